From an optimization exercise on the open Yosys and OpenROAD flow, aimed at small area; shortcuts taken in it are not production practice.
The RTL was checked by simulation tests, not by an equivalence proof against the original design.
Order is by start time. A run may have started before the one above it ended, and the first run may already hold edits.
Some runs may be left out. An edit can pass the tests and still lose a function that they never use.
Power figures rest on the tool's default switching activity, not on a simulated workload. No driver is modelled on the clock port, so clocking that relies on it looks cheaper here than on a real chip.

==> flow/design.v <==
`timescale 1ns/100ps
package fprint_pkg;
	localparam int addr_width = 8;
	localparam int data_width = 32;
	localparam int num_phys_cores = 16;
	localparam int phys_width = $clog2(num_phys_cores);
	localparam int offset_width = addr_width - phys_width;
	localparam int task_width = 4;
	localparam int num_tasks = 2 ** task_width;
	localparam int crc_width = 32;
	localparam int half_width = crc_width / 2;
	localparam logic [offset_width-1:0] cs_offset = 0;
	localparam logic [offset_width-1:0] crc_offset = 1;
	localparam logic [offset_width-1:0] map_offset = 2;
	localparam int checkout_bit = 4;
	localparam int block_bit = 5;
endpackage
`timescale 1ns/100ps
`timescale 1ns/100ps
`timescale 1ns/100ps
`timescale 1ns/100ps
`timescale 1ns/100ps
module fprint_unit #(
	parameter int ram_addr_width = 4
) (
	input  logic                              clk,
	input  logic                              reset,
	input  logic [fprint_pkg::addr_width-1:0] address,
	input  logic                              write,
	input  logic [fprint_pkg::data_width-1:0] writedata,
	output logic                              waitrequest,
	output logic                              mismatch,
	output logic [fprint_pkg::task_width-1:0] mismatch_task,
	output logic                              verified,
	output logic [fprint_pkg::task_width-1:0] verified_task
);
	localparam int nslot = 14;
	localparam int ew    = 36;    
	typedef enum logic [3:0] {
		s_idle  = 4'd0,
		s_reg   = 4'd1,    
		s_drop  = 4'd2,    
		s_lo1   = 4'd3,    
		s_lo2   = 4'd4,
		s_hi1   = 4'd5,    
		s_hi2   = 4'd6,
		s_hi3   = 4'd7,
		s_hi4   = 4'd8,
		s_wr    = 4'd9,    
		s_wrp   = 4'd10,   
		s_v1    = 4'd11,   
		s_v2    = 4'd12,   
		s_v3    = 4'd13
	} state_t;
	state_t state;
	logic [3:0]  phys;
	logic [3:0]  offset;
	logic [3:0]  wr_task;
	logic [15:0] wr_half;
	logic        lc;
	logic        checked_out;
	logic        crc_sel;
	logic [15:0] core_map;
	logic [15:0] co0, co1, ci0, ci1;
	logic [15:0] cb;
	logic        req;
	logic [3:0]  vtask;
	logic [15:0] lobuf0, lobuf1;
	logic [15:0] lo_sel;
	logic [ew-1:0] entry;
	logic [nslot-1:0][ew-1:0] ring;
	logic [3:0]  hp;         
	logic [3:0]  tp;         
	logic        empty;
	logic        leader;     
	logic        ins_pend;
	logic        is_pop;
	logic        ins0, ins1, ins2;
	logic        rd0, rd1, rd2;
	logic        rd_any;
	logic [ew-1:0] rd;
	logic        diff_q;
	logic [3:0]  mt_q;
	logic        start;
	assign phys    = address[7:4];
	assign offset  = address[3:0];
	assign wr_task = writedata[3:0];
	assign wr_half = writedata[31:16];
	assign crc_sel = (offset == 4'd1);
	assign lc          = core_map[phys];
	assign checked_out = lc ? co1[wr_task] : co0[wr_task];
	assign cb          = ci0 & ci1;
	assign start  = (state == s_idle) && write;
	assign is_pop = !empty && (leader != lc);
	always_ff @(posedge clk or posedge reset) begin
		if (reset) begin
			state <= s_idle;
		end else begin
			case (state)
				s_idle: begin
					if (write) begin
						if (!crc_sel)
							state <= s_reg;
						else if (!checked_out)
							state <= s_drop;
						else if (writedata[fprint_pkg::block_bit])
							state <= s_hi1;
						else
							state <= s_lo1;
					end else if (req) begin
						state <= s_v1;
					end
				end
				s_reg:   state <= s_wr;
				s_drop:  state <= s_wr;
				s_lo1:   state <= s_lo2;
				s_lo2:   state <= s_wr;
				s_hi1:   state <= s_hi2;
				s_hi2:   state <= s_hi3;
				s_hi3:   state <= s_hi4;
				s_hi4:   state <= is_pop ? s_wrp : s_wr;
				s_v1:    state <= s_v2;
				s_v2:    state <= s_v3;
				default: state <= s_idle;
			endcase
		end
	end
	assign waitrequest = !((state == s_wr) || (state == s_wrp));
	assign mismatch    = (state == s_wrp) && diff_q;
	assign mismatch_task = mt_q;
	assign verified      = (state == s_v2);
	assign verified_task = vtask;
	always_ff @(posedge clk or posedge reset) begin
		if (reset)
			core_map <= '0;
		else if (state == s_reg && offset == 4'd2)
			core_map[phys] <= writedata[0];
	end
	always_ff @(posedge clk or posedge reset) begin
		if (reset) begin
			co0 <= '0;
			co1 <= '0;
			ci0 <= '0;
			ci1 <= '0;
		end else if (state == s_v1) begin
			co0[vtask] <= 1'b0;
			co1[vtask] <= 1'b0;
			ci0[vtask] <= 1'b0;
			ci1[vtask] <= 1'b0;
		end else if (state == s_reg && offset == 4'd0) begin
			if (writedata[fprint_pkg::checkout_bit]) begin
				if (lc) co1[wr_task] <= 1'b1;
				else    co0[wr_task] <= 1'b1;
			end else if (checked_out) begin
				if (lc) ci1[wr_task] <= 1'b1;
				else    ci0[wr_task] <= 1'b1;
			end
		end
	end
	function automatic logic [3:0] lowest_task(input logic [15:0] mask);
		lowest_task = '0;
		for (int i = 15; i >= 0; i = i - 1) begin
			if (mask[i])
				lowest_task = i[3:0];
		end
	endfunction
	always_ff @(posedge clk or posedge reset) begin
		if (reset) begin
			req <= 1'b0;
		end else if (req) begin
			if (state == s_v2)
				req <= 1'b0;
		end else if (state != s_v3 && empty && (|cb)) begin
			req <= 1'b1;
		end
	end
	always_ff @(posedge clk) begin
		if (!req && state != s_v3)
			vtask <= lowest_task(cb);
	end
	always_ff @(posedge clk) begin
		if (start && crc_sel && checked_out && !writedata[fprint_pkg::block_bit]) begin
			if (lc) lobuf1 <= wr_half;
			else    lobuf0 <= wr_half;
		end
	end
	assign lo_sel = lc ? lobuf1 : lobuf0;
	assign entry  = {wr_half, lo_sel, wr_task};
	function automatic logic [3:0] step(input logic [3:0] p, input logic two);
		logic [4:0] s;
		s = {1'b0, p} + (two ? 5'd2 : 5'd1);
		step = (s >= 5'd14) ? 4'(s - 5'd14) : s[3:0];
	endfunction
	assign ins0 = ins_pend && (tp == 4'd13);
	assign ins1 = ins_pend && (tp == 4'd4);
	assign ins2 = ins_pend && (tp == 4'd9);
	always_ff @(posedge clk or posedge reset) begin
		if (reset) begin
			hp       <= '0;
			tp       <= '0;
			empty    <= 1'b1;
			leader   <= 1'b0;
			ins_pend <= 1'b0;
		end else begin
			hp <= step(hp, state == s_hi4 && is_pop);
			tp <= step(tp, ins0 || ins1 || ins2);
			if (start && crc_sel && checked_out && writedata[fprint_pkg::block_bit] && !is_pop)
				ins_pend <= 1'b1;
			else if (ins0 || ins1 || ins2)
				ins_pend <= 1'b0;
			if (state == s_hi3 && !is_pop) begin
				empty  <= 1'b0;
				leader <= lc;
			end else if (state == s_hi4 && is_pop) begin
				empty  <= (step(hp, 1'b0) == tp);
			end
		end
	end
	always_ff @(posedge clk) begin
		for (int p = 0; p < nslot; p = p + 1)
			ring[p] <= ring[(p + nslot - 1) % nslot];
		if (ins0) ring[0]  <= entry;
		if (ins1) ring[5]  <= entry;
		if (ins2) ring[10] <= entry;
	end
	assign rd0 = (hp == 4'd0);
	assign rd1 = (hp == 4'd5);
	assign rd2 = (hp == 4'd10);
	assign rd_any = rd0 || rd1 || rd2;
	assign rd = ({ew{rd0}} & ring[0]) | ({ew{rd1}} & ring[5]) | ({ew{rd2}} & ring[10]);
	always_ff @(posedge clk) begin
		if (rd_any) begin
			diff_q <= (rd != entry);
			mt_q   <= lc ? rd[3:0] : wr_task;
		end
	end
endmodule
==> flow/run.sh <==
#!/bin/bash
# synth_recipe.tcl (not shown) runs the flow's synth.tcl, then flattens the netlist and writes it again
# the make line also repeats each setting of config.mk as NAME=value (left out here)
make -C /OpenROAD-flow-scripts/flow DESIGN_CONFIG=/design/flow/config.mk WORK_HOME=/design/flow/orfs CLKGATE_MAP_FILE= SYNTH_SCRIPT=/design/flow/synth_recipe.tcl finish
==> flow/config.mk <==
export PLATFORM = sky130hd
export DESIGN_NAME = fprint_unit
export DESIGN_NICKNAME = fprint_unit
export VERILOG_FILES = /design/flow/design.v
export SDC_FILE = /design/flow/constraint.sdc
export NUM_CORES = 4
export LEC_CHECK = 0
export CAP_MARGIN = 20
export CORE_MARGIN = 2
export CORE_UTILIZATION = 40
export SLEW_MARGIN = 20
==> flow/constraint.sdc <==
create_clock -name core_clock -period 5.0 [get_ports {clk}]
set_input_delay 1.0000 -clock core_clock [delete_from_list [all_inputs] [get_ports {clk}]]
set_output_delay 1.0000 -clock core_clock [all_outputs]
set_load 0.01 [all_outputs]
==> results of run 1 <==
## report_power, final
group	switching, mW	leakage [nW]	total, mW	internal (mW)
clock network	1.94	1.02	4.64	2.69
registers	0.349	5.64	6.00	5.65
logic	0.903	2.64	1.58	0.676
## cells by family after synthesis
logic type	synth area share (%)
AOI/OAI and AO/OA	9.68
xor gates and xnor gates	2.57
adders and majority gates	1.62
buffers and inverters	1.77
DFF	70.6
muxes	5.83
and+or+nand+nor	7.93
## through the flow
stage | setup WS, ps | instances
finish | 917 | 2274
CTS | 959 | 2274
detailed placement | 291 | 2162
floorplan | -34.5 | 1519
global route | 610 | 2274
global placement | 314 | 2162
## routing by layer
layer / track usage (%) / wire [µm] / share of wire (%) / vias to the layer above
met2: 25.7 / 18300 / 46 / 254
met4: 6.49 / 1260 / 3.2 / 0
met3: 2.66 / 1810 / 4.5 / 82
met1: 21.6 / 18700 / 47 / 5640
met5: 0 / 0 / 0 / -
li1: - / - / - / 5528
## final timing paths
| path | slack (ps) | endpoint | depth (start not counted) |
|---|---|---|---|
| worst max-delay path | 920 | lobuf0[12] | 11 |
| worst min-delay path | 290 | ring[293] | 0 |
| worst max register to register | 1500 | diff_q | 10 |
| worst min register to register | 290 | ring[293] | 0 |
| max in group asynchronous | 3250 | co1[8] | 3 |
| min in group asynchronous | 830 | co0[6] | 2 |
## cell usage in the layout (no fill, tap or decap), types with 13 or more instances in the layout
| cell | n |
|---|---|
| nand2_1 | 147 |
| a222oi_1 | 37 |
| dfxtp_1 | 504 |
| inv_1 | 23 |
| mux2_2 | 68 |
| clkdlybuf4s50_1 | 43 |
| o31ai_1 | 15 |
| nor2_1 | 58 |
| nand3_1 | 35 |
| buf_4 | 39 |
| mux2i_1 | 34 |
| clkbuf_1 | 13 |
| clkbuf_16 | 65 |
| dfrtp_1 | 95 |
| o21ai_0 | 105 |
| xnor2_1 | 33 |
| xor2_1 | 24 |
| ha_1 | 22 |
| a22o_1 | 27 |
| and3_1 | 23 |
| nor3_1 | 17 |
| edfxtp_1 | 41 |
| a21oi_1 | 33 |
## cell usage after synthesis (all sizes together) (2+ instances only)
master	instances
a21oi	34
nor3b	7
o32ai	3
dfrtp	95
dfxtp	504
clkbuf	46
edfxtp	41
or3	2
nand4	10
o21bai	2
a22oi	7
and2	3
xor2	24
xnor2	33
nand3b	2
or2	2
buf	11
a222oi	37
o22ai	8
mux2	70
o21ai	108
o31ai	15
nand3	36
nor2b	6
nand2b	8
mux2i	34
and3	24
a22o	27
nor4	8
a31oi	10
inv	24
nor3	17
o41ai	5
fa	2
ha	22
nor2	60
a21o	5
nand2	147
o21a	2
a211oi	4
## flip-flops by register name, summed over array words and instances, names as in the netlist
name and cells:
ci0 16, hp 4, co1 16, tp 4, vtask 4, ci1 16
req 1, lobuf1 16, lobuf0 16, leader 1, core_map 16, state 4
ring 504, ins_pend 1, mt_q 4, co0 16, diff_q 1, empty 1
## cell type report
| class | instances | area (µm²) |
|---|---|---|
| clock buffers | 88 | 1810 |
| clock inverters | 24 | 283 |
| fillers | 4244 | 25000 |
| inverters | 24 | 91.3 |
| multi-input cells | 797 | 5420 |
| flip-flops and latches | 641 | 13700 |
| well taps | 615 | 769 |
| repair buffers | 85 | 783 |
==> results.txt, run 1 <==
PortBufs: 43
Max-slew headroom: 35.1%
CP peak stage delay: 750 ps
Clock Latency Late Sink: 640 ps
final hold slack: 290 ps
Critical path origin: address[4]
Routed Antenna Nets: 0
GRT Total Usage: 16.0%
io pins: 54
finished layout cell area: 22,900 µm²
Top delay family on crit path: buffers and inverters
largest net degree at the start of global routing: 55
max-cap violations: 0
post-synthesis cell area: 19,400 µm²
worst path cell trace: clkdlybuf4s50_1 -> mux2_4 -> a311oi_4 -> buf_4 -> mux2_2 -> a21oi_1 -> o211ai_2 -> o2bb2ai_1 -> a211oi_4 -> nor4_2 -> buf_12
CTS tree: done
Core Region: 47,800 µm²
Final setup violation count: 0
drt first-iter violations: 888
Worst setup SP type: input port
r2r startpoint: hp[0]
antenna violations before repair: 0
Final Cycle Share: 81.7%
Fin. Hold Viols: 0
number of global-route vias before repair: 11,380
critical path required time: 5330 ps
Via Count: 11,504
crit end category: flop
Seq/Total Area, Yosys: 70.6%
status: finished clean
Main synth FF type: dfxtp_1
CTS Hold Bufs: 0
post-synth top area share: 51.9%
FFs w/ async S/R, synth: 15.0%
Post-synth EDFFs: 41
skew final: 51.7 ps
Starting Density: 40.6%
min-delay src: ring[257]
Tmin final: 4080 ps
WL final: 40,000 µm
clk slew on worst S/H paths: 60 ps
DIE WIDTH: 224 µm
Die ar.: 50,400 µm²
total negative slack: 0 ps
fin. max-slew vios: 0
Ys Warns: 1
CP bufs+invs: 3
dpl cell area: 20,800 µm²
final core utilization: 47.8%
# resized after CTS: 0
Clock Sinks: 641
fmax: 245 MHz
Mapped Cells: 1,519
Residual DRC: 0
Hold Path Class: reg2reg
area grow syn2layout: 17.7%
gpl congestion: 0.836
Worst Path Arrival: 4420 ps
row count: 80
top cells by area, synth: dfxtp_1 (52%), dfrtp_1 (12%), edfxtp_1 (6.3%), mux2_2 (3.9%), nand2_1 (2.8%)
Static Leak: 9.30 nW
setup bufs post-CTS: 0
largest fanout on the critical path: 16
wire per inst: 17.6 µm
RSZ-0062 raised after global routing: false
Yosys reg bits: 641
grt total ovfl: 0
CP max-delay cell: clkdlybuf4s50_1
fin nets: 1,676
Syn Area/Cell: 12.8 µm²
syn_nets: 1,586
clk buf depth: 3
share of layout cells above drive strength 1: 13.7%
post-DR vias/cell: 5.06
Die Ht: 224 µm
DR pass1 iterations: 5
post-synth cell types: 66
DP HPWL: 24,800 µm
Max IR drop VDD: 389 µV
Crit Path Category: in2reg
Worst Tran Pin Value: 972 ps
PD cells: 534 nW/µm²
root cell of the clock tree: clkbuf_16
area leader, netlist: dfxtp_1
CTS buffer count: 60
htree depth: 2
overall power: 12.2 mW
ANT cells: 0
first-pass GRT wire length: 63,300 µm
==> run 2: changes to the inputs <==
--- a/flow/design.v
+++ b/flow/design.v
@@ -64,4 +64,6 @@
 	logic [15:0] co0, co1, ci0, ci1;
 	logic [15:0] cb;
+	logic [15:0] dw, dv;
+	logic        reg_cs, set_co, set_ci;
 	logic        req;
 	logic [3:0]  vtask;
@@ -131,5 +133,10 @@
 	assign verified      = (state == s_v2);
 	assign verified_task = vtask;
-	always_ff @(posedge clk or posedge reset) begin
+	assign dw = 16'd1 << wr_task;
+	assign dv = (state == s_v1) ? (16'd1 << vtask) : 16'd0;
+	assign reg_cs  = (state == s_reg) && (offset == 4'd0);
+	assign set_co  = reg_cs && writedata[fprint_pkg::checkout_bit];
+	assign set_ci  = reg_cs && !writedata[fprint_pkg::checkout_bit];
+	always_ff @(posedge clk) begin
 		if (reset)
 			core_map <= '0;
@@ -137,5 +144,5 @@
 			core_map[phys] <= writedata[0];
 	end
-	always_ff @(posedge clk or posedge reset) begin
+	always_ff @(posedge clk) begin
 		if (reset) begin
 			co0 <= '0;
@@ -143,17 +150,9 @@
 			ci0 <= '0;
 			ci1 <= '0;
-		end else if (state == s_v1) begin
-			co0[vtask] <= 1'b0;
-			co1[vtask] <= 1'b0;
-			ci0[vtask] <= 1'b0;
-			ci1[vtask] <= 1'b0;
-		end else if (state == s_reg && offset == 4'd0) begin
-			if (writedata[fprint_pkg::checkout_bit]) begin
-				if (lc) co1[wr_task] <= 1'b1;
-				else    co0[wr_task] <= 1'b1;
-			end else if (checked_out) begin
-				if (lc) ci1[wr_task] <= 1'b1;
-				else    ci0[wr_task] <= 1'b1;
-			end
+		end else begin
+			co0 <= ~dv & (co0 | ({16{set_co && !lc}} & dw));
+			co1 <= ~dv & (co1 | ({16{set_co &&  lc}} & dw));
+			ci0 <= ~dv & (ci0 | ({16{set_ci && !lc}} & dw & co0));
+			ci1 <= ~dv & (ci1 | ({16{set_ci &&  lc}} & dw & co1));
 		end
 	end
@@ -188,7 +187,13 @@
 	assign entry  = {wr_half, lo_sel, wr_task};
 	function automatic logic [3:0] step(input logic [3:0] p, input logic two);
-		logic [4:0] s;
-		s = {1'b0, p} + (two ? 5'd2 : 5'd1);
-		step = (s >= 5'd14) ? 4'(s - 5'd14) : s[3:0];
+		logic [3:0] n1;
+		case (p)
+			4'd13:   n1 = 4'd0;
+			default: n1 = p + 4'd1;
+		endcase
+		case (n1)
+			4'd13:   step = two ? 4'd0 : n1;
+			default: step = two ? n1 + 4'd1 : n1;
+		endcase
 	endfunction
 	assign ins0 = ins_pend && (tp == 4'd13);
--- a/flow/config.mk
+++ b/flow/config.mk
@@ -9,3 +9,5 @@
 export CORE_MARGIN = 2
 export CORE_UTILIZATION = 40
+export CTS_CLUSTER_DIAMETER = 100
+export CTS_CLUSTER_SIZE = 20
 export SLEW_MARGIN = 20
==> results.txt, run 2 <==
DR pass1 iterations: 7
main combinational cell family by area after synthesis: compound AO/OA/AOI/OAI gates
Final Cycle Share: 84.1%
post-DR vias/cell: 4.99
finished layout cell area: 20,600 µm²
Largest register FFs: 504
critical path required time: 5270 ps
Worst setup SP type: input port
post-synthesis cell area: 18,400 µm²
Routed Antenna Nets: 0
PD cells: 454 nW/µm²
Syn Area/Cell: 12.7 µm²
most frequent cells after synthesis: dfxtp_1 (584), nand2_1 (136), nor2_1 (115)
fmax: 238 MHz
Seq/Total Area, Yosys: 72.5%
wire per inst: 16.9 µm
Die ar.: 47,700 µm²
FFs w/ async S/R, synth: 2.50%
compound-cell area share of the yosys netlist: 8.89%
Clock Sinks: 641
most frequent cells in the layout: dfxtp_1 (584), nand2_1 (135), nor2_1 (115)
skew final: 18.2 ps
Core Region: 45,400 µm²
final core utilization: 45.5%
share of layout cells above drive strength 1: 10.2%
total negative slack: 0 ps
Tmin final: 4210 ps
Mapped Cells: 1,446
post-synthesis xor/xnor area fraction: 2.19%
Final Non-Filler Cells: 2,115
area leader, netlist: dfxtp_1
Fin. Hold Viols: 0
Hold Path Class: reg2reg
R2R setup slack: 1660 ps
post-synthesis adder-cell area fraction: 0.409%
CTS tree: done
DP HPWL: 21,800 µm
gpl congestion: 0.813
status: finished clean
DIE WIDTH: 218 µm
GRT Total Usage: 15.1%
Max-slew headroom: 42.3%
antenna violations before repair: 0
Max IR drop VDD: 255 µV
Residual DRC: 0
setup bufs post-CTS: 0
Biggest register: ring
first-pass GRT wire length: 56,600 µm
crit end category: flop
simple-gate share of the synthesized area: 8.14%
syn_nets: 1,495
Crit Path Category: in2reg
fin nets: 1,549
max-cap violations: 0
clk buf depth: 3
Worst Tran Pin Value: 854 ps
overall power: 9.37 mW
root cell of the clock tree: clkbuf_16
# resized after CTS: 0
Clock Latency Late Sink: 580 ps
Worst Reg-to-Reg Cells: 8
Min-Delay Path Depth: 0
Die Ht: 218 µm
largest net degree at the start of global routing: 54
ANT cells: 0
area grow syn2layout: 12.3%
final hold slack: 314 ps
r2r startpoint: hp[1]
DP Worst Slack: 256 ps
Final setup violation count: 0
htree depth: 2
Yosys reg bits: 641
Worst Path Arrival: 4480 ps
top cells by area, synth: dfxtp_1 (64%), edfxtp_1 (6.7%), mux2_2 (4.1%), nand2_1 (2.8%), nor2_1 (2.3%)
CTS Hold Bufs: 0
Post-synth EDFFs: 41
Hold Path Sink: ring[164]
setup slack after layout: 794 ps
WL final: 35,800 µm
post-synth cell types: 67
row count: 78
reg2reg end: diff_q
placed cells: 2,060
io pins: 54
grt total ovfl: 0
Static Leak: 7.96 nW
commonest non-fill, non-tap cell in the layout: dfxtp_1
CTS buffer count: 38
dpl cell area: 19,600 µm²
largest fanout on the critical path: 30
clk slew on worst S/H paths: 80 ps
fin. max-slew vios: 0
number of global-route vias before repair: 10,302
post-synth top area share: 63.6%
Main synth FF type: dfxtp_1
RSZ-0062 raised after global routing: false
Via Count: 10,562
count leader, synth: dfxtp_1
PortBufs: 43
min-delay src: ring[128]
Starting Density: 40.5%
multiplexer share of the synthesized area: 6.07%
drt first-iter violations: 730
Ys Warns: 1
==> run 2: critical path, cell delays in order <==
cell	delay, ps
clkdlybuf4s50_1	720
mux4_1	620
mux2i_1	130
mux2_2	210
buf_12	220
or3_1	140
o311ai_1	100
a211oi_1	390
a311o_1	250
o22ai_4	110
nor4_2	340
buf_12	220
==> run 2: how the worst max path moves through the flow <==
stage	start	slack [ps]	depth (start not counted)	end
3_5_place_dp	address[6]	260	12	lobuf1[8]
6_report	address[6]	790	12	lobuf1[3]
4_1_cts	address[6]	870	12	lobuf1[3]
3_3_place_gp	address[6]	320	12	lobuf1[0]
5_1_grt	address[6]	660	11	lobuf1[3]
2_1_floorplan	address[6]	70	11	lobuf0[0]
==> run 2: routing by layer <==
layer	part of all wire (%)	GRT usage, %	up-vias
met5	0	0	-
met4	2.2	5.35	0
met3	4.1	2.00	53
met2	45	23.6	223
met1	49	21.4	5160
li1	-	-	5126
==> run 2: cell type report <==
| type | count | area, µm² |
|---|---|---|
| fill | 4103 | 24700 |
| sequential | 641 | 13300 |
| multi-input combinational | 733 | 4760 |
| clock buffer | 51 | 1000 |
| tap | 600 | 751 |
| timing repair buffer | 71 | 691 |
| clock inverter | 4 | 63.8 |
| inverter | 15 | 56.3 |
==> run 2: logic make-up after synthesis <==
logic type,Yosys count
AOI/OAI and AO/OA,241
and+or+nand+nor,343
adders and majority gates,6
DFF,641
muxes,97
xor gates and xnor gates,46
buffers and inverters,72
==> run 2: power breakdown <==
part | switching (mW) | internal (mW) | total (mW)
sequential | 0.200 | 5.35 | 5.55
clock | 1.62 | 1.42 | 3.04
combinational | 0.462 | 0.320 | 0.782
total | 2.28 | 7.09 | 9.37
==> run 3: changes to the inputs <==
==> flow/flow/run.sh (new file) <==
#!/bin/bash
# Standard ORFS layout with two changes: the port buffers are the smallest
# buffer cell, and clock tree synthesis clusters 25 sinks per leaf buffer and
# adds no dummy loads. Runs in the standard flow's work folder; the full tool output goes
# to standard.log there (ORFS's per-step logs stay under orfs/logs).
set -euo pipefail
export BUFFER_PORTS_ARGS="-buffer_cell sky130_fd_sc_hd__buf_1"
export CTS_ARGS="-sink_clustering_enable -repair_clock_nets -sink_clustering_size 25 -sink_clustering_max_diameter 100 -dont_use_dummy_load"
bash standard.sh finish > standard.log 2>&1
==> flow/standard.sh (new file) <==
#!/bin/bash
# synth_recipe.tcl (not shown) runs the flow's synth.tcl, then flattens the netlist and writes it again
# the make line also repeats each setting of config.mk as NAME=value (left out here)
make -C /OpenROAD-flow-scripts/flow DESIGN_CONFIG=/design/flow/config.mk WORK_HOME=/design/flow/orfs CLKGATE_MAP_FILE= SYNTH_SCRIPT=/design/flow/synth_recipe.tcl "${@:-finish}"
--- a/flow/config.mk
+++ b/flow/config.mk
@@ -9,5 +9,3 @@
 export CORE_MARGIN = 2
 export CORE_UTILIZATION = 40
-export CTS_CLUSTER_DIAMETER = 100
-export CTS_CLUSTER_SIZE = 20
 export SLEW_MARGIN = 20
removed: flow/run.sh
==> results.txt, run 3 <==
Static Leak: 7.66 nW
dpl cell area: 19,200 µm²
Residual DRC: 0
post-synth cell types: 67
skew final: 30.7 ps
post-synth top area share: 63.6%
gpl congestion: 0.847
Final Cycle Share: 79.8%
DR top layer: met4
drt first-iter violations: 825
wire per inst: 16.7 µm
Die ar.: 47,700 µm²
Crit Path Category: in2reg
crit end category: flop
Worst Path Arrival: 4300 ps
Starting Density: 40.5%
CTS buffer count: 29
fin nets: 1,534
count leader, synth: dfxtp_1
WL final: 34,700 µm
Hold Path Class: reg2reg
area leader, netlist: dfxtp_1
status: finished clean
Die Ht: 218 µm
largest net degree at the start of global routing: 54
ANT cells: 0
max-cap violations: 0
Fin. Hold Viols: 0
metal2 WL: 15,400 µm
post-synthesis cell area: 18,400 µm²
fin. max-slew vios: 0
Clock Sinks: 641
# resized after CTS: 0
most frequent cells after synthesis: dfxtp_1 (584), nand2_1 (136), nor2_1 (115)
io pins: 54
Worst Reg-to-Reg Cells: 10
Max-slew headroom: 32.7%
r2r startpoint: core_map[6]
Top delay family on crit path: multiplexers
Tmin final: 3990 ps
Min-Delay Path Depth: 0
Seq/Total Area, Yosys: 72.5%
top cells by area, synth: dfxtp_1 (64%), edfxtp_1 (6.7%), mux2_2 (4.1%), nand2_1 (2.8%), nor2_1 (2.3%)
post-DR vias/cell: 4.96
Syn Area/Cell: 12.7 µm²
Mapped Cells: 1,446
worst path cell trace: buf_1 -> mux4_1 -> mux2i_1 -> mux2_2 -> mux2_2 -> o22ai_1 -> a211oi_1 -> a311o_1 -> o22ai_4 -> nor4_2 -> buf_4
final hold slack: 304 ps
CP bufs+invs: 2
Routed Antenna Nets: 0
Hold Path Sink: ring[264]
PD cells: 439 nW/µm²
CP max-delay cell: mux4_1
finished layout cell area: 20,000 µm²
htree depth: 1
clk slew on worst S/H paths: 90 ps
commonest non-fill, non-tap cell in the layout: dfxtp_1
RSZ-0062 raised after global routing: false
GRT Total Usage: 14.6%
row count: 78
Final Non-Filler Cells: 2,083
root cell of the clock tree: clkbuf_16
clk buf depth: 3
total negative slack: 0 ps
first-pass GRT wire length: 55,500 µm
CP peak stage delay: 610 ps
min-delay src: ring[228]
CTS tree: done
Biggest register: ring
Final setup violation count: 0
Largest register FFs: 504
Ys Warns: 1
DR pass1 iterations: 5
area grow syn2layout: 8.66%
Clock Latency Late Sink: 590 ps
PortBufs: 43
Via Count: 10,338
syn_nets: 1,495
DIE WIDTH: 218 µm
antenna violations before repair: 0
grt total ovfl: 0
Core Region: 45,400 µm²
most frequent cells in the layout: dfxtp_1 (584), nand2_1 (135), nor2_1 (115)
DRT met1 WL: 17,200 µm
largest fanout on the critical path: 18
fmax: 251 MHz
FFs w/ async S/R, synth: 2.50%
Post-synth EDFFs: 41
share of layout cells above drive strength 1: 9.17%
setup bufs post-CTS: 0
placed cells: 2,054
metal3 WL: 1390 µm
R2R setup slack: 1600 ps
reg2reg end: lobuf1[14]
Worst Tran Pin Value: 995 ps
Worst setup SP type: input port
Yosys reg bits: 641
critical path required time: 5310 ps
CTS Hold Bufs: 0
critical path's most frequent cell: mux2_2
FILL cells: 4,138
DP HPWL: 21,800 µm
Max IR drop VDD: 314 µV
number of global-route vias before repair: 10,093
Main synth FF type: dfxtp_1
==> run 3: cell count changes in the layout (fill, tap and decap cells not counted), sizes merged <==
cell           previous run  this run
clkdlybuf4s50            43         0
buf                      28        65
clkbuf                   51        29
clkinv                    4         1
inv                      15        14
==> run 3: worst max path at each step <==
stage | startpoint | end | slack, ps | depth (start not counted)
after floorplan | address[6] | lobuf0[0] | 70 | 11
after global routing | address[6] | lobuf0[14] | 830 | 10
after global placement | address[6] | lobuf1[8] | 450 | 11
final | address[6] | lobuf1[14] | 1010 | 11
after detailed placement | address[6] | lobuf1[8] | 400 | 11
after CTS | address[6] | lobuf1[14] | 1020 | 11
==> run 3: per-stage QoR <==
| stage | power, mW | worst slack (ps) | utilization, % |
|---|---|---|---|
| floorplan | 6.12 | 68.5 | - |
| global placement | 6.38 | 451 | 42.4 |
| detailed placement | 6.40 | 400 | 42.4 |
| CTS | 8.85 | 1020 | 44.0 |
| global route | 9.15 | 833 | 44.0 |
| finish | 8.76 | 1010 | 44.0 |
==> run 3: where the power goes <==
group	switching [mW]	leakage [nW]	internal, mW
clock	1.45	0.357	1.03
sequential	0.195	5.38	5.35
combinational	0.462	1.92	0.269
total	2.11	7.66	6.66
==> run 3: area by class of cell <==
| type | instances | area (µm²) | share of cell area, % |
|---|---|---|---|
| sequential | 641 | 13300 | 66.7 |
| inverter | 15 | 56.3 | 0.282 |
| multi-input combinational | 733 | 4760 | 23.8 |
| tap | 600 | 751 | 3.76 |
| clock buffer | 29 | 726 | 3.64 |
| timing repair buffer | 65 | 352 | 1.76 |
==> run 3: cells by family (layout without fill, tap and decap cells) <==
group                      after synthesis  in the layout  synth area share (%)
AOI/OAI and AO/OA                      241            241                  8.89
xor gates and xnor gates                46             46                  2.19
adders and majority gates                6              6                 0.409
buffers and inverters                   72            109                  1.76
DFF                                    641            641                  72.5
muxes                                   97             97                  6.07
and+or+nand+nor                        343            343                  8.14
==> run 3: layer usage <==
metal,global-route usage [%],vias up
met5,0,-
met4,3.95,0
met3,1.49,32
met2,23.0,202
met1,21.3,5029
li1,-,5075
==> run 3: worst register-to-register path, cell delays in order (launching register included) <==
cell and delay, ps:
dfxtp_1 330, mux4_1 490, mux2i_1 170, mux2_2 530, mux2_2 420, o22ai_1 150
a211oi_1 60, a311o_1 340, o22ai_4 310, nor4_2 90, buf_4 240
==> run 4: changes to the inputs <==
==> flow/flow/run.sh (replaced) <==
#!/bin/bash
# Standard ORFS layout with three changes:
#  - synthesis is the standard flow's script with an area-oriented ABC mapping script
#    (flow/area_synth.tcl, flow/area.abc);
#  - the port buffers are the smallest buffer cell;
#  - clock tree synthesis clusters 30 sinks per leaf buffer and adds no dummy
#    loads.
# Runs in the standard flow's work folder. Each tool run's full output goes to a log here:
# synth.log (synthesis) and standard.log (the rest); ORFS's per-step logs stay
# under orfs/logs.
set -euo pipefail
W=$PWD
export FLOW_WORK=$W
export AREA_ABC_SCRIPT=$W/flow/area.abc
export BUFFER_PORTS_ARGS="-buffer_cell sky130_fd_sc_hd__buf_1"
export CTS_ARGS="-sink_clustering_enable -repair_clock_nets -sink_clustering_size 30 -sink_clustering_max_diameter 100 -dont_use_dummy_load"
# standard.sh with our synthesis script in place of synth_recipe.tcl
sed "s#SYNTH_SCRIPT=[^ ]*synth_recipe.tcl#SYNTH_SCRIPT=$W/flow/area_synth.tcl#" standard.sh > area_standard.sh
grep -q "SYNTH_SCRIPT=$W/flow/area_synth.tcl" area_standard.sh
bash area_standard.sh synth > synth.log 2>&1
bash standard.sh finish > standard.log 2>&1
==> flow/flow/area.abc (new file) <==
&get -n
&st
&syn2
&dch -f
&nf -a -R 1000
&put
==> flow/flow/area_synth.tcl (new file) <==
# The standard flow's synthesis script (synth_recipe.tcl, sourced unchanged), except that
# the ABC technology-mapping step runs flow/area.abc, an area-oriented script,
# in place of ORFS's speed script. Registers are mapped before ABC runs, so
# they come out as in the standard synthesis.
proc abc {args} {
  set keep {}
  set skip 0
  foreach a $args {
    if {$skip} { set skip 0; continue }
    if {$a in {-script -D -constr}} { set skip 1; continue }
    lappend keep $a
  }
  yosys abc -script $::env(AREA_ABC_SCRIPT) {*}$keep
}
source $::env(FLOW_WORK)/synth_recipe.tcl
==> results.txt, run 4 <==
PD cells: 443 nW/µm²
CP max-delay cell: mux4_2
Max IR drop VDD: 291 µV
Largest register FFs: 504
top cells by area, synth: dfxtp_1 (66%), edfxtp_1 (6.9%), mux2_1 (3.9%), nor2_1 (3.7%), a21oi_1 (3.0%)
status: finished clean
CTS Hold Bufs: 0
Seq/Total Area, Yosys: 74.7%
Via Count: 10,100
fin nets: 1,496
Worst setup SP type: input port
CP peak stage delay: 570 ps
CP bufs+invs: 3
DP HPWL: 20,700 µm
Yosys reg bits: 641
clk slew on worst S/H paths: 100 ps
htree depth: 1
Syn Area/Cell: 13.2 µm²
Main synth FF type: dfxtp_1
WL final: 33,900 µm
row count: 77
Die ar.: 46,300 µm²
# resized after CTS: 0
count leader, synth: dfxtp_1
Routed Antenna Nets: 0
Final setup violation count: 0
critical path's most frequent cell: mux2i_1
total negative slack: 0 ps
Fin. Hold Viols: 0
Max-slew headroom: 36.5%
Ys Warns: 1
Starting Density: 40.4%
max-cap violations: 0
syn_nets: 1,403
Crit Path Category: in2reg
post-synth top area share: 65.5%
DR pass1 iterations: 8
worst path cell trace: buf_1 -> mux4_2 -> mux2i_1 -> nor2_1 -> a21oi_4 -> buf_12 -> buf_4 -> mux2i_1 -> xor2_1 -> nor4_1 -> nand4_1
Clock Sinks: 641
FFs w/ async S/R, synth: 2.50%
CTS buffer count: 25
share of layout cells above drive strength 1: 4.71%
Mapped Cells: 1,354
most frequent cells after synthesis: dfxtp_1 (584), nor2_1 (175), a21oi_1 (108)
Final Cycle Share: 80.4%
setup slack after layout: 982 ps
drt first-iter violations: 835
largest net degree at the start of global routing: 54
crit end category: flop
Hold Path Class: reg2reg
fin. max-slew vios: 0
Static Leak: 7.57 nW
root cell of the clock tree: clkbuf_16
number of global-route vias before repair: 9,914
Post-synth EDFFs: 41
io pins: 54
area grow syn2layout: 10.0%
CTS tree: done
Biggest register: ring
first-pass GRT wire length: 55,100 µm
Worst Path Arrival: 4280 ps
commonest non-fill, non-tap cell in the layout: dfxtp_1
DP Worst Slack: 381 ps
Tmin final: 4020 ps
critical path required time: 5260 ps
area leader, netlist: dfxtp_1
Clock Latency Late Sink: 590 ps
GRT Total Usage: 14.8%
RSZ-0062 raised after global routing: false
clk buf depth: 3
skew final: 69.9 ps
ANT cells: 0
post-DR vias/cell: 4.96
largest fanout on the critical path: 30
gpl congestion: 0.860
fmax: 249 MHz
most frequent cells in the layout: dfxtp_1 (584), nor2_1 (173), a21oi_1 (107)
setup bufs post-CTS: 0
antenna violations before repair: 0
post-synthesis cell area: 17,800 µm²
PortBufs: 43
grt total ovfl: 0
Core Region: 44,100 µm²
wire per inst: 16.6 µm
Die Ht: 215 µm
Worst Tran Pin Value: 946 ps
Top delay family on crit path: multiplexers
DIE WIDTH: 215 µm
Residual DRC: 0
post-synth cell types: 43
[run 4: kinds of logic (layout without fill, tap and decap cells)]
family	Yosys count	after routing	synth area share, %
AO/OA/AOI/OAI	228	228	8.14
XOR/XNOR	40	40	1.96
adder cells (fa/ha/maj)	6	6	0.421
buffers and inverters	11	102	0.231
flip-flops	641	641	74.7
multiplexers	93	93	6.49
AND/OR/NAND/NOR	335	335	8.06
[run 4: power breakdown]
| part | total (mW) | switching, mW | internal [mW] |
|---|---|---|---|
| Combinational | 0.668 | 0.440 | 0.228 |
| Clock | 2.31 | 1.41 | 0.902 |
| Sequential | 5.71 | 0.205 | 5.50 |
[run 4: path summary, 6_finish.rpt]
check,startpoint,to,slack [ps],cells after the start
max,address[4],diff_q,980,11
min,ring[261],ring[297],300,0
max reg2reg,hp[1],diff_q,1610,10
min reg2reg,ring[261],ring[297],300,0
max in group asynchronous,reset,empty,4020,3
min in group asynchronous,reset,state[3],630,3
[run 4: worst register-to-register path: stages (launching register included)]
cell and delay, ps:
dfrtp_1 490, or2_0 370, nor3_2 150, buf_4 520
a222oi_1 290, nand2_1 170, o21ai_0 180, nor4_1 450
nand3_1 230, nor2_1 150, nand4_1 130
[run 4: routing by layer]
| metal | GRT usage [%] | vias up | wire (µm) |
|---|---|---|---|
| met4 | 3.22 | 0 | 599 |
| met2 | 22.8 | 257 | 14800 |
| met1 | 21.9 | 4864 | 16800 |
| met3 | 2.15 | 38 | 1730 |
| met5 | 0 | - | 0 |
| li1 | - | 4941 | - |
[run 4: area by class of cell]
cell class                 count  area, µm²
fill                        4116      24500
sequential                   641      13300
multi-input combinational    702       4530
tap                          592        741
clock buffer                  25        626
timing repair buffer          66        372
inverter                      11       41.3
[run 4: through the flow]
step           power (mW)  area, µm²  util (%)  hold slack [ps]  std cells
3_3_place_gp         6.47      19000      43.1              310       2012
3_5_place_dp         6.50      19000      43.1              312       2012
2_1_floorplan        6.16      17800         -              310       1354
6_report             8.69      19600      44.5              296       2037
5_1_grt              9.09      19600      44.5              321       2037
4_1_cts              8.79      19600      44.5              294       2037
==> run 5: changes to the inputs <==
--- a/flow/design.v
+++ b/flow/design.v
@@ -68,5 +68,7 @@
 	logic        req;
 	logic [3:0]  vtask;
-	logic [15:0] lobuf0, lobuf1;
+	logic [15:0] lo_a, lo_b;
+	logic        lo_ph;
+	logic        lo_wr;
 	logic [15:0] lo_sel;
 	logic [ew-1:0] entry;
@@ -178,11 +180,17 @@
 			vtask <= lowest_task(cb);
 	end
-	always_ff @(posedge clk) begin
-		if (start && crc_sel && checked_out && !writedata[fprint_pkg::block_bit]) begin
-			if (lc) lobuf1 <= wr_half;
-			else    lobuf0 <= wr_half;
-		end
-	end
-	assign lo_sel = lc ? lobuf1 : lobuf0;
+	always_ff @(posedge clk or posedge reset) begin
+		if (reset)
+			lo_ph <= 1'b0;
+		else
+			lo_ph <= !lo_ph;
+	end
+	assign lo_wr = ((state == s_lo1) || (start && crc_sel && checked_out && !writedata[fprint_pkg::block_bit]))
+	               && (lc == lo_ph);
+	always_ff @(posedge clk) begin
+		lo_a <= lo_b;
+		lo_b <= lo_wr ? wr_half : lo_a;
+	end
+	assign lo_sel = (lc == lo_ph) ? lo_a : lo_b;
 	assign entry  = {wr_half, lo_sel, wr_task};
 	function automatic logic [3:0] step(input logic [3:0] p, input logic two);
==> results.txt, run 5 <==
status: finished clean
PortBufs: 43
top cells by area, synth: dfxtp_1 (69%), mux2_1 (4.6%), nor2_1 (3.2%), a21oi_1 (2.8%), dfrtp_1 (2.3%)
area leader, netlist: dfxtp_1
post-synth top area share: 69.4%
RSZ-0062 raised after global routing: false
clk buf depth: 3
post-synthesis cell area: 17,800 µm²
WL final: 34,100 µm
htree depth: 1
clk slew on worst S/H paths: 100 ps
antenna violations before repair: 0
GRT Total Usage: 14.7%
Residual DRC: 0
commonest non-fill, non-tap cell in the layout: dfxtp_1
area grow syn2layout: 10.2%
drt first-iter violations: 785
Mapped Cells: 1,381
skew final: 120 ps
Ys Warns: 1
Top delay family on crit path: multiplexers
CP peak stage delay: 540 ps
Syn Area/Cell: 12.9 µm²
Die ar.: 46,100 µm²
CP bufs+invs: 3
Hold Path Class: reg2reg
Main synth FF type: dfxtp_1
setup bufs post-CTS: 0
crit end category: flop
Max-slew headroom: 32.4%
CTS tree: done
Starting Density: 40.4%
worst path cell trace: buf_1 -> mux4_2 -> nand2_1 -> nand2_1 -> a21oi_4 -> buf_12 -> mux4_2 -> mux2i_1 -> a21oi_1 -> a22oi_1 -> nor4_1 -> o21ai_2 -> buf_12 -> mux2_1
grt total ovfl: 0
CP max-delay cell: mux4_2
max-cap violations: 0
critical path required time: 5440 ps
DR pass1 iterations: 5
syn_nets: 1,430
Via Count: 10,242
Routed Antenna Nets: 0
Fin. Hold Viols: 0
DP HPWL: 20,900 µm
fmax: 247 MHz
Largest register FFs: 504
share of layout cells above drive strength 1: 4.76%
Die Ht: 215 µm
Crit Path Category: in2reg
row count: 77
Final Cycle Share: 80.8%
fin nets: 1,523
post-synth cell types: 45
Clock Latency Late Sink: 600 ps
Yosys reg bits: 642
Static Leak: 7.52 nW
PD cells: 448 nW/µm²
most frequent cells in the layout: dfxtp_1 (616), nor2_1 (151), nand2_1 (98)
Clock Sinks: 642
Worst Path Arrival: 4480 ps
number of global-route vias before repair: 10,236
most frequent cells after synthesis: dfxtp_1 (616), nor2_1 (153), a21oi_1 (98), nand2_1 (98), mux2_1 (72)
Post-synth EDFFs: 9
finished layout cell area: 19,600 µm²
CTS Hold Bufs: 0
largest fanout on the critical path: 21
io pins: 54
wire per inst: 16.5 µm
Worst Tran Pin Value: 1010 ps
Core Region: 44,000 µm²
dpl cell area: 18,900 µm²
first-pass GRT wire length: 54,900 µm
post-DR vias/cell: 4.96
ANT cells: 0
fin. max-slew vios: 0
root cell of the clock tree: clkbuf_16
CTS buffer count: 26
total negative slack: 0 ps
Worst setup SP type: input port
largest net degree at the start of global routing: 55
# resized after CTS: 0
FFs w/ async S/R, synth: 2.65%
Max IR drop VDD: 284 µV
count leader, synth: dfxtp_1
Final setup violation count: 0
DIE WIDTH: 215 µm
gpl congestion: 0.823
Seq/Total Area, Yosys: 73.3%
Tmin final: 4040 ps
R2R setup slack: 1410 ps
Biggest register: ring
-- run 5: cell families (layout without fill, tap and decap cells) --
group / after synthesis / in the layout / synth area share [%]
AND/OR/NAND/NOR: 337 / 337 / 8.16
AO/OA/AOI/OAI: 231 / 231 / 8.26
XOR/XNOR: 43 / 43 / 2.12
adder cells (fa/ha/maj): 6 / 6 / 0.422
buffers and inverters: 14 / 105 / 0.296
multiplexers: 108 / 108 / 7.43
flip-flops: 642 / 642 / 73.3
-- run 5: routing by layer --
metal / vias up / share of wire (%) / global-route usage (%)
met5: - / 0 / 0
li1: 5001 / - / -
met2: 216 / 45 / 23.8
met1: 4976 / 48 / 20.3
met3: 49 / 4.7 / 2.32
met4: 0 / 2.4 / 4.75
-- run 5: worst reg2reg max path, stage by stage (launching register included) --
cell and delay, ps:
dfxtp_1 350, mux4_2 450, mux2i_1 140, nor2_1 80
a21oi_4 160, buf_12 220, mux4_2 540, mux2i_1 180
a21oi_1 90, a22oi_1 380, nor4_1 170, o21ai_2 210
buf_12 190, mux2_1 330
-- run 5: layout make-up --
| type | count | area [µm²] |
|---|---|---|
| Inverter | 14 | 52.6 |
| Fill cell | 4048 | 24400 |
| Tap cell | 592 | 741 |
| Sequential cell | 642 | 13000 |
| Clock buffer | 26 | 651 |
| Timing Repair Buffer | 65 | 364 |
| Multi-Input combinational cell | 725 | 4760 |
-- run 5: report_power, final --
group	total (mW)	internal [mW]	switching, mW	leakage [nW]
sequential	5.61	5.41	0.195	5.35
clock	2.37	0.935	1.44	0.320
combinational	0.800	0.274	0.525	1.85
-- run 5: per-stage QoR --
| step | utilization [%] | instances | setup WS [ps] | total power [mW] | hold WS, ps |
|---|---|---|---|---|---|
| floorplan | - | 1381 | 7.35 | 6.17 | 310 |
| global placement | 43.0 | 2038 | 434 | 6.51 | 310 |
| detailed placement | 43.0 | 2038 | 382 | 6.53 | 312 |
| CTS | 44.5 | 2064 | 993 | 8.87 | 272 |
| global route | 44.5 | 2064 | 844 | 9.18 | 274 |
| finish | 44.5 | 2064 | 959 | 8.78 | 273 |
-- run 5: worst paths after layout --
check,depth (start not counted),startpoint,endpoint
worst min register to register,0,ring[133],ring[169]
max in group asynchronous,3,reset,req
worst max-delay path,14,address[5],lo_b[4]
min in group asynchronous,3,reset,state[2]
worst min-delay path,0,ring[133],ring[169]
worst max register to register,13,core_map[8],lo_b[4]
==> run 6: changes to the inputs <==
--- a/flow/config.mk
+++ b/flow/config.mk
@@ -9,3 +9,4 @@
 export CORE_MARGIN = 2
 export CORE_UTILIZATION = 40
+export PLACE_DENSITY = 0.8
 export SLEW_MARGIN = 20
==> results.txt, run 6 <==
htree depth: 1
Worst Reg-to-Reg Cells: 13
clk buf depth: 3
status: finished clean
fin nets: 1,521
Crit Path Category: in2reg
CTS Hold Bufs: 0
skew final: 47.8 ps
Yosys reg bits: 642
post-synthesis adder-cell area fraction: 0.422%
Fin. Hold Viols: 0
post-DR vias/cell: 5.07
Residual DRC: 0
min-delay src: ring[458]
fmax: 244 MHz
first-pass GRT wire length: 54,800 µm
Clock Sinks: 642
CP max-delay cell: mux4_2
Main synth FF type: dfxtp_1
DR pass1 iterations: 6
worst path cell trace: buf_1 -> mux4_2 -> mux2i_1 -> nor2_1 -> a21oi_4 -> buf_12 -> mux4_2 -> mux2i_1 -> nand2_1 -> a22oi_1 -> nor4_1 -> o21ai_2 -> buf_12 -> mux2_1
PD cells: 446 nW/µm²
Post-synth EDFFs: 9
Max IR drop VDD: 268 µV
Clock Latency Late Sink: 560 ps
largest fanout on the critical path: 21
overall power: 8.72 mW
commonest non-fill, non-tap cell in the layout: dfxtp_1
setup bufs post-CTS: 0
post-synthesis cell area: 17,800 µm²
Mapped Cells: 1,381
crit end category: flop
Worst setup SP type: input port
Sequential Area: 13,000 µm²
Final setup violation count: 0
Most Crowded Layer GR: met2
multi-input gate area in the final layout: 4760 µm²
gpl congestion: 0.889
clk slew on worst S/H paths: 100 ps
drt first-iter violations: 960
Starting Density: 40.4%
io pins: 54
Core Region: 44,000 µm²
CP bufs+invs: 3
# resized after CTS: 0
max-cap violations: 0
Final Cycle Share: 81.9%
DP HPWL: 21,800 µm
WL final: 33,900 µm
count leader, synth: dfxtp_1
met2 Use GR: 24.7%
fin. max-slew vios: 0
row count: 77
CTS buffer count: 25
GRT Total Usage: 14.4%
multiplexer share of the synthesized area: 7.43%
Seq/Total Area, Yosys: 73.3%
Via Count: 10,462
area grow syn2layout: 10.1%
Routed Antenna Nets: 0
Critical path origin: address[4]
RSZ-0062 raised after global routing: false
simple-gate share of the synthesized area: 8.16%
r2r startpoint: core_map[11]
CTS tree: done
most frequent cells in the layout: dfxtp_1 (616), nor2_1 (151), nand2_1 (98)
Worst Path Arrival: 4530 ps
FFs w/ async S/R, synth: 2.65%
Worst Tran Pin Value: 1070 ps
final hold slack: 311 ps
Ys Warns: 1
Syn Area/Cell: 12.9 µm²
compound-cell area share of the yosys netlist: 8.26%
grt total ovfl: 0
Static Leak: 7.50 nW
most frequent cells after synthesis: dfxtp_1 (616), nor2_1 (153), a21oi_1 (98), nand2_1 (98), mux2_1 (72)
post-synthesis xor/xnor area fraction: 2.12%
GR Util met1: 18.5%
number of global-route vias before repair: 10,641
Hold Path Class: reg2reg
FILL cells: 3,877
CP peak stage delay: 560 ps
Tmin final: 4090 ps
syn_nets: 1,430
critical path required time: 5440 ps
main combinational cell family by area after synthesis: compound AO/OA/AOI/OAI gates
largest net degree at the start of global routing: 55
Top delay family on crit path: multiplexers
share of layout cells above drive strength 1: 4.69%
DIE WIDTH: 215 µm
top cells by area, synth: dfxtp_1 (69%), mux2_1 (4.6%), nor2_1 (3.2%), a21oi_1 (2.8%), dfrtp_1 (2.3%)
Die Ht: 215 µm
ANT cells: 0
area leader, netlist: dfxtp_1
PortBufs: 43
Max-slew headroom: 28.6%
root cell of the clock tree: clkbuf_16
met3 usage in global routing: 1.97%
WP depth: 14
Biggest register: ring
wire per inst: 16.5 µm
total negative slack: 0 ps
post-synth cell types: 45
post-synth top area share: 69.4%
Die ar.: 46,100 µm²
antenna violations before repair: 0
Largest register FFs: 504
Min-Delay Path Depth: 0
-- run 6: cell counts after synthesis --
No cell type changed its count.
-- run 6: worst paths after layout --
path,to,slack (ps)
min in group asynchronous,state[3],860
worst min register to register,ring[494],310
worst max register to register,lo_b[5],1530
worst min-delay path,ring[494],310
max in group asynchronous,empty,3730
worst max-delay path,lo_b[5],910
-- run 6: area by class of cell --
| class | instances | share of cell area (%) |
|---|---|---|
| inverters | 14 | 0.275 |
| repair buffers | 64 | 1.82 |
| well taps | 592 | 3.79 |
| clock buffers | 25 | 3.20 |
| multi-input cells | 725 | 24.3 |
| flip-flops and latches | 642 | 66.6 |
-- run 6: per-stage QoR --
stage | setup slack (ps) | utilization [%] | cell area, µm² | cells
after global routing | 594 | 44.4 | 19600 | 2062
after global placement | 410 | 43.0 | 18900 | 2037
after floorplan | 7.35 | - | 17800 | 1381
after detailed placement | 354 | 43.0 | 18900 | 2037
after CTS | 950 | 44.4 | 19600 | 2062
final | 906 | 44.4 | 19600 | 2062
-- run 6: layer usage --
metal	part of all wire (%)	wire length, µm
met5	0	0
met4	3.2	1070
met3	5.5	1860
met2	48	16200
met1	44	14800
-- run 6: kinds of logic after synthesis --
family                   count (synthesis)
AO/OA/AOI/OAI                          231
XOR/XNOR                                43
adder cells (fa/ha/maj)                  6
buffers and inverters                   14
flip-flops                             642
multiplexers                           108
AND/OR/NAND/NOR                        337
-- run 6: power by group --
part           internal (mW)  total [mW]  switching, mW
registers               5.41        5.61          0.203
clock network          0.902        2.30           1.40
logic                  0.277       0.798          0.522
total                   6.59        8.72           2.12
==> run 7: changes to the inputs <==
--- a/flow/design.v
+++ b/flow/design.v
@@ -61,5 +61,7 @@
 	logic        checked_out;
 	logic        crc_sel;
-	logic [15:0] core_map;
+	logic [15:0] map_q;
+	logic        map_wr;
+	logic        map_pend;
 	logic [15:0] co0, co1, ci0, ci1;
 	logic [15:0] cb;
@@ -92,5 +94,5 @@
 	assign wr_half = writedata[31:16];
 	assign crc_sel = (offset == 4'd1);
-	assign lc          = core_map[phys];
+	assign lc          = map_q[{phys[3:1], phys[0] ^ lo_ph}];
 	assign checked_out = lc ? co1[wr_task] : co0[wr_task];
 	assign cb          = ci0 & ci1;
@@ -141,8 +143,17 @@
 	assign set_ci  = reg_cs && !writedata[fprint_pkg::checkout_bit];
 	always_ff @(posedge clk) begin
+		for (int k = 0; k < 8; k = k + 1) begin
+			map_q[2*k]   <= reset ? 1'b0 : map_q[2*k+1];
+			map_q[2*k+1] <= reset ? 1'b0 :
+			                (map_wr && phys[3:1] == k[2:0]) ? writedata[0] : map_q[2*k];
+		end
+	end
+	assign map_wr = ((state == s_reg && offset == 4'd2) || (state == s_wr && map_pend))
+	                && (phys[0] == lo_ph);
+	always_ff @(posedge clk) begin
 		if (reset)
-			core_map <= '0;
-		else if (state == s_reg && offset == 4'd2)
-			core_map[phys] <= writedata[0];
+			map_pend <= 1'b0;
+		else
+			map_pend <= (state == s_reg) && (offset == 4'd2) && (phys[0] != lo_ph);
 	end
 	always_ff @(posedge clk) begin
@@ -166,5 +177,5 @@
 		end
 	endfunction
-	always_ff @(posedge clk or posedge reset) begin
+	always_ff @(posedge clk) begin
 		if (reset) begin
 			req <= 1'b0;
@@ -180,5 +191,5 @@
 			vtask <= lowest_task(cb);
 	end
-	always_ff @(posedge clk or posedge reset) begin
+	always_ff @(posedge clk) begin
 		if (reset)
 			lo_ph <= 1'b0;
@@ -208,5 +219,5 @@
 	assign ins1 = ins_pend && (tp == 4'd4);
 	assign ins2 = ins_pend && (tp == 4'd9);
-	always_ff @(posedge clk or posedge reset) begin
+	always_ff @(posedge clk) begin
 		if (reset) begin
 			hp       <= '0;
==> results.txt, run 7 <==
Static Leak: 7.40 nW
share of layout cells above drive strength 1: 4.19%
fmax: 248 MHz
commonest non-fill, non-tap cell in the layout: dfxtp_1
finished layout cell area: 19,300 µm²
worst path cell trace: buf_1 -> xor2_1 -> buf_4 -> mux4_2 -> mux2i_1 -> o21ai_2 -> buf_4 -> mux2i_1 -> o22ai_1 -> nor3_1 -> o31a_1 -> nor3_1 -> nand2_1 -> a21oi_2 -> buf_4 -> mux2_1
htree depth: 1
FFs w/ async S/R, synth: 0.622%
count leader, synth: dfxtp_1
setup bufs post-CTS: 0
Main synth FF type: dfxtp_1
DIE WIDTH: 214 µm
post-DR vias/cell: 5.05
DR pass1 iterations: 6
post-synthesis cell area: 17,600 µm²
post-synthesis xor/xnor area fraction: 1.79%
Final Cycle Share: 80.6%
critical path's most frequent cell: buf_4
DP HPWL: 20,700 µm
min-delay src: ring[134]
end of the critical path: lo_b[4]
FILL cells: 3,870
antenna violations before repair: 2
Die ar.: 45,700 µm²
# resized after CTS: 0
Sequential Area: 13,000 µm²
grt total ovfl: 0
ANT cells: 0
Seq/Total Area, Yosys: 73.8%
critical path required time: 5480 ps
drt first-iter violations: 923
wire per inst: 16.2 µm
R2R setup slack: 990 ps
CTS Hold Bufs: 0
fin. max-slew vios: 0
fin nets: 1,504
Via Count: 10,303
io pins: 54
row count: 76
compound-cell area share of the yosys netlist: 8.60%
Clock Latency Late Sink: 590 ps
Die Ht: 214 µm
WL final: 33,100 µm
WP depth: 16
CP max-delay cell: mux4_2
Top delay family on crit path: multiplexers
r2r startpoint: lo_ph
Largest register FFs: 504
Final setup violation count: 0
GRT Total Usage: 14.5%
largest fanout on the critical path: 28
post-synth top area share: 71.7%
area leader, netlist: dfxtp_1
dpl cell area: 18,700 µm²
status: finished clean
Yosys reg bits: 643
Routed Antenna Nets: 0
Crit Path Category: in2reg
Max-slew headroom: 44.0%
Starting Density: 40.7%
Residual DRC: 0
area grow syn2layout: 9.91%
syn_nets: 1,413
skew final: 55.7 ps
CTS buffer count: 25
PD cells: 428 nW/µm²
Core Region: 43,300 µm²
Fin. Hold Viols: 0
simple-gate share of the synthesized area: 8.16%
root cell of the clock tree: clkbuf_16
main combinational cell family by area after synthesis: compound AO/OA/AOI/OAI gates
CTS tree: done
most frequent cells after synthesis: dfxtp_1 (630), nor2_1 (162), a21oi_1 (104)
Worst Path Arrival: 4510 ps
Post-synth EDFFs: 9
max-cap violations: 0
total negative slack: 0 ps
first-pass GRT wire length: 52,800 µm
Biggest register: ring
multi-input gate area in the final layout: 4640 µm²
multiplexer share of the synthesized area: 7.36%
CP bufs+invs: 4
reg2reg end: lo_b[4]
Hold Path Class: reg2reg
post-synth cell types: 45
CP peak stage delay: 490 ps
Ys Warns: 1
Clock Sinks: 643
clk slew on worst S/H paths: 110 ps
post-synthesis adder-cell area fraction: 0.142%
top cells by area, synth: dfxtp_1 (72%), mux2_1 (4.5%), nor2_1 (3.5%), a21oi_1 (3.0%), a222oi_1 (2.0%)
Max IR drop VDD: 359 µV
Critical path origin: address[4]
clk buf depth: 3
Syn Area/Cell: 12.9 µm²
RSZ-0062 raised after global routing: false
Mapped Cells: 1,368
most frequent cells in the layout: dfxtp_1 (630), nor2_1 (161), a21oi_1 (103)
Worst Tran Pin Value: 837 ps
largest net degree at the start of global routing: 55
Worst Reg-to-Reg Cells: 15
number of global-route vias before repair: 10,081
gpl congestion: 0.899
PortBufs: 43
Worst setup SP type: input port
Tmin final: 4030 ps
crit end category: flop
## run 7: cell count changes in the layout (fill, tap and decap cells not counted), moves of 7 or more
cell / delta
nand3_1: +8
mux2i_1: +12
dfrtp_1: -12
o22ai_1: +7
dfxtp_1: +14
a22oi_1: -13
nand2_1: -28
nor2b_1: +14
nor3_1: -10
nor2_1: +10
## run 7: logic make-up after synthesis
logic type | Yosys count
flip-flops | 643
adder cells (fa/ha/maj) | 2
XOR/XNOR | 36
buffers and inverters | 7
AND/OR/NAND/NOR | 330
AO/OA/AOI/OAI | 237
multiplexers | 113
## run 7: cell type report
class                           count  area share [%]
Clock buffer                       25            3.23
Inverter                            7           0.136
Multi-Input combinational cell    718            24.0
Sequential cell                   643            67.1
Tap cell                          585            3.78
Timing Repair Buffer               64            1.71
## run 7: worst min path at each step
stage | end | slack, ps | cells past startpoint
finish | ring[170] | 290 | 0
detailed placement | ring[174] | 310 | 0
global placement | ring[353] | 310 | 0
global route | ring[89] | 290 | 0
floorplan | ring[100] | 310 | 0
CTS | ring[89] | 290 | 0
## run 7: report_power, final
part	switching (mW)	leakage (nW)	internal (mW)
registers	0.120	5.33	5.29
logic	0.348	1.77	0.206
clock network	1.41	0.308	0.903
total	1.87	7.40	6.39
## run 7: worst reg2reg max path: stages, from the launching register on
cell and delay [ps]:
dfxtp_1 480, xor2_1 190, buf_4 170, mux4_2 490, mux2i_1 190, o21ai_2 60, buf_4 270, mux2i_1 180
o22ai_1 170, nor3_1 80, o31a_1 360, nor3_1 250, nand2_1 110, a21oi_2 220, buf_4 320, mux2_1 390
## run 7: per-layer routing
| metal | up-vias | share of wire [%] | GRT usage [%] |
|---|---|---|---|
| met3 | 46 | 6.2 | 2.86 |
| li1 | 4975 | - | - |
| met2 | 297 | 46 | 23.9 |
| met4 | 2 | 1.8 | 3.35 |
| met1 | 4983 | 46 | 19.6 |
| met5 | - | 0.039 | 0 |
## run 7: stage by stage
step           std cells  hold WS (ps)  total power [mW]  setup slack (ps)  utilization (%)
3_5_place_dp        2017           312              6.06               430             43.3
4_1_cts             2042           292              8.32              1010             44.7
2_1_floorplan       1368           310              5.86              15.4                -
6_report            2042           294              8.27               969             44.7
3_3_place_gp        2017           310              6.03               454             43.2
5_1_grt             2042           292              8.58               839             44.7
==> run 8: changes to the inputs <==
--- a/flow/flow/run.sh
+++ b/flow/flow/run.sh
@@ -4,5 +4,5 @@
 #    (flow/area_synth.tcl, flow/area.abc);
 #  - the port buffers are the smallest buffer cell;
-#  - clock tree synthesis clusters 30 sinks per leaf buffer and adds no dummy
+#  - clock tree synthesis clusters 33 sinks per leaf buffer and adds no dummy
 #    loads.
 # Runs in the standard flow's work folder. Each tool run's full output goes to a log here:
@@ -14,5 +14,5 @@
 export AREA_ABC_SCRIPT=$W/flow/area.abc
 export BUFFER_PORTS_ARGS="-buffer_cell sky130_fd_sc_hd__buf_1"
-export CTS_ARGS="-sink_clustering_enable -repair_clock_nets -sink_clustering_size 30 -sink_clustering_max_diameter 100 -dont_use_dummy_load"
+export CTS_ARGS="-sink_clustering_enable -repair_clock_nets -sink_clustering_size 33 -sink_clustering_max_diameter 100 -dont_use_dummy_load"
 # standard.sh with our synthesis script in place of synth_recipe.tcl
 sed "s#SYNTH_SCRIPT=[^ ]*synth_recipe.tcl#SYNTH_SCRIPT=$W/flow/area_synth.tcl#" standard.sh > area_standard.sh
==> results.txt, run 8 <==
Mapped Cells: 1,368
clk slew on worst S/H paths: 110 ps
row count: 76
post-synth cell types: 45
CTS Hold Bufs: 0
Main synth FF type: dfxtp_1
# resized after CTS: 0
htree depth: 1
Starting Density: 40.7%
share of layout cells above drive strength 1: 4.05%
area grow syn2layout: 9.63%
reg2reg end: lo_b[12]
Clock Latency Late Sink: 580 ps
Worst Path Arrival: 4470 ps
largest fanout on the critical path: 28
Routed Antenna Nets: 0
max-cap violations: 0
total negative slack: 0 ps
setup bufs post-CTS: 0
number of global-route vias before repair: 10,063
multi-input gate area in the final layout: 4640 µm²
count leader, synth: dfxtp_1
post-DR vias/cell: 5.02
critical path required time: 5430 ps
finished layout cell area: 19,300 µm²
FILL cells: 3,868
Min-Delay Path Depth: 0
PD cells: 424 nW/µm²
crit end category: flop
ANT cells: 0
Syn Area/Cell: 12.9 µm²
Clock Sinks: 643
gpl congestion: 0.899
most frequent cells in the layout: dfxtp_1 (630), nor2_1 (161), a21oi_1 (103)
syn_nets: 1,413
wire per inst: 16.2 µm
skew final: 46.1 ps
Psw: 1.86 mW
placed cells: 2,017
Die ar.: 45,700 µm²
Tmin final: 4040 ps
Die Ht: 214 µm
first-pass GRT wire length: 52,400 µm
fin nets: 1,502
Yosys reg bits: 643
Final setup violation count: 0
Final Cycle Share: 80.8%
Fin. Hold Viols: 0
post-synthesis cell area: 17,600 µm²
GRT Total Usage: 14.3%
Hold Path Sink: ring[83]
min-delay src: ring[47]
area leader, netlist: dfxtp_1
PortBufs: 43
Biggest register: ring
DR pass1 iterations: 5
dpl cell area: 18,700 µm²
Hold Path Class: reg2reg
Core Region: 43,300 µm²
Clock Power Share: 27.2%
Max-slew headroom: 45.8%
root cell of the clock tree: clkbuf_16
Residual DRC: 0
Ys Warns: 1
Post-synth EDFFs: 9
commonest non-fill, non-tap cell in the layout: dfxtp_1
RSZ-0062 raised after global routing: false
fmax: 248 MHz
Static Leak: 7.38 nW
most frequent cells after synthesis: dfxtp_1 (630), nor2_1 (162), a21oi_1 (104)
sequential share of power: 66.0%
drt first-iter violations: 888
Largest register FFs: 504
status: finished clean
post-synth top area share: 71.7%
FFs w/ async S/R, synth: 0.622%
DP HPWL: 20,700 µm
DIE WIDTH: 214 µm
Worst setup SP type: flop
antenna violations before repair: 1
Max IR drop VDD: 354 µV
Worst Reg-to-Reg Cells: 15
r2r startpoint: lo_ph
clk buf depth: 3
logic gate share of total power: 6.7%
P_int: 6.33 mW
CTS buffer count: 23
Final Non-Filler Cells: 2,040
Sequential Area: 13,000 µm²
io pins: 54
fin. max-slew vios: 0
Crit Path Category: reg2reg
grt total ovfl: 0
Worst Tran Pin Value: 810 ps
Net Sw Frac: 22.7%
top cells by area, synth: dfxtp_1 (72%), mux2_1 (4.5%), nor2_1 (3.5%), a21oi_1 (3.0%), a222oi_1 (2.0%)
WL final: 33,000 µm
Seq/Total Area, Yosys: 73.8%
CTS tree: done
largest net degree at the start of global routing: 55
Via Count: 10,240
R2R setup slack: 960 ps
## run 8: per-stage QoR
step	hold slack [ps]	utilization, %	worst slack [ps]	total power, mW
after global placement	310	43.2	454	6.03
after global routing	297	44.6	799	8.48
after detailed placement	312	43.3	430	6.06
after floorplan	310	-	15.4	5.86
after CTS	294	44.6	989	8.23
final	292	44.6	960	8.19
## run 8: cell type report
class	instances	share of cell area, %
Sequential cell	643	67.3
Multi-Input combinational cell	718	24.1
Tap cell	585	3.79
Clock buffer	23	2.98
Timing Repair Buffer	64	1.72
Inverter	7	0.136
## run 8: metal layers
metal / part of all wire, % / track usage (%)
met5: 0.036 / 0
met4: 2.1 / 3.50
met3: 6.0 / 2.67
met2: 45 / 23.5
met1: 47 / 19.7
## run 8: power by group through the flow
stage | Sequential [mW] | Combinational [mW] | Clock, mW
3_3_place_gp | 5.51 | 0.523 | 0
5_1_grt | 5.43 | 0.609 | 2.44
3_5_place_dp | 5.52 | 0.541 | 0
2_1_floorplan | 5.48 | 0.373 | 0
6_report | 5.41 | 0.551 | 2.23
4_1_cts | 5.40 | 0.548 | 2.27
## run 8: how the worst max path moves through the flow
stage                    start       end  slack [ps]  cells past startpoint
finish                   lo_ph  lo_b[12]         960                     15
global route             lo_ph   lo_b[7]         800                     15
CTS                      lo_ph  lo_b[12]         990                     15
detailed placement  address[4]   lo_b[2]         430                     16
global placement    address[5]   lo_b[7]         450                     15
floorplan           address[4]    diff_q          20                     10
## run 8: logic make-up after synthesis
group,count (synthesis),share of synthesized area [%]
simple gates,330,8.16
xor+xnor,36,1.79
flops,643,73.8
mux,113,7.36
fa+ha+maj,2,0.142
buf+inv,7,0.149
compound gates,237,8.60
## run 8: critical path, stage by stage, from the launching register on
cell and delay (ps):
dfxtp_1 510, xor2_1 190, buf_4 180, mux4_2 490
mux2i_1 190, o21ai_2 60, buf_4 270, mux2i_1 170
o22ai_1 170, nor3_1 90, o31a_1 360, nor3_1 250
nand2_1 110, a21oi_2 200, buf_4 300, mux2_1 370
==> run 9: changes to the inputs <==
--- a/flow/config.mk
+++ b/flow/config.mk
@@ -8,5 +8,5 @@
 export CAP_MARGIN = 20
 export CORE_MARGIN = 2
-export CORE_UTILIZATION = 40
+export CORE_UTILIZATION = 65
 export PLACE_DENSITY = 0.8
 export SLEW_MARGIN = 20
==> results.txt, run 9 <==
status: finished clean
PD cells: 431 nW/µm²
Clock Sinks: 643
FILL cells: 1,857
Worst Path Arrival: 4540 ps
Tmin final: 4120 ps
Hold Path Class: reg2reg
Static Leak: 7.36 nW
row count: 60
count leader, synth: dfxtp_1
top cells by area, synth: dfxtp_1 (72%), mux2_1 (4.5%), nor2_1 (3.5%), a21oi_1 (3.0%), a222oi_1 (2.0%)
area leader, netlist: dfxtp_1
area grow syn2layout: 7.72%
antenna violations before repair: 0
post-synthesis adder-cell area fraction: 0.142%
fmax: 243 MHz
critical path required time: 5430 ps
post-DR vias/cell: 5.70
compound-cell area share of the yosys netlist: 8.60%
Worst Tran Pin Value: 993 ps
PortBufs: 43
WL final: 32,500 µm
main combinational cell family by area after synthesis: compound AO/OA/AOI/OAI gates
Biggest register: ring
final core utilization: 70.7%
Core Region: 26,800 µm²
Die ar.: 28,400 µm²
Max IR drop VDD: 301 µV
total negative slack: 0 ps
RSZ-0062 raised after global routing: false
ANT cells: 0
largest net degree at the start of global routing: 55
skew final: 38.1 ps
fin nets: 1,497
Via Count: 10,210
syn_nets: 1,413
post-synthesis xor/xnor area fraction: 1.79%
Clock Latency Late Sink: 560 ps
setup bufs post-CTS: 0
post-synth top area share: 71.7%
Main synth FF type: dfxtp_1
simple-gate share of the synthesized area: 8.16%
htree depth: 1
Sequential Area: 13,000 µm²
Die Ht: 169 µm
multi-input gate area in the final layout: 4630 µm²
Residual DRC: 0
drt first-iter violations: 798
CTS tree: done
gpl congestion: 0.916
Routed Antenna Nets: 0
post-synth cell types: 45
most frequent cells after synthesis: dfxtp_1 (630), nor2_1 (162), a21oi_1 (104)
FFs w/ async S/R, synth: 0.622%
Yosys reg bits: 643
GRT Total Usage: 23.0%
post-synthesis cell area: 17,600 µm²
Crit Path Category: in2reg
Starting Density: 65.6%
most frequent cells in the layout: dfxtp_1 (630), nor2_1 (161), a21oi_1 (103)
CTS buffer count: 23
Final Cycle Share: 82.3%
Fin. Hold Viols: 0
commonest non-fill, non-tap cell in the layout: dfxtp_1
first-pass GRT wire length: 52,400 µm
largest fanout on the critical path: 28
clk slew on worst S/H paths: 110 ps
fin. max-slew vios: 0
final hold slack: 316 ps
io pins: 54
max-cap violations: 0
DIE WIDTH: 169 µm
Largest register FFs: 504
Ys Warns: 1
DR pass1 iterations: 6
clk buf depth: 3
CTS Hold Bufs: 0
root cell of the clock tree: clkbuf_16
Post-synth EDFFs: 9
number of global-route vias before repair: 10,208
overall power: 8.16 mW
DP HPWL: 20,200 µm
Seq/Total Area, Yosys: 73.8%
Max-slew headroom: 33.7%
Mapped Cells: 1,368
share of layout cells above drive strength 1: 3.72%
Worst setup SP type: input port
Final setup violation count: 0
# resized after CTS: 0
grt total ovfl: 0
multiplexer share of the synthesized area: 7.36%
crit end category: flop
Syn Area/Cell: 12.9 µm²
wire per inst: 18.2 µm
[run 9: cells by family (layout without fill, tap and decap cells)]
kind of cell             count (synthesis)  after routing
flip-flops                             643            643
AND/OR/NAND/NOR                        330            330
AO/OA/AOI/OAI                          237            237
multiplexers                           113            113
XOR/XNOR                                36             36
buffers and inverters                    7             89
adder cells (fa/ha/maj)                  2              2
[run 9: critical path: stages]
cell and delay, ps:
buf_1 360, mux4_2 570, mux2_1 300, nand2_1 80, o21ai_2 50, buf_4 270
mux2i_1 170, o22ai_1 170, nor3_1 90, o31a_1 360, nor3_1 250, nand2_1 120
a21oi_2 210, buf_12 200, mux2_1 340
[run 9: path summary, 6_finish.rpt]
kind	start	to	slack, ps	depth (start not counted)
min reg2reg	ring[304]	ring[340]	320	0
max reg2reg	lo_ph	lo_b[1]	1110	15
max	address[5]	lo_b[1]	880	15
min	ring[304]	ring[340]	320	0
max in group asynchronous	reset	state[2]	3970	3
min in group asynchronous	reset	state[0]	720	3
[run 9: per-layer routing]
layer  part of all wire [%]  GRT usage [%]  wire length (µm)
met1                     46           32.7             15000
met2                     46           37.9             15000
met3                    5.6           2.85              1840
met4                    2.1           6.03               697
met5                      0              0                 0
[run 9: layout make-up]
class	instances	share of cell area [%]
Inverter	7	0.139
Tap cell	341	2.25
Multi-Input combinational cell	718	24.5
Timing Repair Buffer	59	1.62
Clock buffer	23	3.04
Sequential cell	643	68.5
[run 9: through the flow]
| step | cell area [µm²] | worst slack, ps | std cells |
|---|---|---|---|
| 2_1_floorplan | 17600 | 15.4 | 1368 |
| 3_3_place_gp | 18400 | 413 | 1768 |
| 3_5_place_dp | 18400 | 363 | 1768 |
| 4_1_cts | 19000 | 914 | 1791 |
| 5_1_grt | 19000 | 691 | 1791 |
| 6_report | 19000 | 883 | 1791 |
[run 9: power breakdown]
part | total [mW] | internal [mW] | switching (mW)
sequential | 5.40 | 5.29 | 0.117
combinational | 0.555 | 0.206 | 0.349
clock | 2.20 | 0.836 | 1.37

[separate check: timing with driven ports]
Ports are ideal in the flow. The routed layouts listed here were re-timed in OpenROAD.
Step 1: set_driving_cell puts a clkbuf_16 on clk and a buf_2 on each other input, an assumption about the parent block.
Step 2 moves the port delays by t, midway between the first and last clock arrival at a register: inputs arrive t later, outputs are due t later. That takes back most of the time a late clock gives input paths.
a / b / c = ideal / step 1 / step 2; a / b = the first two.
run | t, ns | setup WS [ns] | worst setup path after step 2 | latest minus earliest clock arrival (ns)
run 1 | 0.666 | 0.917 / 0.942 / 0.276 | input to register | 0.052 / 0.052
run 2 | 0.611 | 0.794 / 0.819 / 0.208 | input to register | 0.022 / 0.022
run 3 | 0.627 | 1.010 / 1.038 / 0.411 | input to register | 0.033 / 0.032
run 4 | 0.609 | 0.982 / 1.012 / 0.403 | input to register | 0.070 / 0.070
run 5 | 0.597 | 0.959 / 0.994 / 0.398 | input to register | 0.122 / 0.121
run 6 | 0.591 | 0.906 / 0.933 / 0.342 | input to register | 0.048 / 0.049
run 7 | 0.607 | 0.969 / 0.990 / 0.385 | input to register | 0.059 / 0.059
run 8 | 0.607 | 0.960 / 0.960 / 0.379 | input to register | 0.049 / 0.049
run 9 | 0.585 | 0.883 / 0.906 / 0.321 | input to register | 0.040 / 0.040
After both steps setup and hold are still met in every run listed. For run 1, which loses most, drivers alone change the setup slack by +0.025 ns; drivers and shift together by -0.641 ns.
